From an optimization exercise on the open Yosys and OpenROAD flow, aimed at small area; shortcuts taken in it are not production practice.
In this exercise RTL edits were held to simulation tests only and were not proved equivalent to the original.
Runs are listed by start time; runs that overlapped did not see each other's results, and the first one shown may already differ from the original design.
Not every run is shown, and edits may drop behaviour that the tests do not exercise.
Power figures rest on the tool's default switching activity, not on a simulated workload.

<file path="design/flow/design.v">
module obi_frame_mem #(
  parameter int NumWords   = 64,
  parameter int WaitCycles = 1,
  parameter int CntWidth   = 16
) (
  input  logic                clk_i,
  input  logic                rst_ni,
  input  logic                obi_req_i,
  input  logic [31:0]         obi_addr_i,
  input  logic                obi_we_i,
  input  logic [3:0]          obi_be_i,
  input  logic [31:0]         obi_wdata_i,
  input  logic [3:0]          obi_aid_i,
  output logic                obi_gnt_o,
  output logic                obi_rvalid_o,
  output logic [31:0]         obi_rdata_o,
  output logic [3:0]          obi_rid_o,
  output logic                obi_err_o,
  output logic [CntWidth-1:0] rd_cnt_o,
  output logic [CntWidth-1:0] wr_cnt_o,
  output logic                busy_o
);
  localparam int          IdxWidth = $clog2(NumWords);
  localparam logic [3:0]  WaitLast = 4'(WaitCycles);
  localparam logic [31:0] ErrData  = 32'hBADCAB1E;
  typedef enum logic [1:0] {
    IDLE  = 2'd0,
    STALL = 2'd1,
    GRANT = 2'd2
  } state_e;
  state_e                state;
  logic [3:0]            wait_cnt;
  logic [31:0]           mem [NumWords];
  logic [IdxWidth-1:0]   idx;
  logic                  gnt;
  logic                  out_of_range;
  logic                  do_read;
  logic                  do_write;
  logic                  rvalid_q;
  logic [31:0]           rdata_q;
  logic [3:0]            rid_q;
  assign idx = obi_addr_i[2 +: IdxWidth];
  logic err_q;
  logic unused_addr_bits;
  assign out_of_range     = |obi_addr_i[31:2+IdxWidth];
  assign unused_addr_bits = ^obi_addr_i[1:0];
  assign obi_err_o          = err_q;
  assign gnt      = obi_req_i & ((WaitCycles == 0) | (state == GRANT));
  assign do_read  = gnt & ~obi_we_i & ~out_of_range;
  assign do_write = gnt &  obi_we_i & ~out_of_range;
  assign obi_gnt_o    = gnt;
  assign obi_rvalid_o = rvalid_q;
  assign obi_rdata_o  = rdata_q;
  assign obi_rid_o    = rid_q;
  assign busy_o     = obi_req_i | rvalid_q;
  always_ff @(posedge clk_i or negedge rst_ni) begin
    if (!rst_ni) begin
      state    <= IDLE;
      wait_cnt <= 4'd0;
    end else begin
      case (state)
        IDLE: begin
          if (obi_req_i && (WaitCycles != 0)) begin
            wait_cnt <= 4'd1;
            state    <= (WaitLast == 4'd1) ? GRANT : STALL;
          end
        end
        STALL: begin
          if (!obi_req_i) begin
            wait_cnt <= 4'd0;
            state    <= IDLE;
          end else begin
            wait_cnt <= wait_cnt + 4'd1;
            if (wait_cnt + 4'd1 == WaitLast) begin
              state <= GRANT;
            end
          end
        end
        GRANT: begin
          wait_cnt <= 4'd0;
          state    <= IDLE;
        end
        default: begin
          wait_cnt <= 4'd0;
          state    <= IDLE;
        end
      endcase
    end
  end
  always_ff @(posedge clk_i) begin
    if (do_write) begin
      for (int b = 0; b < 4; b++) begin
        if (obi_be_i[b]) begin
          mem[idx][8*b +: 8] <= obi_wdata_i[8*b +: 8];
        end
      end
    end
  end
  always_ff @(posedge clk_i or negedge rst_ni) begin
    if (!rst_ni) begin
      rvalid_q <= 1'b0;
      rdata_q  <= 32'd0;
      rid_q    <= 4'd0;
    end else begin
      rvalid_q <= gnt;
      if (gnt) begin
        rid_q <= obi_aid_i;
        if (obi_we_i) begin
          rdata_q <= 32'd0;
        end else if (out_of_range) begin
          rdata_q <= ErrData;
        end else begin
          rdata_q <= mem[idx];
        end
      end
    end
  end
  always_ff @(posedge clk_i or negedge rst_ni) begin
    if (!rst_ni) begin
      err_q <= 1'b0;
    end else if (gnt) begin
      err_q <= out_of_range;
    end
  end
  always_ff @(posedge clk_i or negedge rst_ni) begin
    if (!rst_ni) begin
      rd_cnt_o <= '0;
      wr_cnt_o <= '0;
    end else begin
      if (do_read && (rd_cnt_o != '1)) begin
        rd_cnt_o <= rd_cnt_o + 1'b1;
      end
      if (do_write && (wr_cnt_o != '1)) begin
        wr_cnt_o <= wr_cnt_o + 1'b1;
      end
    end
  end
endmodule
</file>
<file path="design/flow/run.sh">
#!/bin/bash
# synth_recipe.tcl (not shown) runs the flow's synth.tcl, then flattens the netlist and writes it again
# the make line also repeats each setting of config.mk as NAME=value (left out here)
make -C /OpenROAD-flow-scripts/flow DESIGN_CONFIG=/design/flow/config.mk WORK_HOME=/design/flow/orfs CLKGATE_MAP_FILE= SYNTH_SCRIPT=/design/flow/synth_recipe.tcl finish
</file>
<file path="design/flow/config.mk">
export PLATFORM = sky130hd
export DESIGN_NAME = obi_frame_mem
export DESIGN_NICKNAME = obi_frame_mem
export VERILOG_FILES = /design/flow/design.v
export SDC_FILE = /design/flow/constraint.sdc
export NUM_CORES = 4
export LEC_CHECK = 0
export CAP_MARGIN = 20
export CORE_MARGIN = 2
export CORE_UTILIZATION = 40
export SLEW_MARGIN = 20
</file>
<file path="design/flow/constraint.sdc">
create_clock -name core_clock -period 3.5 [get_ports {clk_i}]
set_input_delay 0.7000 -clock core_clock [delete_from_list [all_inputs] [get_ports {clk_i}]]
set_output_delay 0.7000 -clock core_clock [all_outputs]
set_load 0.01 [all_outputs]
</file>
==> results of run 1 <==
==> metal layers <==
layer / vias to the layer above / GRT usage [%]
li1: 20500 / -
met1: 26100 / 36.3
met2: 3446 / 39.1
met3: 577 / 7.16
met4: 8 / 11.5
met5: - / 0.344
==> power by group through the flow <==
stage	Clock, uW	Sequential, uW	Combinational [uW]
floorplan	0	28400	1330
global placement	0	28500	3080
detailed placement	0	28500	3110
CTS	22900	27900	3120
global route	23900	27900	3270
finish	22700	27900	3190
==> sequential cells by signal, summed over array words and instances (netlist names) <==
register  cells
rvalid_q      1
state         1
wr_cnt_o     16
rid_q         4
rdata_q      32
mem        2048
rd_cnt_o     16
err_q         1
==> final cells by class <==
cell class / instances / area [sq um]
clock buffer: 276 / 5670
sequential: 2119 / 63300
clock inverter: 119 / 1240
antenna: 10 / 25.0
multi-input combinational: 2243 / 18100
inverter: 6 / 32.5
fill: 17300 / 108000
tap: 2704 / 3380
timing repair buffer: 781 / 7040
==> worst min path at each step <==
stage	startpoint	end	slack, ns	cells past startpoint
final	obi_wdata_i[11]	mem[38][11]	0.31	1
after global routing	obi_wdata_i[4]	mem[9][4]	0.30	1
after CTS	obi_wdata_i[4]	mem[14][4]	0.28	1
after detailed placement	state[1]	state[1]	0.47	1
after global placement	state[1]	state[1]	0.47	1
after floorplan	rst_ni	err_q	0.40	0
==> cells in the mapped netlist, types with 12 or more instances <==
cell          n  area [sq um]
a31oi_1      42           263
edfxtp_1   2048         61500
o22ai_1      93           582
clkbuf_1     97           364
buf_2       132           661
buf_1        24          90.1
buf_6        17           191
nor3_1       12          60.1
mux4_2      149          3360
a211oi_1     21           158
nor2_1      352          1320
a22o_1       40           350
a21oi_1     140           701
mux2i_1     229          2290
o2bb2ai_1    23           201
nand2_1     182           683
and3_1       25           156
o21ai_0     105           526
mux2_2      181          2040
dfrtp_1      71          1780
xnor2_1      21           184
a221o_1      34           340
a22oi_1     155          1160
nand3_1      50           250
buf_4        55           413
a221oi_1    200          1750
==> cell families (layout without fill, tap and decap cells) <==
kind of cell / Yosys count / count (layout) / synth area share (%)
other: 0 / 10 / 0
muxes: 559 / 559 / 9.27
AOI/OAI and AO/OA: 950 / 950 / 8.33
buffers and inverters: 331 / 1182 / 2.10
DFF: 2119 / 2119 / 76.3
adders and majority gates: 2 / 2 / 0.0302
and+or+nand+nor: 704 / 704 / 3.70
xor gates and xnor gates: 28 / 28 / 0.296
==> worst register-to-register path, cell delays in order (launching register included) <==
cell,delay (ns)
edfxtp_1,0.36
mux4_2,0.53
and3_1,0.21
a221o_1,0.29
a2111oi_0,0.61
buf_4,0.22
a31oi_1,0.06
==> what timing repair did <==
action / 4_1_cts / 5_1_grt
hold buffers: 1 / 0
setup buffers: 0 / 0
endpoints found under the setup margin: 0 / 0
hold endpoints to repair: 9 / 0
==> metrics by stage <==
step                setup WS (ns)  instances  hold WS (ns)  total power (uW)
finish                      0.592       8258         0.309             53800
global route                0.521       8248         0.304             55100
CTS                         0.553       8248         0.278             53900
detailed placement         0.0332       7852         0.474             31600
global placement           0.0251       7851         0.469             31500
floorplan                   0.631       4693         0.402             29800
==> load_flow_metrics.sql, run 1 <==
INSERT INTO impl_metrics (metric_group, metric, value, unit) VALUES
('run_status', 'outcome', 'timing/DRC/antenna clean', ''),
('detailed_routing', 'vias_after_detailed_routing', '50600', ''),
('critical_path', 'cp-end-kind', 'output pin', ''),
('place', 'gpl.final_weighted_congestion', '0.892', ''),
('final_layout', 'syn2layout_area_growth', '19.0', '%'),
('sta', 'worst_clock_skew', '0.0446', 'ns'),
('pwr', 'seq_power_share', '51.9', '%'),
('floorplan', 'die_height', '459', 'um'),
('grt', 'globalRoute.totalOverflow', '0', ''),
('pwr', 'p_leak', '0.0324', 'uW'),
('final_layout', 'final_core_utilization', '47.8', '%'),
('final_layout', 'leading_cell_type_in_the_layout_fill_and_taps_excluded', 'edfxtp_1', ''),
('pwr', 'power.switching', '12000', 'uW'),
('critical_path', 'regToRegStartpoint', 'mem[47][5]', ''),
('pwr', 'pwr_cell_area', '545', 'mW/mm^2'),
('place', 'buffer_ports.inserted', '145', ''),
('critical_path', 'r2r_setup_slack', '1.08', 'ns'),
('yosys', 'synth_seq_area_share', '76.3', '%'),
('sta', 'timing_hold_violations_final', '0', ''),
('yosys', 'unique_cell_type_count_in_the_yosys_netlist', '76', ''),
('floorplan', 'die_width', '459', 'um'),
('clocking', 'cts_root_buffer', 'clkbuf_16', ''),
('worst_hold_path', 'min_path_type', 'input pin to flop', ''),
('flow_run', 'maximum_capacitance_violations', '0', ''),
('final_layout', 'nets', '5441', ''),
('sta', 'relSlewSlack', '24.7', '%'),
('detailed_routing', 'remaining_drc_errors', '0', ''),
('critical_path', 'crit-reg2reg-capture', 'rdata_q[5]', ''),
('clocking', 'clk_latency', '0.87', 'ns'),
('final_layout', 'mostFrequentLayoutCells', 'edfxtp_1, buf_4, nor2_1, mux2i_1, clkbuf_16', ''),
('detailed_routing', 'top_layer', 'met5', ''),
('sta', 'finalCritPeriodShare', '83.1', '%'),
('pwr', 'max-vdd-ir-drop', '0.000553', 'V'),
('critical_path', 'cp_cell_sequence', 'clkdlybuf4s50_1, nand2_4, inv_1, clkdlybuf4s50_1', ''),
('sta', 'finalSetupTns', '0', 'ns'),
('clocking', 'numCtsBuffers', '212', ''),
('yosys', 'synth_enable_flop_cells', '2048', ''),
('detailed_routing', 'detail_route.wirelength', '281000', 'um'),
('critical_path', 'reg2reg_depth', '6', ''),
('critical_path', 'worstPathArrival', '2.21', 'ns'),
('sta', 'slew_viol_final', '0', ''),
('critical_path', 'worst-path-buf-inv', '3', ''),
('detailed_routing', 'detailedRoute.firstIterationViolations', '8085', ''),
('grt', 'grt_antenna_before_repair', '12', ''),
('grt', 'grt_first_pass_wirelength', '388000', 'um'),
('detailed_routing', 'route.layer.met1.wl', '109000', 'um'),
('clocking', 'ctsHtreeMaxLevel', '4', ''),
('sta', 'setup_repair_after_global_routing_missed_its_margin', 'no', ''),
('floorplan', 'row_count', '167', ''),
('critical_path', 'path_class', 'input pin to output pin', ''),
('place', 'half_perimeter_wire_length_after_detailed_placement', '182000', 'um'),
('detailed_routing', 'detail-route-antenna-nets', '0', ''),
('critical_path', 'timing.critical_path.depth', '4', ''),
('detailed_routing', 'met2RoutedLength', '124000', 'um'),
('critical_path', 'crit_start', 'obi_req_i', ''),
('yosys', 'syn_area', '0.0829', 'sq mm'),
('critical_path', 'critical_path.max_fanout', '8', ''),
('critical_path', 'timing.critical_path.from_type', 'input pin', ''),
('clocking', 'post_cts_resize_count', '0', ''),
('clocking', 'tritoncts', 'done', ''),
('detailed_routing', 'route.detailed.vias_per_inst', '6.13', ''),
('sta', 'fmaxAchievable', '0.344', 'GHz'),
('grt', 'global_route.usage.total', '26.3', '%'),
('pwr', 'switching_fraction_of_total_power', '22.3', '%'),
('yosys', 'syn-num-nets', '4771', ''),
('critical_path', 'timing.critical_path.required', '2.80', 'ns'),
('grt', 'grt_start_max_net_pins', '65', ''),
('grt', 'grt_pass1_vias', '48500', ''),
('yosys', 'syn_inst', '4693', ''),
('detailed_routing', 'drt_pass1_iterations', '8', ''),
('yosys', 'synthesis.yosys.warnings', '1', '');
==> run 2, diff against run 1 <==
==> design/flow/design.v (replaced) <==
module obi_frame_mem #(
  parameter int NumWords   = 64,
  parameter int WaitCycles = 1,
  parameter int CntWidth   = 16
) (
  input  logic                clk_i,
  input  logic                rst_ni,
  input  logic                obi_req_i,
  input  logic [31:0]         obi_addr_i,
  input  logic                obi_we_i,
  input  logic [3:0]          obi_be_i,
  input  logic [31:0]         obi_wdata_i,
  input  logic [3:0]          obi_aid_i,
  output logic                obi_gnt_o,
  output logic                obi_rvalid_o,
  output logic [31:0]         obi_rdata_o,
  output logic [3:0]          obi_rid_o,
  output logic                obi_err_o,
  output logic [CntWidth-1:0] rd_cnt_o,
  output logic [CntWidth-1:0] wr_cnt_o,
  output logic                busy_o
);
  localparam int          NumPairs = NumWords / 2;
  localparam int          PairW    = $clog2(NumPairs);
  localparam logic [31:0] ErrData  = 32'hBADCAB1E;
  logic stall_q;
  logic gnt;
  logic out_of_range;
  logic do_read;
  logic do_write;
  logic rvalid_q;
  assign out_of_range = |obi_addr_i[31:8];
  assign gnt          = obi_req_i & stall_q;
  assign do_read      = gnt & ~obi_we_i & ~out_of_range;
  assign do_write     = gnt &  obi_we_i & ~out_of_range;
  always_ff @(posedge clk_i or negedge rst_ni) begin
    if (!rst_ni) begin
      stall_q  <= 1'b0;
      rvalid_q <= 1'b0;
    end else begin
      stall_q  <= obi_req_i & ~stall_q;
      rvalid_q <= gnt;
    end
  end
  logic phase_q;
  logic pol_x_q;
  logic pol_y_q;
  always_ff @(posedge clk_i) begin
    phase_q <= ~phase_q;
    pol_x_q <= ~pol_y_q;
    pol_y_q <= pol_x_q;
  end
  logic             in_x;
  logic             pend_q;
  logic [3:0]       pend_be_q;
  logic [PairW-1:0] pend_pair_q;
  logic [31:0]      pend_data_q;
  assign in_x = (obi_addr_i[2] == phase_q);
  always_ff @(posedge clk_i) begin
    pend_q      <= do_write & in_x;
    pend_be_q   <= obi_be_i;
    pend_pair_q <= obi_addr_i[7:3];
    pend_data_q <= obi_wdata_i;
  end
  logic             wr_en;
  logic [3:0]       wr_be;
  logic [PairW-1:0] wr_pair;
  logic [31:0]      wr_data;
  assign wr_en   = pend_q | (do_write & ~in_x);
  assign wr_be   = pend_q ? pend_be_q   : obi_be_i;
  assign wr_pair = pend_q ? pend_pair_q : obi_addr_i[7:3];
  assign wr_data = (pend_q ? pend_data_q : obi_wdata_i) ^ {32{pol_y_q}};
  logic [31:0] mem_x [NumPairs];
  logic [31:0] mem_y [NumPairs];
  logic [31:0] x_d   [NumPairs];
  logic [3:0]  be_hit   [NumPairs];
  logic [3:0]  be_hit_n [NumPairs];
  logic [NumPairs-1:0] rd_sel;
  for (genvar p = 0; p < NumPairs; p++) begin : g_pair
    assign be_hit[p]   = {4{wr_en & (wr_pair == p)}} & wr_be;
    assign be_hit_n[p] = ~be_hit[p];
    assign rd_sel[p]   = (obi_addr_i[7:3] == p);
    for (genvar b = 0; b < 32; b++) begin : g_wbit
      ofm_wbit u_wbit (
        .y_i   (mem_y[p][b]),
        .wd_i  (wr_data[b]),
        .en_i  (be_hit[p][b/8]),
        .en_ni (be_hit_n[p][b/8]),
        .x_no  (x_d[p][b])
      );
    end
    always_ff @(posedge clk_i) begin
      mem_x[p] <= x_d[p];
      mem_y[p] <= mem_x[p];
    end
  end
  logic [31:0] rd_x;
  for (genvar b = 0; b < 32; b++) begin : g_rbit
    logic [NumPairs-1:0] col;
    for (genvar p = 0; p < NumPairs; p++) begin : g_col
      assign col[p] = mem_x[p][b];
    end
    ofm_rmux u_rmux (
      .d_i   (col),
      .sel_i (rd_sel),
      .q_o   (rd_x[b])
    );
  end
  logic [31:0] rdata_q;
  logic [3:0]  rid_q;
  logic        err_q;
  always_ff @(posedge clk_i) begin
    rid_q <= obi_aid_i;
    err_q <= out_of_range;
    if (in_x) begin
      rdata_q <= obi_we_i ? 32'd0 : (out_of_range ? ErrData : (rd_x ^ {32{pol_x_q}}));
    end
  end
  assign obi_gnt_o    = gnt;
  assign obi_rvalid_o = rvalid_q;
  assign obi_rdata_o  = rdata_q;
  assign obi_rid_o    = rid_q;
  assign obi_err_o    = err_q;
  assign busy_o       = obi_req_i | rvalid_q;
  always_ff @(posedge clk_i or negedge rst_ni) begin
    if (!rst_ni) begin
      rd_cnt_o <= '0;
      wr_cnt_o <= '0;
    end else begin
      if (do_read && (rd_cnt_o != '1)) begin
        rd_cnt_o <= rd_cnt_o + 1'b1;
      end
      if (do_write && (wr_cnt_o != '1)) begin
        wr_cnt_o <= wr_cnt_o + 1'b1;
      end
    end
  end
endmodule
module ofm_wbit (
  input  logic y_i,
  input  logic wd_i,
  input  logic en_i,
  input  logic en_ni,
  output logic x_no
);
  assign x_no = ~((y_i | en_i) & (wd_i | en_ni));
endmodule
module ofm_rmux (
  input  logic [31:0] d_i,
  input  logic [31:0] sel_i,
  output logic        q_o
);
  logic [10:0] t_n;
  for (genvar g = 0; g < 10; g++) begin : g_aoi
    ofm_aoi3 u_aoi (
      .d_i   (d_i[3*g +: 3]),
      .sel_i (sel_i[3*g +: 3]),
      .q_no  (t_n[g])
    );
  end
  ofm_aoi2 u_aoi_last (
    .d_i   (d_i[31:30]),
    .sel_i (sel_i[31:30]),
    .q_no  (t_n[10])
  );
  assign q_o = ~&t_n;
endmodule
module ofm_aoi3 (
  input  logic [2:0] d_i,
  input  logic [2:0] sel_i,
  output logic       q_no
);
  assign q_no = ~|(d_i & sel_i);
endmodule
module ofm_aoi2 (
  input  logic [1:0] d_i,
  input  logic [1:0] sel_i,
  output logic       q_no
);
  assign q_no = ~|(d_i & sel_i);
endmodule
--- a/design/flow/config.mk
+++ b/design/flow/config.mk
@@ -9,3 +9,4 @@
 export CORE_MARGIN = 2
 export CORE_UTILIZATION = 40
 export SLEW_MARGIN = 20
+export SYNTH_HIERARCHICAL = 1
==> run 2 against run 1 <==
Effect of this change: first-iteration DRC count shrank 43%; total power decreased by 7.0%; hold slack got worse by 0.015 ns; synthesized cell count shrank 6.9%; maximum frequency is 7.7% lower; via count decreased by 17%; sequential share of layout area fell by 5.3 points; worst setup slack got worse by 0.24 ns; final cell count shrank 11%; critical path type is now input pin to flop; critical endpoint is now rdata_q[0]; largest cell class unchanged.
==> load_flow_metrics.sql, run 2 <==
INSERT INTO impl_metrics (metric_group, metric, value, unit) VALUES
('final_layout', 'syn2layout_area_growth', '27.4', '%'),
('pwr', 'p_leak', '0.0296', 'uW'),
('yosys', 'synth_flop_cell', 'dfxtp_1', ''),
('grt', 'grt_antenna_before_repair', '5', ''),
('clocking', 'post-cts-setup-buffers', '0', ''),
('floorplan', 'die_height', '386', 'um'),
('final_layout', 'design_area', '0.0745', 'sq mm'),
('pwr', 'pwr_cell_area', '672', 'mW/mm^2'),
('yosys', 'synth_top_area_share', '71.8', '%'),
('grt', 'grt_pass1_vias', '42300', ''),
('final_layout', 'reg.largest.list', 'mem_x (1024), mem_y (1024)', ''),
('yosys', 'asyncSetResetFlopFracSynth', '1.57', '%'),
('critical_path', 'timing.critical_path.required', '4.08', 'ns'),
('clocking', 'tritoncts', 'done', ''),
('yosys', 'synth_seq_area_share', '74.9', '%'),
('place', 'gpl.final_weighted_congestion', '0.867', ''),
('sta', 'postLayoutSetupSlackWorst', '0.349', 'ns'),
('sta', 'worst_clock_skew', '0.0731', 'ns'),
('final_layout', 'layout_cell_share_with_drive_strength_beyond_1', '18.8', '%'),
('sta', 'fmaxAchievable', '0.317', 'GHz'),
('grt', 'global_route.usage.total', '23.8', '%'),
('critical_path', 'worst-path-buf-inv', '4', ''),
('floorplan', 'die_width', '386', 'um'),
('sta', 'setup_repair_after_global_routing_missed_its_margin', 'no', ''),
('yosys', 'synth_enable_flop_cells', '32', ''),
('detailed_routing', 'detailedRoute.firstIterationViolations', '4636', ''),
('sta', 'max_slew.worst_pin.slew', '1.17', 'ns'),
('clocking', 'cts_root_buffer', 'clkbuf_16', ''),
('yosys', 'syn_area_per_cell', '13.4', 'sq um'),
('critical_path', 'path_class', 'input pin to flop', ''),
('critical_path', 'crit_path_top_delay_cell', 'a222oi_1', ''),
('detailed_routing', 'remaining_drc_errors', '0', ''),
('pwr', 'max-vdd-ir-drop', '0.000390', 'V'),
('final_layout', 'nFillCells', '12500', ''),
('critical_path', 'cp_top_family', 'simple AND/OR/NAND/NOR gates', ''),
('yosys', 'syn_inst', '4368', ''),
('floorplan', 'io_pins', '148', ''),
('critical_path', 'cp_cell_sequence', 'clkdlybuf4s50_1, buf_4, nand2b_1, or2_2, buf_4, nor2_4, a222oi_1, nand4_1, buf_4, or3_1, xnor2_1, nor2_1', ''),
('yosys', 'synth_top_cells_by_count', 'dfxtp_1, o22ai_1, a222oi_1, nor2_1, nand2_1', ''),
('detailed_routing', 'detail_route.wirelength', '184000', 'um'),
('place', 'dp_worst_setup_slack', '-0.530', 'ns'),
('place', 'buffer_ports.inserted', '145', ''),
('clocking', 'post_cts_resize_count', '0', ''),
('yosys', 'ys_top_cells_by_area', 'dfxtp_1, o22ai_1, a222oi_1, edfxtp_1, dfrtp_1', ''),
('final_layout', 'nets', '5302', ''),
('yosys', 'synthesis.yosys.warnings', '16', ''),
('yosys', 'unique_cell_type_count_in_the_yosys_netlist', '48', ''),
('final_layout', 'leading_cell_type_in_the_layout_fill_and_taps_excluded', 'dfxtp_1', ''),
('clocking', 'clk_latency', '0.86', 'ns'),
('critical_path', 'timing.critical_path.from_type', 'input pin', ''),
('clocking', 'cts-root-to-sink-buffers', '3', ''),
('sta', 'slew_viol_final', '0', ''),
('clocking', 'worst_setup_hold_path_clk_slew', '0.06', 'ns'),
('critical_path', 'peak_per_stage_delay_on_the_critical_path', '0.64', 'ns'),
('sta', 'relSlewSlack', '21.6', '%'),
('clocking', 'ctsHtreeMaxLevel', '4', ''),
('yosys', 'yosysTopAreaCell', 'dfxtp_1', ''),
('floorplan', 'area_inside_the_core_boundary', '0.145', 'sq mm'),
('clocking', 'numCtsBuffers', '203', ''),
('critical_path', 'worstPathArrival', '3.73', 'ns'),
('yosys', 'yosysMostFrequentCell', 'dfxtp_1', ''),
('grt', 'globalRoute.totalOverflow', '0', ''),
('detailed_routing', 'detail-route-antenna-nets', '0', ''),
('sta', 'timing.hold.ws', '0.294', 'ns'),
('yosys', 'syn_area', '0.0585', 'sq mm'),
('detailed_routing', 'vias_after_detailed_routing', '42200', ''),
('place', 'post_dp_cell_area', '0.0676', 'sq mm'),
('detailed_routing', 'drt_pass1_iterations', '10', ''),
('critical_path', 'cp-end-kind', 'flop', ''),
('critical_path', 'critical_path.max_fanout', '7', ''),
('detailed_routing', 'routed_wire_length_per_instance', '25.2', 'um'),
('grt', 'grt_first_pass_wirelength', '273000', 'um'),
('clocking', 'cts.sink_count', '2164', ''),
('yosys', 'synth.ff_latch_count', '2164', ''),
('sta', 'setup_violations', '0', ''),
('critical_path', 'most_frequent_cell_on_critical_path', 'buf_4', ''),
('floorplan', 'die-area', '0.149', 'sq mm'),
('grt', 'grt_start_max_net_pins', '36', ''),
('detailed_routing', 'route.detailed.vias_per_inst', '5.78', ''),
('final_layout', 'mostFrequentLayoutCells', 'dfxtp_1, o22ai_1, buf_4, a222oi_1, clkbuf_16', ''),
('sta', 'finalCritPeriodShare', '90.0', '%'),
('floorplan', 'floorplan.initialDensity', '40.2', '%'),
('worst_hold_path', 'min_path_type', 'input pin to async pin', ''),
('yosys', 'syn-num-nets', '4446', ''),
('sta', 'timing_hold_violations_final', '0', ''),
('place', 'half_perimeter_wire_length_after_detailed_placement', '118000', 'um'),
('clocking', 'holdBufCountCts', '0', ''),
('floorplan', 'row_count', '140', ''),
('flow_run', 'maximum_capacitance_violations', '0', ''),
('sta', 'finalWorstPathRequiredPeriod', '3.15', 'ns'),
('run_status', 'outcome', 'timing/DRC/antenna clean', '');
-- run 2: changes by cell type after synthesis, sizes merged, moves of 166 or more --
cell	previous run	this run
a221oi	201	0
mux2	181	10
a222oi	7	320
edfxtp	2048	32
mux2i	229	37
nor2	356	190
buf	228	22
o22ai	93	1027
dfxtp	0	2098
-- run 2: report_power, final --
part	internal (uW)	total, uW	switching [uW]
Sequential	25300	25500	191
Combinational	888	1980	1090
Clock	13000	22600	9600
Total	39200	50100	10900
-- run 2: logic make-up after synthesis --
| group | Yosys count | share of synthesized area (%) |
|---|---|---|
| xor+xnor | 91 | 1.36 |
| compound gates | 1416 | 17.6 |
| buf+inv | 64 | 0.464 |
| fa+ha+maj | 2 | 0.0428 |
| flops | 2164 | 74.9 |
| simple gates | 584 | 4.86 |
| mux | 47 | 0.825 |
-- run 2: Yosys stat by module, one instance, submodules excluded --
module	cells inside	area, sq um	flops+latches
ofm_rmux	4	23.8	0
ofm_wbit	1	6.26	0
ofm_aoi2	1	12.5	0
ofm_aoi3	1	10.0	0
obi_frame_mem	2864	47700	2164
-- run 2: layout make-up --
cell class | count | area [sq um] | area share [%]
inverter | 21 | 78.8 | 0.106
multi-input combinational | 2140 | 14900 | 20.1
clock inverter | 71 | 887 | 1.19
antenna | 1 | 2.50 | 0.00336
timing repair buffer | 694 | 6330 | 8.49
tap | 1917 | 2400 | 3.22
sequential | 2164 | 43800 | 58.8
clock buffer | 302 | 6080 | 8.15
-- run 2: routing by layer --
metal	GRT usage, %	wire length, um	vias up
met4	8.58	6220	6
met2	36.9	82200	1805
met1	33.5	81300	21100
li1	-	-	19000
met5	0	34	-
met3	4.13	14200	345
-- run 2: worst paths after layout --
path                                 end  depth (start not counted)           from  slack [ns]
setup reg to reg            mem_x[21][4]                          6         pend_q        0.75
min in group core_clock    mem_y[23][25]                          0  mem_x[23][25]        0.31
hold reg to reg            mem_y[23][25]                          0  mem_x[23][25]        0.31
setup / recovery              rdata_q[0]                         12  obi_addr_i[6]        0.35
max in group asynchronous   wr_cnt_o[12]                          2         rst_ni        2.89
hold / removal                  rvalid_q                          2         rst_ni        0.29
-- run 2: stage by stage --
step | setup TNS, ns | power (uW) | cells | utilization, %
floorplan | 0 | 26900 | 4368 | -
CTS | 0 | 50300 | 7309 | 51.3
detailed placement | -9.44 | 28000 | 6936 | 46.5
finish | 0 | 50100 | 7310 | 51.3
global route | 0 | 51500 | 7309 | 51.3
global placement | -9.57 | 28000 | 6936 | 46.5
==> run 3, diff against run 2 <==
--- a/design/flow/design.v
+++ b/design/flow/design.v
@@ -23,16 +23,38 @@
   localparam int          NumPairs = NumWords / 2;
   localparam int          PairW    = $clog2(NumPairs);
   localparam logic [31:0] ErrData  = 32'hBADCAB1E;
+  logic phase_q;
+  logic pol_x_q;
+  logic pol_y_q;
+  always_ff @(posedge clk_i) begin
+    phase_q <= ~phase_q;
+    pol_x_q <= ~pol_y_q;
+    pol_y_q <= pol_x_q;
+  end
+  logic [PairW-1:0] pair_q;
+  logic             half_q;
+  logic [3:0]       be_q;
+  logic [31:0]      wdata_q;
+  logic             we_q;
+  logic             oor_q;
+  logic [3:0]       aid_q;
+  always_ff @(posedge clk_i) begin
+    pair_q  <= obi_addr_i[7:3];
+    half_q  <= obi_addr_i[2];
+    be_q    <= obi_be_i;
+    wdata_q <= obi_wdata_i ^ {32{pol_x_q}};
+    we_q    <= obi_we_i;
+    oor_q   <= |obi_addr_i[31:8];
+    aid_q   <= obi_aid_i;
+  end
   logic stall_q;
   logic gnt;
-  logic out_of_range;
+  logic rvalid_q;
   logic do_read;
   logic do_write;
-  logic rvalid_q;
-  assign out_of_range = |obi_addr_i[31:8];
-  assign gnt          = obi_req_i & stall_q;
-  assign do_read      = gnt & ~obi_we_i & ~out_of_range;
-  assign do_write     = gnt &  obi_we_i & ~out_of_range;
+  assign gnt      = obi_req_i & stall_q;
+  assign do_read  = gnt & ~we_q & ~oor_q;
+  assign do_write = gnt &  we_q & ~oor_q;
   always_ff @(posedge clk_i or negedge rst_ni) begin
     if (!rst_ni) begin
       stall_q  <= 1'b0;
@@ -42,34 +64,14 @@
       rvalid_q <= gnt;
     end
   end
-  logic phase_q;
-  logic pol_x_q;
-  logic pol_y_q;
+  logic wr_in_x;
+  logic pend_q;
+  logic wr_en;
+  assign wr_in_x = (half_q == phase_q);
+  assign wr_en   = pend_q | (do_write & ~wr_in_x);
   always_ff @(posedge clk_i) begin
-    phase_q <= ~phase_q;
-    pol_x_q <= ~pol_y_q;
-    pol_y_q <= pol_x_q;
+    pend_q <= do_write & wr_in_x;
   end
-  logic             in_x;
-  logic             pend_q;
-  logic [3:0]       pend_be_q;
-  logic [PairW-1:0] pend_pair_q;
-  logic [31:0]      pend_data_q;
-  assign in_x = (obi_addr_i[2] == phase_q);
-  always_ff @(posedge clk_i) begin
-    pend_q      <= do_write & in_x;
-    pend_be_q   <= obi_be_i;
-    pend_pair_q <= obi_addr_i[7:3];
-    pend_data_q <= obi_wdata_i;
-  end
-  logic             wr_en;
-  logic [3:0]       wr_be;
-  logic [PairW-1:0] wr_pair;
-  logic [31:0]      wr_data;
-  assign wr_en   = pend_q | (do_write & ~in_x);
-  assign wr_be   = pend_q ? pend_be_q   : obi_be_i;
-  assign wr_pair = pend_q ? pend_pair_q : obi_addr_i[7:3];
-  assign wr_data = (pend_q ? pend_data_q : obi_wdata_i) ^ {32{pol_y_q}};
   logic [31:0] mem_x [NumPairs];
   logic [31:0] mem_y [NumPairs];
   logic [31:0] x_d   [NumPairs];
@@ -77,13 +79,13 @@
   logic [3:0]  be_hit_n [NumPairs];
   logic [NumPairs-1:0] rd_sel;
   for (genvar p = 0; p < NumPairs; p++) begin : g_pair
-    assign be_hit[p]   = {4{wr_en & (wr_pair == p)}} & wr_be;
+    assign be_hit[p]   = {4{wr_en & (pair_q == p)}} & be_q;
     assign be_hit_n[p] = ~be_hit[p];
     assign rd_sel[p]   = (obi_addr_i[7:3] == p);
     for (genvar b = 0; b < 32; b++) begin : g_wbit
       ofm_wbit u_wbit (
         .y_i   (mem_y[p][b]),
-        .wd_i  (wr_data[b]),
+        .wd_i  (wdata_q[b]),
         .en_i  (be_hit[p][b/8]),
         .en_ni (be_hit_n[p][b/8]),
         .x_no  (x_d[p][b])
@@ -106,21 +108,21 @@
       .q_o   (rd_x[b])
     );
   end
+  logic        rd_in_x;
   logic [31:0] rdata_q;
-  logic [3:0]  rid_q;
-  logic        err_q;
+  logic        rpol_q;
+  assign rd_in_x = (obi_addr_i[2] == phase_q);
   always_ff @(posedge clk_i) begin
-    rid_q <= obi_aid_i;
-    err_q <= out_of_range;
-    if (in_x) begin
-      rdata_q <= obi_we_i ? 32'd0 : (out_of_range ? ErrData : (rd_x ^ {32{pol_x_q}}));
+    if (rd_in_x) begin
+      rdata_q <= rd_x;
+      rpol_q  <= pol_x_q;
     end
   end
   assign obi_gnt_o    = gnt;
   assign obi_rvalid_o = rvalid_q;
-  assign obi_rdata_o  = rdata_q;
-  assign obi_rid_o    = rid_q;
-  assign obi_err_o    = err_q;
+  assign obi_rdata_o  = we_q ? 32'd0 : (oor_q ? ErrData : (rdata_q ^ {32{rpol_q}}));
+  assign obi_rid_o    = aid_q;
+  assign obi_err_o    = oor_q;
   assign busy_o       = obi_req_i | rvalid_q;
   always_ff @(posedge clk_i or negedge rst_ni) begin
     if (!rst_ni) begin
==> design/flow/flow/run.sh (new file) <==
#!/bin/bash
# Standard layout (standard.sh, standard synthesis), with the port
# buffers made from sky130_fd_sc_hd__buf_2 instead of the delay buffer the
# default buffer_ports picks. Every input and output port still gets its
# own buffer. The make output goes to flow_make.log in the work folder.
set -euo pipefail
export BUFFER_PORTS_ARGS="-buffer_cell sky130_fd_sc_hd__buf_2"
bash standard.sh finish > flow_make.log 2>&1
==> design/flow/standard.sh (new file) <==
#!/bin/bash
# synth_recipe.tcl (not shown) runs the flow's synth.tcl, then flattens the netlist and writes it again
# the make line also repeats each setting of config.mk as NAME=value (left out here)
make -C /OpenROAD-flow-scripts/flow DESIGN_CONFIG=/design/flow/config.mk WORK_HOME=/design/flow/orfs CLKGATE_MAP_FILE= SYNTH_SCRIPT=/design/flow/synth_recipe.tcl "${@:-finish}"
--- a/design/flow/config.mk
+++ b/design/flow/config.mk
@@ -8,5 +8,7 @@
 export CAP_MARGIN = 20
 export CORE_MARGIN = 2
 export CORE_UTILIZATION = 40
+export CTS_CLUSTER_DIAMETER = 100
+export CTS_CLUSTER_SIZE = 25
 export SLEW_MARGIN = 20
 export SYNTH_HIERARCHICAL = 1
removed: design/flow/run.sh
==> run 3 against run 2 <==
Effect of this change: register-to-register slack lost 0.04 ns; synthesized cell count shrank 0.32%; utilization shrank 6.0 points; via count shrank 6.6%; total power shrank 22%; global-route usage shrank 1.6 points; combinational power shrank 35%; clock-buffer cell count shrank 181; die area is essentially flat; non-clock buffer count shrank 349; sequential power shrank 2%.
==> load_flow_metrics.sql, run 3 <==
INSERT INTO impl_metrics (metric_group, metric, value, unit) VALUES
('clocking', 'cts-root-to-sink-buffers', '3', ''),
('final_layout', 'layout_cell_share_with_drive_strength_beyond_1', '12.4', '%'),
('floorplan', 'row_count', '140', ''),
('floorplan', 'area_inside_the_core_boundary', '0.146', 'sq mm'),
('clocking', 'post_cts_resize_count', '0', ''),
('final_layout', 'final_core_utilization', '45.2', '%'),
('critical_path', 'timing.critical_path.required', '2.80', 'ns'),
('run_status', 'outcome', 'timing/DRC/antenna clean', ''),
('yosys', 'synth_simple_gate_area_share', '5.75', '%'),
('critical_path', 'crit_start', 'oor_q', ''),
('worst_hold_path', 'min_path_type', 'input pin to async pin', ''),
('sta', 'finalCritPeriodShare', '95.4', '%'),
('yosys', 'synth_seq_area_share', '75.0', '%'),
('place', 'half_perimeter_wire_length_after_detailed_placement', '109000', 'um'),
('detailed_routing', 'detail-route-antenna-nets', '0', ''),
('floorplan', 'io_pins', '148', ''),
('yosys', 'syn_inst', '4354', ''),
('flow_run', 'maximum_capacitance_violations', '0', ''),
('pwr', 'seq_power_share', '64.0', '%'),
('grt', 'globalRoute.totalOverflow', '0', ''),
('detailed_routing', 'remaining_drc_errors', '0', ''),
('floorplan', 'floorplan.initialDensity', '40.2', '%'),
('clocking', 'cts.sink_count', '2167', ''),
('floorplan', 'die_width', '387', 'um'),
('sta', 'timing_hold_violations_final', '0', ''),
('final_layout', 'mostFrequentLayoutCells', 'dfxtp_1, o22ai_1, a222oi_1, buf_4, nand2_1', ''),
('critical_path', 'reg2reg_depth', '5', ''),
('detailed_routing', 'vias_after_detailed_routing', '39500', ''),
('sta', 'relSlewSlack', '20.9', '%'),
('final_layout', 'reg.largest.list', 'mem_x (1024), mem_y (1024)', ''),
('sta', 'postLayoutSetupSlackWorst', '0.163', 'ns'),
('detailed_routing', 'detail_route.wirelength', '172000', 'um'),
('grt', 'grt_antenna_before_repair', '11', ''),
('pwr', 'max-vdd-ir-drop', '0.000450', 'V'),
('yosys', 'synth_top_cells_by_count', 'dfxtp_1, o22ai_1, a222oi_1, nand2_1, nor2_1', ''),
('place', 'buffer_ports.inserted', '145', ''),
('critical_path', 'regToRegStartpoint', 'pair_q[4]', ''),
('clocking', 'cts_root_buffer', 'clkbuf_16', ''),
('yosys', 'synth_top_area_share', '71.8', '%'),
('critical_path', 'timing.critical_path.from_type', 'flop', ''),
('yosys', 'synth-compound-area-share', '17.2', '%'),
('critical_path', 'cp-end-kind', 'output pin', ''),
('clocking', 'ctsHtreeMaxLevel', '3', ''),
('critical_path', 'crit-reg2reg-capture', 'mem_x[20][22]', ''),
('floorplan', 'die_height', '387', 'um'),
('sta', 'timing.hold.ws', '0.0450', 'ns'),
('yosys', 'asyncSetResetFlopFracSynth', '1.57', '%'),
('sta', 'fmaxAchievable', '0.300', 'GHz'),
('sta', 'setup_violations', '0', ''),
('yosys', 'synthAdderAreaFrac', '0.0427', '%'),
('detailed_routing', 'drt_pass1_iterations', '10', ''),
('grt', 'grt_first_pass_wirelength', '255000', 'um'),
('yosys', 'ys_top_cells_by_area', 'dfxtp_1, o22ai_1, a222oi_1, edfxtp_1, dfrtp_1', ''),
('place', 'dp_worst_setup_slack', '0.194', 'ns'),
('yosys', 'syn_area', '0.0585', 'sq mm'),
('grt', 'grt_start_max_net_pins', '35', ''),
('critical_path', 'r2r_setup_slack', '0.71', 'ns'),
('yosys', 'synth_flop_cell', 'dfxtp_1', ''),
('final_layout', 'syn2layout_area_growth', '12.5', '%'),
('yosys', 'synth.ff_latch_count', '2167', ''),
('yosys', 'syn-num-nets', '4432', ''),
('grt', 'global_route.usage.total', '22.2', '%'),
('yosys', 'yosysTopAreaCell', 'dfxtp_1', ''),
('detailed_routing', 'detailedRoute.firstIterationViolations', '4766', ''),
('clocking', 'holdBufCountCts', '0', ''),
('yosys', 'yosysMostFrequentCell', 'dfxtp_1', ''),
('critical_path', 'worstPathArrival', '2.64', 'ns'),
('yosys', 'synth_enable_flop_cells', '33', ''),
('pwr', 'switching_fraction_of_total_power', '21.8', '%'),
('clocking', 'tritoncts', 'done', ''),
('yosys', 'unique_cell_type_count_in_the_yosys_netlist', '45', ''),
('sta', 'finalSetupTns', '0', 'ns'),
('clocking', 'numCtsBuffers', '96', ''),
('yosys', 'combinational_family_with_the_most_area_after_synthesis', 'compound AO/OA/AOI/OAI gates', ''),
('yosys', 'synthesis.yosys.warnings', '16', ''),
('detailed_routing', 'route.detailed.vias_per_inst', '5.91', ''),
('pwr', 'power.clock.fraction', '32.7', '%'),
('detailed_routing', 'routed_wire_length_per_instance', '25.8', 'um'),
('pwr', 'power.switching', '8480', 'uW'),
('critical_path', 'path_class', 'flop to output pin', ''),
('pwr', 'p_leak', '0.0257', 'uW'),
('yosys', 'synth_mux_area_share', '0.115', '%'),
('sta', 'finalWorstPathRequiredPeriod', '3.34', 'ns'),
('floorplan', 'die-area', '0.149', 'sq mm'),
('clocking', 'clk_latency', '0.75', 'ns'),
('sta', 'max_slew.worst_pin.slew', '1.18', 'ns'),
('final_layout', 'nets', '4804', ''),
('critical_path', 'critical_path.max_fanout', '24', ''),
('yosys', 'syn_area_per_cell', '13.4', 'sq um'),
('pwr', 'comb_power_share', '3.3', '%'),
('pwr', 'intPower', '30400', 'uW'),
('yosys', 'synthXorXnorAreaFrac', '1.35', '%'),
('grt', 'grt_pass1_vias', '39300', ''),
('clocking', 'worst_setup_hold_path_clk_slew', '0.11', 'ns'),
('pwr', 'pwr_cell_area', '590', 'mW/mm^2'),
('sta', 'setup_repair_after_global_routing_missed_its_margin', 'no', ''),
('sta', 'worst_clock_skew', '0.0477', 'ns'),
('critical_path', 'crit_end', 'obi_rdata_o[12]', ''),
('clocking', 'post-cts-setup-buffers', '0', ''),
('place', 'gpl.final_weighted_congestion', '0.840', ''),
('final_layout', 'leading_cell_type_in_the_layout_fill_and_taps_excluded', 'dfxtp_1', ''),
('sta', 'slew_viol_final', '0', '');
run 3: cell types whose count changed after synthesis, moves of 18 or more:
cell and delta:
clkbuf_1 +19, a21oi_1 -18, xor2_1 +71, xnor2_1 -72
mux2i_1 -37, and2_1 +28, nor3_2 +45, nor2_1 -61
nand3_1 -23, nor3_1 +70
run 3: stage by stage:
| stage | cell area, sq um | power [uW] | std cells |
|---|---|---|---|
| after detailed placement | 63200 | 26700 | 6544 |
| after floorplan | 58500 | 26000 | 4354 |
| after CTS | 65800 | 39000 | 6671 |
| final | 65800 | 38800 | 6677 |
| after global placement | 63200 | 26700 | 6543 |
| after global routing | 65800 | 40000 | 6672 |
run 3: worst min-delay path by stage:
stage / start / end / slack [ns] / cells after the start
2_1_floorplan: mem_x[0][0] / mem_y[0][0] / 0.33 / 0
3_3_place_gp: mem_x[9][10] / mem_y[9][10] / 0.33 / 0
3_5_place_dp: mem_x[24][28] / mem_y[24][28] / 0.34 / 0
4_1_cts: obi_be_i[1] / be_q[1] / 0.02 / 1
5_1_grt: obi_be_i[1] / be_q[1] / 0.03 / 1
6_report: rst_ni / wr_cnt_o[10] / 0.04 / 1
run 3: layer usage:
metal	up-vias	wire [um]	part of all wire, %	global-route usage [%]
met4	2	5220	3.0	6.70
met2	1569	76000	44	34.2
met1	19800	77500	45	31.7
li1	17800	-	-	-
met5	-	13	0.0076	0
met3	237	13300	7.7	3.88
run 3: kinds of logic after synthesis:
kind of cell / count (synthesis)
compound gates: 1383
simple gates: 628
buf+inv: 78
mux: 6
fa+ha+maj: 2
xor+xnor: 90
flops: 2167
run 3: layout make-up:
cell class,count,area (sq um)
antenna,5,12.5
clock buffer,121,2540
clock inverter,6,82.6
fill,13200,79700
inverter,7,26.3
multi-input combinational,2109,14600
sequential,2167,43900
tap,1917,2400
timing repair buffer,345,2320
run 3: worst max-delay path, cell delays in order (launching register included):
cell and delay, ns:
dfxtp_1 0.39, buf_4 0.38, or2_2 0.64, nor2_1 0.25, buf_2 0.20
run 3: power by group through the flow:
stage / clock, uW / sequential [uW] / combinational (uW)
final: 12700 / 24900 / 1290
after global routing: 13700 / 24900 / 1340
after CTS: 12900 / 24900 / 1270
after detailed placement: 0 / 25400 / 1270
after global placement: 0 / 25400 / 1260
after floorplan: 0 / 25500 / 501
run 3: modules after synthesis (local to each module, per instance):
module,copies in the design,flops+latches
ofm_wbit,1024,0
ofm_aoi3,320,0
ofm_aoi2,32,0
obi_frame_mem,1,2167
ofm_rmux,32,0
==> run 4, diff against run 3 <==
==> design/flow/run.sh (new file) <==
#!/bin/bash
# synth_recipe.tcl (not shown) runs the flow's synth.tcl, then flattens the netlist and writes it again
# the make line also repeats each setting of config.mk as NAME=value (left out here)
make -C /OpenROAD-flow-scripts/flow DESIGN_CONFIG=/design/flow/config.mk WORK_HOME=/design/flow/orfs CLKGATE_MAP_FILE= SYNTH_SCRIPT=/design/flow/synth_recipe.tcl finish
removed: design/flow/flow/run.sh
removed: design/flow/standard.sh
==> run 4 against run 3 <==
Effect of this change: clock power is essentially flat; critical path depth grew 1; largest cell class unchanged; routed wire length shrank 0.36%; clock skew shrank 0.024 ns; final cell count grew 1.1%; register-to-register slack lost 0.27 ns; still clean on timing, DRC and antenna.
==> load_flow_metrics.sql, run 4 <==
INSERT INTO impl_metrics (metric_group, metric, value, unit) VALUES
('run_status', 'outcome', 'timing/DRC/antenna clean', ''),
('floorplan', 'row_count', '140', ''),
('critical_path', 'cp_top_family', 'buffers and inverters', ''),
('sta', 'finalWorstPathRequiredPeriod', '3.34', 'ns'),
('sta', 'slew_viol_final', '0', ''),
('final_layout', 'syn2layout_area_growth', '15.1', '%'),
('clocking', 'holdBufCountCts', '0', ''),
('yosys', 'syn_inst', '4354', ''),
('critical_path', 'timing.critical_path.required', '2.80', 'ns'),
('clocking', 'worst_setup_hold_path_clk_slew', '0.10', 'ns'),
('floorplan', 'die-area', '0.149', 'sq mm'),
('worst_hold_path', 'min_path_type', 'flop to flop', ''),
('sta', 'finalCritPeriodShare', '95.5', '%'),
('detailed_routing', 'route.detailed.vias_per_inst', '5.83', ''),
('pwr', 'pwr_cell_area', '578', 'mW/mm^2'),
('clocking', 'ctsHtreeMaxLevel', '3', ''),
('critical_path', 'cp_cell_sequence', 'buf_4, xor2_1, nor2_1, nor2_1, clkdlybuf4s50_1', ''),
('clocking', 'cts-root-to-sink-buffers', '3', ''),
('grt', 'grt_antenna_before_repair', '7', ''),
('grt', 'globalRoute.totalOverflow', '0', ''),
('yosys', 'yosysTopAreaCell', 'dfxtp_1', ''),
('critical_path', 'path_class', 'flop to output pin', ''),
('place', 'half_perimeter_wire_length_after_detailed_placement', '110000', 'um'),
('critical_path', 'critical_path.max_fanout', '14', ''),
('sta', 'setup_repair_after_global_routing_missed_its_margin', 'no', ''),
('sta', 'finalSetupTns', '0', 'ns'),
('detailed_routing', 'detail_route.wirelength', '171000', 'um'),
('floorplan', 'floorplan.initialDensity', '40.2', '%'),
('clocking', 'cts_root_buffer', 'clkbuf_16', ''),
('grt', 'grt_pass1_vias', '39200', ''),
('final_layout', 'layoutNonFillerInstCount', '6752', ''),
('clocking', 'tritoncts', 'done', ''),
('critical_path', 'worst-path-buf-inv', '2', ''),
('detailed_routing', 'vias_after_detailed_routing', '39400', ''),
('detailed_routing', 'detail-route-antenna-nets', '0', ''),
('clocking', 'clk_latency', '0.73', 'ns'),
('sta', 'relSlewSlack', '13.7', '%'),
('yosys', 'synthesis.yosys.warnings', '16', ''),
('floorplan', 'die_height', '387', 'um'),
('critical_path', 'cp-end-kind', 'output pin', ''),
('place', 'gpl.final_weighted_congestion', '0.828', ''),
('detailed_routing', 'remaining_drc_errors', '0', ''),
('final_layout', 'final_core_utilization', '46.3', '%'),
('floorplan', 'io_pins', '148', ''),
('sta', 'timing.hold.ws', '0.345', 'ns'),
('grt', 'global_route.usage.total', '22.2', '%'),
('critical_path', 'worstPathArrival', '2.64', 'ns'),
('critical_path', 'timing.critical_path.from_type', 'flop', ''),
('yosys', 'yosysMostFrequentCell', 'dfxtp_1', ''),
('yosys', 'syn_area_per_cell', '13.4', 'sq um'),
('detailed_routing', 'drt_pass1_iterations', '9', ''),
('pwr', 'p_leak', '0.0260', 'uW'),
('yosys', 'unique_cell_type_count_in_the_yosys_netlist', '45', ''),
('final_layout', 'nets', '4886', ''),
('place', 'placed_cells_incl_taps', '6623', ''),
('sta', 'timing_hold_violations_final', '0', ''),
('detailed_routing', 'routed_wire_length_per_instance', '25.4', 'um'),
('critical_path', 'peak_per_stage_delay_on_the_critical_path', '0.61', 'ns'),
('yosys', 'synth_flop_cell', 'dfxtp_1', ''),
('final_layout', 'leading_cell_type_in_the_layout_fill_and_taps_excluded', 'dfxtp_1', ''),
('clocking', 'cts.sink_count', '2167', ''),
('grt', 'grt_first_pass_wirelength', '256000', 'um'),
('place', 'buffer_ports.inserted', '145', ''),
('yosys', 'syn_area', '0.0585', 'sq mm'),
('yosys', 'ys_top_cells_by_area', 'dfxtp_1, o22ai_1, a222oi_1, edfxtp_1, dfrtp_1', ''),
('place', 'dp_worst_setup_slack', '-0.301', 'ns'),
('yosys', 'asyncSetResetFlopFracSynth', '1.57', '%'),
('grt', 'grt_start_max_net_pins', '35', ''),
('detailed_routing', 'detailedRoute.firstIterationViolations', '4489', ''),
('flow_run', 'maximum_capacitance_violations', '0', ''),
('pwr', 'max-vdd-ir-drop', '0.000362', 'V'),
('sta', 'worst_clock_skew', '0.0232', 'ns'),
('floorplan', 'area_inside_the_core_boundary', '0.146', 'sq mm'),
('sta', 'setup_violations', '0', ''),
('yosys', 'synth_top_cells_by_count', 'dfxtp_1, o22ai_1, a222oi_1, nand2_1, nor2_1', ''),
('critical_path', 'crit_path_top_delay_cell', 'clkdlybuf4s50_1', ''),
('sta', 'fmaxAchievable', '0.299', 'GHz'),
('final_layout', 'reg.largest.list', 'mem_x (1024), mem_y (1024)', ''),
('yosys', 'synth_enable_flop_cells', '33', ''),
('yosys', 'synth.ff_latch_count', '2167', ''),
('floorplan', 'die_width', '387', 'um'),
('final_layout', 'mostFrequentLayoutCells', 'dfxtp_1, o22ai_1, a222oi_1, buf_4, nand2_1', ''),
('final_layout', 'layout_cell_share_with_drive_strength_beyond_1', '10.9', '%'),
('yosys', 'syn-num-nets', '4432', ''),
('yosys', 'synth_top_area_share', '71.8', '%'),
('sta', 'postLayoutSetupSlackWorst', '0.157', 'ns'),
('clocking', 'numCtsBuffers', '97', ''),
('critical_path', 'most_frequent_cell_on_critical_path', 'nor2_1', ''),
('sta', 'max_slew.worst_pin.slew', '1.29', 'ns'),
('yosys', 'synth_seq_area_share', '75.0', '%');
## run 4: metrics by stage
| step | power (uW) | instance area [sq um] |
|---|---|---|
| after floorplan | 26000 | 58500 |
| after global placement | 26800 | 64600 |
| after detailed placement | 26800 | 64700 |
| after CTS | 39100 | 67300 |
| after global routing | 40100 | 67400 |
| final | 38900 | 67400 |
## run 4: worst paths after layout
kind,startpoint,slack (ns),end,cells after the start
setup / recovery,rpol_q,0.16,obi_rdata_o[1],5
hold / removal,mem_x[13][23],0.34,mem_y[13][23],0
setup reg to reg,pair_q[4],0.44,mem_x[30][6],5
hold reg to reg,mem_x[13][23],0.34,mem_y[13][23],0
max in group asynchronous,rst_ni,2.81,rd_cnt_o[0],2
min in group asynchronous,rst_ni,0.39,wr_cnt_o[8],2
## run 4: final cells by class
cell class | instances | area [sq um]
Fill cell | 13000 | 78200
Inverter | 7 | 26.3
Sequential cell | 2167 | 43900
Clock inverter | 6 | 66.3
Tap cell | 1917 | 2400
Timing Repair Buffer | 426 | 3900
Antenna cell | 1 | 2.50
Clock buffer | 119 | 2550
Multi-Input combinational cell | 2109 | 14600
## run 4: repair_timing
| item | in CTS | in global routing |
|---|---|---|
| gates resized for setup | 1 | 1 |
| cloned | 0 | 0 |
| setup endpoints to repair | 13 | 1 |
| setup buffers | 0 | 0 |
## run 4: kinds of logic (layout without fill, tap and decap cells)
kind of cell	after synthesis	in the layout	synth area share [%]
AOI/OAI and AO/OA	1383	1383	17.2
xor gates and xnor gates	90	90	1.35
adders and majority gates	2	2	0.0427
buffers and inverters	78	558	0.626
DFF	2167	2167	75.0
muxes	6	6	0.115
other	0	1	0
and+or+nand+nor	628	628	5.75
## run 4: power by group
group | leakage, uW | internal [uW] | total (uW) | switching, uW
combinational | 0.00664 | 499 | 1390 | 891
clock | 0.00128 | 5190 | 12700 | 7470
sequential | 0.0181 | 24800 | 24900 | 72.2
## run 4: routing by layer
metal  part of all wire (%)  track usage, %  vias to the layer above  wire (um)
li1                       -               -                    18000          -
met5                  0.033               0                        -         57
met2                     45            34.7                     1463      76600
met3                    7.4            3.34                      198      12700
met4                    2.1            5.69                       10       3680
met1                     46            32.1                    19700      78400
## run 4: modules after synthesis, one instance, submodules excluded
module         cell area (sq um)  copies in the design
ofm_aoi3                    10.0                   320
ofm_aoi2                    12.5                    32
ofm_rmux                    23.8                    32
obi_frame_mem              47800                     1
ofm_wbit                    6.26                  1024
## run 4: worst reg2reg max path: stages (launching register included)
cell     delay (ns)
dfxtp_1        1.04
nand3_1        0.47
nor3_2         0.61
buf_4          0.28
and2_1         0.39
o22ai_1        0.16
==> run 5, diff against run 4 <==
--- a/design/flow/design.v
+++ b/design/flow/design.v
@@ -34,7 +34,6 @@
   logic [PairW-1:0] pair_q;
   logic             half_q;
   logic [3:0]       be_q;
-  logic [31:0]      wdata_q;
   logic             we_q;
   logic             oor_q;
   logic [3:0]       aid_q;
@@ -42,7 +41,6 @@
     pair_q  <= obi_addr_i[7:3];
     half_q  <= obi_addr_i[2];
     be_q    <= obi_be_i;
-    wdata_q <= obi_wdata_i ^ {32{pol_x_q}};
     we_q    <= obi_we_i;
     oor_q   <= |obi_addr_i[31:8];
     aid_q   <= obi_aid_i;
@@ -72,22 +70,23 @@
   always_ff @(posedge clk_i) begin
     pend_q <= do_write & wr_in_x;
   end
+  logic [31:0] data_q;
   logic [31:0] mem_x [NumPairs];
   logic [31:0] mem_y [NumPairs];
   logic [31:0] x_d   [NumPairs];
-  logic [3:0]  be_hit   [NumPairs];
-  logic [3:0]  be_hit_n [NumPairs];
+  logic [3:0]  be_hit [NumPairs];
+  logic [NumPairs-1:0] pair_hit_n;
   logic [NumPairs-1:0] rd_sel;
   for (genvar p = 0; p < NumPairs; p++) begin : g_pair
-    assign be_hit[p]   = {4{wr_en & (pair_q == p)}} & be_q;
-    assign be_hit_n[p] = ~be_hit[p];
+    assign pair_hit_n[p] = ~(wr_en & (pair_q == p));
+    assign be_hit[p]     = {4{~pair_hit_n[p]}} & be_q;
     assign rd_sel[p]   = (obi_addr_i[7:3] == p);
     for (genvar b = 0; b < 32; b++) begin : g_wbit
       ofm_wbit u_wbit (
         .y_i   (mem_y[p][b]),
-        .wd_i  (wdata_q[b]),
+        .wd_i  (data_q[b]),
         .en_i  (be_hit[p][b/8]),
-        .en_ni (be_hit_n[p][b/8]),
+        .en_ni (pair_hit_n[p]),
         .x_no  (x_d[p][b])
       );
     end
@@ -108,19 +107,24 @@
       .q_o   (rd_x[b])
     );
   end
-  logic        rd_in_x;
-  logic [31:0] rdata_q;
-  logic        rpol_q;
+  logic rd_in_x;
+  logic rpol_q;
   assign rd_in_x = (obi_addr_i[2] == phase_q);
   always_ff @(posedge clk_i) begin
+    if (obi_we_i) begin
+      for (int b = 0; b < 4; b++) begin
+        data_q[8*b +: 8] <= (obi_wdata_i[8*b +: 8] ^ {8{pol_x_q}}) | {8{~obi_be_i[b]}};
+      end
+    end else if (rd_in_x) begin
+      data_q <= rd_x;
+    end
     if (rd_in_x) begin
-      rdata_q <= rd_x;
-      rpol_q  <= pol_x_q;
+      rpol_q <= pol_x_q;
     end
   end
   assign obi_gnt_o    = gnt;
   assign obi_rvalid_o = rvalid_q;
-  assign obi_rdata_o  = we_q ? 32'd0 : (oor_q ? ErrData : (rdata_q ^ {32{rpol_q}}));
+  assign obi_rdata_o  = we_q ? 32'd0 : (oor_q ? ErrData : (data_q ^ {32{rpol_q}}));
   assign obi_rid_o    = aid_q;
   assign obi_err_o    = oor_q;
   assign busy_o       = obi_req_i | rvalid_q;
==> design/flow/flow/run.sh (new file) <==
#!/bin/bash
# Standard layout (standard.sh, standard synthesis), with the port
# buffers made from sky130_fd_sc_hd__buf_2 instead of the delay buffer the
# default buffer_ports picks. Every input and output port still gets its
# own buffer. The make output goes to flow_make.log in the work folder.
set -euo pipefail
export BUFFER_PORTS_ARGS="-buffer_cell sky130_fd_sc_hd__buf_2"
bash standard.sh finish > flow_make.log 2>&1
==> design/flow/standard.sh (new file) <==
#!/bin/bash
# synth_recipe.tcl (not shown) runs the flow's synth.tcl, then flattens the netlist and writes it again
# the make line also repeats each setting of config.mk as NAME=value (left out here)
make -C /OpenROAD-flow-scripts/flow DESIGN_CONFIG=/design/flow/config.mk WORK_HOME=/design/flow/orfs CLKGATE_MAP_FILE= SYNTH_SCRIPT=/design/flow/synth_recipe.tcl "${@:-finish}"
removed: design/flow/run.sh
==> run 5 against run 4 <==
Effect of this change: sequential power hardly changed; die area is 1.5% lower; synthesized cell count decreased by 3.3%; maximum frequency up 9.5%; worst setup slack improved by 0.29 ns; sequential share of layout area grew 1.6 points; clock power about the same; clock skew up 0.0087 ns; global-route usage increased by 0.76 points; critical path type unchanged; largest power group unchanged; highest routed layer is now met4.
==> load_flow_metrics.sql, run 5 <==
INSERT INTO impl_metrics (metric_group, metric, value, unit) VALUES
('yosys', 'yosysMostFrequentCell', 'dfxtp_1', ''),
('sta', 'slew_viol_final', '0', ''),
('clocking', 'cts_root_buffer', 'clkbuf_16', ''),
('sta', 'finalWorstPathRequiredPeriod', '3.05', 'ns'),
('clocking', 'numCtsBuffers', '97', ''),
('critical_path', 'reg2reg_depth', '6', ''),
('critical_path', 'crit_path_top_delay_cell', 'edfxtp_1', ''),
('yosys', 'synth.ff_latch_count', '2135', ''),
('grt', 'grt_start_max_net_pins', '35', ''),
('grt', 'globalRoute.totalOverflow', '0', ''),
('floorplan', 'die_width', '384', 'um'),
('sta', 'max_slew.worst_pin.slew', '1.15', 'ns'),
('detailed_routing', 'detailedRoute.firstIterationViolations', '4510', ''),
('yosys', 'asyncSetResetFlopFracSynth', '1.59', '%'),
('critical_path', 'timing.critical_path.from_type', 'flop', ''),
('floorplan', 'area_inside_the_core_boundary', '0.143', 'sq mm'),
('yosys', 'synth_top_cells_by_count', 'dfxtp_1, o22ai_1, a222oi_1, and2_1, nor2_1', ''),
('sta', 'setup_violations', '0', ''),
('place', 'buffer_ports.inserted', '145', ''),
('final_layout', 'layout_cell_share_with_drive_strength_beyond_1', '11.7', '%'),
('sta', 'fmaxAchievable', '0.328', 'GHz'),
('critical_path', 'critical_path.max_fanout', '15', ''),
('critical_path', 'most_frequent_cell_on_critical_path', 'nor2_1', ''),
('critical_path', 'cp_top_family', 'flip-flops', ''),
('yosys', 'syn_area', '0.0577', 'sq mm'),
('yosys', 'synth_flop_cell', 'dfxtp_1', ''),
('sta', 'timing_hold_violations_final', '0', ''),
('worst_hold_path', 'min_path_type', 'input pin to async pin', ''),
('pwr', 'pwr_cell_area', '602', 'mW/mm^2'),
('critical_path', 'peak_per_stage_delay_on_the_critical_path', '0.79', 'ns'),
('critical_path', 'cp-end-kind', 'output pin', ''),
('final_layout', 'syn2layout_area_growth', '12.4', '%'),
('yosys', 'unique_cell_type_count_in_the_yosys_netlist', '51', ''),
('floorplan', 'die-area', '0.147', 'sq mm'),
('yosys', 'syn_area_per_cell', '13.7', 'sq um'),
('floorplan', 'row_count', '139', ''),
('place', 'half_perimeter_wire_length_after_detailed_placement', '116000', 'um'),
('final_layout', 'design_area', '0.0648', 'sq mm'),
('clocking', 'clk_latency', '0.73', 'ns'),
('pwr', 'p_leak', '0.0253', 'uW'),
('critical_path', 'path_class', 'flop to output pin', ''),
('clocking', 'tritoncts', 'done', ''),
('sta', 'finalCritPeriodShare', '87.2', '%'),
('sta', 'worst_clock_skew', '0.0319', 'ns'),
('sta', 'finalSetupTns', '0', 'ns'),
('pwr', 'max-vdd-ir-drop', '0.000468', 'V'),
('floorplan', 'die_height', '384', 'um'),
('clocking', 'cts.sink_count', '2135', ''),
('yosys', 'synth_top_area_share', '71.8', '%'),
('place', 'gpl.final_weighted_congestion', '0.851', ''),
('grt', 'grt_pass1_vias', '37900', ''),
('critical_path', 'regToRegStartpoint', 'stall_q', ''),
('clocking', 'holdBufCountCts', '0', ''),
('critical_path', 'crit-reg2reg-capture', 'mem_x[0][21]', ''),
('clocking', 'post_cts_resize_count', '0', ''),
('run_status', 'outcome', 'timing/DRC/antenna clean', ''),
('detailed_routing', 'drt_pass1_iterations', '9', ''),
('detailed_routing', 'remaining_drc_errors', '0', ''),
('sta', 'relSlewSlack', '22.8', '%'),
('final_layout', 'leading_cell_type_in_the_layout_fill_and_taps_excluded', 'dfxtp_1', ''),
('floorplan', 'io_pins', '148', ''),
('flow_run', 'maximum_capacitance_violations', '0', ''),
('final_layout', 'nets', '4664', ''),
('grt', 'grt_antenna_before_repair', '2', ''),
('clocking', 'ctsHtreeMaxLevel', '3', ''),
('detailed_routing', 'detail-route-antenna-nets', '0', ''),
('detailed_routing', 'routed_wire_length_per_instance', '26.7', 'um'),
('place', 'post_dp_cell_area', '0.0621', 'sq mm'),
('critical_path', 'worst-path-buf-inv', '2', ''),
('clocking', 'cts-root-to-sink-buffers', '3', ''),
('yosys', 'synth_enable_flop_cells', '33', ''),
('yosys', 'yosysTopAreaCell', 'dfxtp_1', ''),
('yosys', 'synthesis.yosys.warnings', '14', ''),
('yosys', 'synth_seq_area_share', '75.0', '%'),
('critical_path', 'timing.critical_path.depth', '5', ''),
('grt', 'grt_first_pass_wirelength', '255000', 'um'),
('critical_path', 'crit_start', 'data_q[8]', ''),
('detailed_routing', 'detail_route.wirelength', '174000', 'um'),
('clocking', 'worst_setup_hold_path_clk_slew', '0.10', 'ns'),
('clocking', 'post-cts-setup-buffers', '0', ''),
('detailed_routing', 'route.detailed.vias_per_inst', '5.94', ''),
('critical_path', 'r2r_setup_slack', '1.00', 'ns'),
('sta', 'setup_repair_after_global_routing_missed_its_margin', 'no', ''),
('final_layout', 'reg.largest.list', 'mem_x (1024), mem_y (1024), data_q (32)', ''),
('critical_path', 'worstPathArrival', '2.35', 'ns'),
('critical_path', 'cp_cell_sequence', 'buf_4, xor2_1, nor2_1, nor2_1, buf_2', ''),
('yosys', 'syn_inst', '4210', ''),
('grt', 'global_route.usage.total', '23.0', '%'),
('yosys', 'ys_top_cells_by_area', 'dfxtp_1, o22ai_1, a222oi_1, edfxtp_1, dfrtp_1', ''),
('yosys', 'syn-num-nets', '4288', ''),
('final_layout', 'mostFrequentLayoutCells', 'dfxtp_1, o22ai_1, a222oi_1, buf_4, buf_2', ''),
('floorplan', 'floorplan.initialDensity', '40.2', '%'),
('final_layout', 'nFillCells', '13000', ''),
('detailed_routing', 'vias_after_detailed_routing', '38800', ''),
('critical_path', 'timing.critical_path.required', '2.80', 'ns'),
('critical_path', 'crit_end', 'obi_rdata_o[8]', '');
## run 5: cell types whose count changed after synthesis, moves of 12 or more
cell      delta
o22a_1      +32
clkbuf_1    -12
dfxtp_1     -32
nor3_1      -64
and3_1      +19
and2_1      +79
nand2_1    -126
inv_1       +25
nor2_1      -32
nor3_2      -18
buf_2       -12
## run 5: worst min path at each step
stage,from,slack (ns),depth (start not counted),to
2_1_floorplan,mem_x[0][0],0.33,0,mem_y[0][0]
3_3_place_gp,mem_x[20][10],0.33,0,mem_y[20][10]
3_5_place_dp,mem_x[0][13],0.34,0,mem_y[0][13]
4_1_cts,obi_aid_i[3],0.009,1,aid_q[3]
5_1_grt,obi_aid_i[3],0.02,1,aid_q[3]
6_report,rst_ni,0.05,1,wr_cnt_o[10]
## run 5: area by class of cell
class	count	area (sq um)	share of cell area (%)
Timing Repair Buffer	320	2160	3.34
Clock buffer	119	2550	3.94
Tap cell	1903	2380	3.67
Multi-Input combinational cell	2000	14200	22.0
Sequential cell	2135	43200	66.7
Clock inverter	7	101	0.156
Inverter	32	120	0.185
Antenna cell	6	15.0	0.0232
## run 5: kinds of logic after synthesis
group	synth area share (%)
flip-flops	75.0
AO/OA/AOI/OAI	17.9
AND/OR/NAND/NOR	5.07
XOR/XNOR	1.41
buffers and inverters	0.525
multiplexers	0.0456
adder cells (fa/ha/maj)	0.0434
## run 5: metrics by stage
step	hold WS [ns]	std cells	total power [uW]	setup WS [ns]	util (%)
6_report	0.0451	6522	39000	0.447	45.2
5_1_grt	0.0192	6516	40100	0.349	45.2
4_1_cts	0.00911	6516	39200	0.400	45.2
3_5_place_dp	0.335	6390	26900	0.116	43.4
3_3_place_gp	0.334	6390	26900	0.102	43.4
2_1_floorplan	0.330	4210	25900	0.0267	-
## run 5: where the power goes
part,switching (uW),internal [uW]
combinational,1140,528
sequential,243,24400
clock,7450,5210
## run 5: metal layers
layer	GRT usage [%]	part of all wire, %	wire, um	vias up
met5	0	0	0	-
met3	3.41	6.7	11600	241
met2	35.6	46	79200	1423
met4	7.60	3.5	6100	0
li1	-	-	-	17400
met1	32.8	44	77000	19700
## run 5: per-module statistics from Yosys, one instance, submodules excluded
module	times used	area [sq um]	cells inside
ofm_rmux	32	23.8	4
ofm_wbit	1024	6.26	1
ofm_aoi3	320	10.0	1
ofm_aoi2	32	12.5	1
obi_frame_mem	1	46900	2706
==> run 6, diff against run 5 <==
--- a/design/flow/config.mk
+++ b/design/flow/config.mk
@@ -10,5 +10,6 @@
 export CORE_UTILIZATION = 40
 export CTS_CLUSTER_DIAMETER = 100
 export CTS_CLUSTER_SIZE = 25
+export PLACE_DENSITY = 0.85
 export SLEW_MARGIN = 20
 export SYNTH_HIERARCHICAL = 1
==> run 6 against run 5 <==
Effect of this change: still clean on timing, DRC and antenna; total power hardly changed; combinational power hardly changed; hold slack worse by 0.0037 ns; clock skew is 0.034 ns higher; largest cell class unchanged.
==> load_flow_metrics.sql, run 6 <==
INSERT INTO impl_metrics (metric_group, metric, value, unit) VALUES
('place', 'post_dp_cell_area', '0.0621', 'sq mm'),
('detailed_routing', 'detailedRoute.firstIterationViolations', '6151', ''),
('pwr', 'power.clock.fraction', '32.6', '%'),
('yosys', 'synth.ff_latch_count', '2135', ''),
('sta', 'finalSetupTns', '0', 'ns'),
('sta', 'finalWorstPathRequiredPeriod', '2.97', 'ns'),
('floorplan', 'row_count', '139', ''),
('detailed_routing', 'drt_pass1_iterations', '15', ''),
('clocking', 'post-cts-setup-buffers', '0', ''),
('sta', 'timing.hold.ws', '0.0414', 'ns'),
('pwr', 'switching_fraction_of_total_power', '22.6', '%'),
('yosys', 'syn_area_per_cell', '13.7', 'sq um'),
('yosys', 'syn_inst', '4210', ''),
('critical_path', 'timing.critical_path.required', '2.80', 'ns'),
('detailed_routing', 'route.detailed.vias_per_inst', '6.25', ''),
('clocking', 'post_cts_resize_count', '0', ''),
('pwr', 'seq_power_share', '63.1', '%'),
('floorplan', 'floorplan.initialDensity', '40.2', '%'),
('final_layout', 'design_area', '0.0649', 'sq mm'),
('yosys', 'yosysTopAreaCell', 'dfxtp_1', ''),
('clocking', 'numCtsBuffers', '98', ''),
('critical_path', 'timing.critical_path.from_type', 'flop', ''),
('sta', 'worst_clock_skew', '0.0663', 'ns'),
('yosys', 'synth_seq_area_share', '75.0', '%'),
('yosys', 'asyncSetResetFlopFracSynth', '1.59', '%'),
('sta', 'relSlewSlack', '21.8', '%'),
('critical_path', 'path_class', 'flop to output pin', ''),
('detailed_routing', 'detail-route-antenna-nets', '0', ''),
('detailed_routing', 'vias_after_detailed_routing', '40600', ''),
('pwr', 'comb_power_share', '4.3', '%'),
('place', 'half_perimeter_wire_length_after_detailed_placement', '110000', 'um'),
('clocking', 'cts.sink_count', '2135', ''),
('yosys', 'syn-num-nets', '4288', ''),
('clocking', 'holdBufCountCts', '0', ''),
('yosys', 'yosysMostFrequentCell', 'dfxtp_1', ''),
('sta', 'fmaxAchievable', '0.336', 'GHz'),
('yosys', 'ys_top_cells_by_area', 'dfxtp_1, o22ai_1, a222oi_1, edfxtp_1, dfrtp_1', ''),
('floorplan', 'area_inside_the_core_boundary', '0.143', 'sq mm'),
('pwr', 'p_leak', '0.0252', 'uW'),
('grt', 'global_route.usage.total', '22.1', '%'),
('sta', 'timing_hold_violations_final', '0', ''),
('sta', 'finalCritPeriodShare', '85.0', '%'),
('final_layout', 'leading_cell_type_in_the_layout_fill_and_taps_excluded', 'dfxtp_1', ''),
('floorplan', 'die-area', '0.147', 'sq mm'),
('sta', 'slew_viol_final', '0', ''),
('final_layout', 'mostFrequentLayoutCells', 'dfxtp_1, o22ai_1, a222oi_1, buf_2, buf_4', ''),
('detailed_routing', 'routed_wire_length_per_instance', '26.1', 'um'),
('run_status', 'outcome', 'timing/DRC/antenna clean', ''),
('critical_path', 'worstPathArrival', '2.27', 'ns'),
('sta', 'setup_repair_after_global_routing_missed_its_margin', 'no', ''),
('clocking', 'clk_latency', '0.75', 'ns'),
('yosys', 'unique_cell_type_count_in_the_yosys_netlist', '51', ''),
('yosys', 'synth_top_area_share', '71.8', '%'),
('flow_run', 'maximum_capacitance_violations', '0', ''),
('final_layout', 'reg.largest.list', 'mem_x (1024), mem_y (1024), data_q (32)', ''),
('place', 'buffer_ports.inserted', '145', ''),
('worst_hold_path', 'min_path_type', 'input pin to async pin', ''),
('final_layout', 'layout_cell_share_with_drive_strength_beyond_1', '11.3', '%'),
('critical_path', 'cp-end-kind', 'output pin', ''),
('critical_path', 'critical_path.max_fanout', '16', ''),
('yosys', 'synth_enable_flop_cells', '33', ''),
('final_layout', 'syn2layout_area_growth', '12.5', '%'),
('grt', 'globalRoute.totalOverflow', '0', ''),
('yosys', 'synth_top_cells_by_count', 'dfxtp_1, o22ai_1, a222oi_1, and2_1, nor2_1', ''),
('floorplan', 'die_width', '384', 'um'),
('grt', 'grt_antenna_before_repair', '12', ''),
('clocking', 'cts_root_buffer', 'clkbuf_16', ''),
('yosys', 'synth_flop_cell', 'dfxtp_1', ''),
('clocking', 'ctsHtreeMaxLevel', '3', ''),
('clocking', 'worst_setup_hold_path_clk_slew', '0.09', 'ns'),
('pwr', 'power.switching', '8800', 'uW'),
('sta', 'setup_violations', '0', ''),
('detailed_routing', 'remaining_drc_errors', '0', ''),
('clocking', 'cts-root-to-sink-buffers', '3', ''),
('grt', 'grt_pass1_vias', '40600', ''),
('pwr', 'pwr_cell_area', '601', 'mW/mm^2'),
('pwr', 'intPower', '30200', 'uW'),
('place', 'gpl.final_weighted_congestion', '0.926', ''),
('floorplan', 'die_height', '384', 'um'),
('sta', 'max_slew.worst_pin.slew', '1.17', 'ns'),
('clocking', 'tritoncts', 'done', ''),
('floorplan', 'io_pins', '148', ''),
('final_layout', 'nets', '4638', ''),
('grt', 'grt_first_pass_wirelength', '252000', 'um'),
('pwr', 'max-vdd-ir-drop', '0.000385', 'V'),
('grt', 'grt_start_max_net_pins', '35', ''),
('final_layout', 'final_core_utilization', '45.3', '%'),
('yosys', 'synthesis.yosys.warnings', '14', ''),
('detailed_routing', 'detail_route.wirelength', '170000', 'um'),
('yosys', 'syn_area', '0.0577', 'sq mm');
==> run 6: cell counts after synthesis <==
No cell type changed its count.
==> run 6: Yosys stat by module, one instance, submodules excluded <==
module / area, sq um / cells / flops+latches
obi_frame_mem: 46900 / 2706 / 2135
ofm_aoi2: 12.5 / 1 / 0
ofm_aoi3: 10.0 / 1 / 0
ofm_rmux: 23.8 / 4 / 0
ofm_wbit: 6.26 / 1 / 0
==> run 6: area by class of cell <==
type,count,area [sq um]
sequential,2135,43200
clock buffer,118,2550
inverter,32,120
fill,12100,78400
clock inverter,13,216
multi-input combinational,2000,14300
antenna,5,12.5
tap,1903,2380
timing repair buffer,293,2090
==> run 6: worst max-delay path, stage by stage (launching register included) <==
cell and delay (ns):
edfxtp_1 0.96, xor2_1 0.22, nor2_1 0.06, nor2_1 0.14
buf_2 0.16
==> run 6: final timing paths <==
kind                              start              to  slack, ns  depth (start not counted)
setup reg to reg                stall_q    mem_x[10][2]       0.62                          6
hold / removal                   rst_ni     rd_cnt_o[4]       0.04                          1
hold reg to reg            mem_x[26][9]    mem_y[26][9]       0.33                          0
max in group asynchronous        rst_ni     rd_cnt_o[9]       2.97                          1
min in group core_clock    obi_aid_i[3]        aid_q[3]       0.07                          1
setup / recovery              data_q[2]  obi_rdata_o[2]       0.53                          4
==> run 6: cell families (layout without fill, tap and decap cells) <==
| logic type | after synthesis | count (layout) | synth area share [%] |
|---|---|---|---|
| AO/OA/AOI/OAI | 1415 | 1415 | 17.9 |
| XOR/XNOR | 93 | 93 | 1.41 |
| adder cells (fa/ha/maj) | 2 | 2 | 0.0434 |
| buffers and inverters | 75 | 456 | 0.525 |
| flip-flops | 2135 | 2135 | 75.0 |
| multiplexers | 2 | 2 | 0.0456 |
| other | 0 | 5 | 0 |
| AND/OR/NAND/NOR | 488 | 488 | 5.07 |
==> run 6: layer usage <==
layer,track usage [%],vias to the layer above,routed length [um]
met1,27.8,20000,62400
met4,15.8,12,13300
met5,0,-,74
met3,5.43,612,19700
met2,33.1,2732,74400
li1,-,17300,-
==> run 6: power groups by stage <==
| stage | clock, uW | sequential, uW | combinational, uW |
|---|---|---|---|
| after floorplan | 0 | 25300 | 596 |
| after detailed placement | 0 | 25200 | 1590 |
| after global placement | 0 | 25200 | 1560 |
| after global routing | 13600 | 24600 | 1690 |
| final | 12700 | 24600 | 1670 |
| after CTS | 12800 | 24600 | 1600 |
==> run 6: through the flow <==
| step | worst slack (ns) | instances | total power (uW) |
|---|---|---|---|
| finish | 0.525 | 6499 | 39000 |
| global route | 0.467 | 6494 | 40000 |
| CTS | 0.512 | 6494 | 39000 |
| detailed placement | 0.182 | 6363 | 26800 |
| global placement | 0.280 | 6363 | 26700 |
| floorplan | 0.0267 | 4210 | 25900 |
==> run 7, diff against run 6 <==
==> design/flow/flow/run.sh (replaced) <==
#!/bin/bash
# Standard layout (standard.sh, standard synthesis) with two changes:
# - the port buffers are sky130_fd_sc_hd__buf_1 instead of the delay buffer
#   the default buffer_ports picks; every input and output port still gets
#   its own buffer;
# - clock tree synthesis uses the same sink clustering as config.mk, without
#   dummy loads.
# The make output goes to flow_make.log in the work folder; ORFS keeps each
# step's own log under orfs/logs.
set -euo pipefail
export BUFFER_PORTS_ARGS="-buffer_cell sky130_fd_sc_hd__buf_1"
export CTS_ARGS="-sink_clustering_enable -repair_clock_nets -sink_clustering_size 25 -sink_clustering_max_diameter 100 -dont_use_dummy_load"
bash standard.sh finish > flow_make.log 2>&1
--- a/design/flow/config.mk
+++ b/design/flow/config.mk
@@ -10,6 +10,5 @@
 export CORE_UTILIZATION = 40
 export CTS_CLUSTER_DIAMETER = 100
 export CTS_CLUSTER_SIZE = 25
-export PLACE_DENSITY = 0.85
 export SLEW_MARGIN = 20
 export SYNTH_HIERARCHICAL = 1
==> run 7 against run 6 <==
Effect of this change: still clean on timing, DRC and antenna; maximum frequency is 5.3% lower; register-to-register slack better by 0.12 ns; global-route usage is 0.71 points higher.
==> load_flow_metrics.sql, run 7 <==
INSERT INTO impl_metrics (metric_group, metric, value, unit) VALUES
('sta', 'finalWorstPathRequiredPeriod', '3.14', 'ns'),
('detailed_routing', 'dr_wl_met3', '10600', 'um'),
('final_layout', 'final_core_utilization', '45.1', '%'),
('place', 'placed_cells_incl_taps', '6402', ''),
('detailed_routing', 'remaining_drc_errors', '0', ''),
('pwr', 'max-vdd-ir-drop', '0.000420', 'V'),
('yosys', 'synthesis.yosys.warnings', '14', ''),
('yosys', 'synth_top_cells_by_count', 'dfxtp_1, o22ai_1, a222oi_1, and2_1, nor2_1', ''),
('grt', 'grt_first_pass_wirelength', '255000', 'um'),
('pwr', 'pwr_cell_area', '596', 'mW/mm^2'),
('floorplan', 'die_width', '384', 'um'),
('grt', 'grt_antenna_before_repair', '2', ''),
('sta', 'setup_violations', '0', ''),
('clocking', 'worst_setup_hold_path_clk_slew', '0.10', 'ns'),
('yosys', 'yosysTopAreaCell', 'dfxtp_1', ''),
('detailed_routing', 'vias_after_detailed_routing', '38800', ''),
('pwr', 'p_leak', '0.0248', 'uW'),
('floorplan', 'area_inside_the_core_boundary', '0.143', 'sq mm'),
('clocking', 'post-cts-setup-buffers', '0', ''),
('final_layout', 'mostFrequentLayoutCells', 'dfxtp_1, o22ai_1, a222oi_1, buf_4, buf_1', ''),
('detailed_routing', 'drt_pass1_iterations', '10', ''),
('clocking', 'tritoncts', 'done', ''),
('final_layout', 'nFillCells', '13100', ''),
('floorplan', 'io_pins', '148', ''),
('sta', 'timing.hold.ws', '0.0636', 'ns'),
('flow_run', 'maximum_capacitance_violations', '0', ''),
('yosys', 'syn_area_per_cell', '13.7', 'sq um'),
('yosys', 'syn-num-nets', '4288', ''),
('final_layout', 'layout_cell_share_with_drive_strength_beyond_1', '8.72', '%'),
('sta', 'finalSetupTns', '0', 'ns'),
('critical_path', 'r2r_setup_slack', '0.74', 'ns'),
('sta', 'fmaxAchievable', '0.318', 'GHz'),
('detailed_routing', 'route.layer.met1.wl', '76900', 'um'),
('clocking', 'post_cts_resize_count', '0', ''),
('clocking', 'clk_latency', '0.74', 'ns'),
('grt', 'grt_pass1_vias', '38300', ''),
('sta', 'timing_hold_violations_final', '0', ''),
('final_layout', 'layoutNonFillerInstCount', '6503', ''),
('detailed_routing', 'detail-route-antenna-nets', '0', ''),
('detailed_routing', 'top_layer', 'met5', ''),
('floorplan', 'floorplan.initialDensity', '40.2', '%'),
('clocking', 'numCtsBuffers', '97', ''),
('critical_path', 'worstPathArrival', '2.44', 'ns'),
('yosys', 'asyncSetResetFlopFracSynth', '1.59', '%'),
('final_layout', 'reg.largest.list', 'mem_x (1024), mem_y (1024), data_q (32)', ''),
('detailed_routing', 'met2RoutedLength', '79200', 'um'),
('yosys', 'synth_flop_cell', 'dfxtp_1', ''),
('yosys', 'syn_area', '0.0577', 'sq mm'),
('place', 'gpl.final_weighted_congestion', '0.832', ''),
('final_layout', 'leading_cell_type_in_the_layout_fill_and_taps_excluded', 'dfxtp_1', ''),
('critical_path', 'timing.critical_path.from_type', 'flop', ''),
('final_layout', 'syn2layout_area_growth', '12.1', '%'),
('detailed_routing', 'detailedRoute.firstIterationViolations', '4215', ''),
('grt', 'globalRoute.totalOverflow', '0', ''),
('sta', 'max_slew.worst_pin.slew', '1.09', 'ns'),
('yosys', 'yosysMostFrequentCell', 'dfxtp_1', ''),
('clocking', 'cts-root-to-sink-buffers', '3', ''),
('floorplan', 'die_height', '384', 'um'),
('sta', 'slew_viol_final', '0', ''),
('yosys', 'synth.ff_latch_count', '2135', ''),
('yosys', 'unique_cell_type_count_in_the_yosys_netlist', '51', ''),
('yosys', 'synth_seq_area_share', '75.0', '%'),
('final_layout', 'combined_area_of_the_multi_input_logic_cells', '0.0142', 'sq mm'),
('sta', 'worst_clock_skew', '0.0676', 'ns'),
('floorplan', 'die-area', '0.147', 'sq mm'),
('yosys', 'ys_top_cells_by_area', 'dfxtp_1, o22ai_1, a222oi_1, edfxtp_1, dfrtp_1', ''),
('sta', 'finalCritPeriodShare', '89.8', '%'),
('sta', 'setup_repair_after_global_routing_missed_its_margin', 'no', ''),
('floorplan', 'row_count', '139', ''),
('critical_path', 'cp-end-kind', 'output pin', ''),
('final_layout', 'nets', '4677', ''),
('grt', 'grt_start_max_net_pins', '35', ''),
('detailed_routing', 'detail_route.wirelength', '173000', 'um'),
('critical_path', 'path_class', 'flop to output pin', ''),
('pwr', 'totalPowerFinal', '38500', 'uW'),
('yosys', 'synth_top_area_share', '71.8', '%'),
('detailed_routing', 'route.detailed.vias_per_inst', '5.96', ''),
('clocking', 'holdBufCountCts', '1', ''),
('critical_path', 'timing.critical_path.required', '2.80', 'ns'),
('clocking', 'ctsHtreeMaxLevel', '3', ''),
('critical_path', 'critical_path.max_fanout', '25', ''),
('place', 'half_perimeter_wire_length_after_detailed_placement', '116000', 'um'),
('sta', 'relSlewSlack', '27.2', '%'),
('detailed_routing', 'routed_wire_length_per_instance', '26.5', 'um'),
('yosys', 'syn_inst', '4210', ''),
('clocking', 'cts_root_buffer', 'clkbuf_16', ''),
('final_layout', 'layout.area.seq', '0.0432', 'sq mm'),
('clocking', 'cts.sink_count', '2135', ''),
('worst_hold_path', 'min_path_type', 'input pin to async pin', ''),
('run_status', 'outcome', 'timing/DRC/antenna clean', ''),
('yosys', 'synth_enable_flop_cells', '33', ''),
('grt', 'global_route.usage.total', '22.8', '%'),
('place', 'buffer_ports.inserted', '145', '');
[run 7: cell count changes in the layout (fill, tap and decap cells not counted), moves of 4 or more]
cell       previous run  this run
buf_1                 0       143
clkinv_16             4         0
buf_4               128       164
clkbuf_1             19         0
inv_6                 5         0
buf_2               145         0
[run 7: kinds of logic (layout without fill, tap and decap cells)]
kind of cell	count (synthesis)	in the layout	synth area share, %
AOI/OAI and AO/OA	1415	1415	17.9
xor gates and xnor gates	93	93	1.41
adders and majority gates	2	2	0.0434
buffers and inverters	75	462	0.525
DFF	2135	2135	75.0
muxes	2	2	0.0456
other	0	3	0
and+or+nand+nor	488	488	5.07
[run 7: Yosys stat by module, one instance, submodules excluded]
module	flops+latches	cells inside	area, sq um	times used
obi_frame_mem	2135	2706	46900	1
ofm_aoi2	0	1	12.5	32
ofm_aoi3	0	1	10.0	320
ofm_rmux	0	4	23.8	32
ofm_wbit	0	1	6.26	1024
[run 7: path summary, 6_finish.rpt]
kind	start	cells past startpoint	end
worst max-delay path	rpol_q	5	obi_rdata_o[11]
worst min-delay path	rst_ni	1	wr_cnt_o[9]
worst max register to register	stall_q	6	mem_x[8][17]
worst min register to register	mem_x[8][7]	0	mem_y[8][7]
max in group asynchronous	rst_ni	1	rd_cnt_o[12]
min in group core_clock	obi_aid_i[0]	1	aid_q[0]
[run 7: per-layer routing]
metal	GRT usage [%]	vias up
met5	0	-
met4	7.34	2
met3	3.23	227
met2	35.9	1383
met1	32.3	19800
li1	-	17400
[run 7: worst max-delay path, stage by stage (launching register included)]
cell and delay [ns]:
edfxtp_1 0.60, buf_4 0.45, xor2_1 0.29, nor2_1 0.07, nor2_1 0.09, buf_1 0.20
[run 7: final cells by class]
cell class | count | area share (%)
antenna | 3 | 0.0116
clock buffer | 97 | 3.75
inverter | 32 | 0.186
multi-input combinational | 2000 | 22.0
sequential | 2135 | 66.9
tap | 1903 | 3.68
timing repair buffer | 333 | 3.48
[run 7: report_power, final]
group	switching, uW	internal (uW)	total, uW
sequential	262	24400	24700
clock	7240	4960	12200
combinational	1130	533	1660
[run 7: metrics by stage]
stage | area (sq um) | setup WS (ns)
2_1_floorplan | 57700 | 0.0267
3_3_place_gp | 62200 | 0.0613
3_5_place_dp | 62200 | 0.0696
4_1_cts | 64700 | 0.280
5_1_grt | 64700 | 0.193
6_report | 64700 | 0.358
==> run 8, diff against run 7 <==
--- a/design/flow/design.v
+++ b/design/flow/design.v
@@ -33,14 +33,14 @@
   end
   logic [PairW-1:0] pair_q;
   logic             half_q;
-  logic [3:0]       be_q;
+  logic [3:0]       be_n_q;
   logic             we_q;
   logic             oor_q;
   logic [3:0]       aid_q;
   always_ff @(posedge clk_i) begin
     pair_q  <= obi_addr_i[7:3];
     half_q  <= obi_addr_i[2];
-    be_q    <= obi_be_i;
+    be_n_q  <= ~obi_be_i;
     we_q    <= obi_we_i;
     oor_q   <= |obi_addr_i[31:8];
     aid_q   <= obi_aid_i;
@@ -79,7 +79,7 @@
   logic [NumPairs-1:0] rd_sel;
   for (genvar p = 0; p < NumPairs; p++) begin : g_pair
     assign pair_hit_n[p] = ~(wr_en & (pair_q == p));
-    assign be_hit[p]     = {4{~pair_hit_n[p]}} & be_q;
+    assign be_hit[p]     = ~({4{pair_hit_n[p]}} | be_n_q);
     assign rd_sel[p]   = (obi_addr_i[7:3] == p);
     for (genvar b = 0; b < 32; b++) begin : g_wbit
       ofm_wbit u_wbit (
==> run 8 against run 7 <==
Effect of this change: clock-buffer cell count decreased by 2; synthesized cell count decreased by 0.78%; maximum frequency decreased by 8.8%; largest cell class unchanged; total power decreased by 0.33%; sequential power about the same; worst setup slack got worse by 0.30 ns; non-clock buffer count increased by 131; clock power about the same; utilization increased by 0.90 points; critical endpoint is now obi_rdata_o[1]; hold slack got worse by 0.0045 ns; routed wire length decreased by 3.7%; global-route usage decreased by 0.69 points.
==> load_flow_metrics.sql, run 8 <==
INSERT INTO impl_metrics (metric_group, metric, value, unit) VALUES
('grt', 'grt_antenna_before_repair', '3', ''),
('clocking', 'numCtsBuffers', '95', ''),
('clocking', 'worst_setup_hold_path_clk_slew', '0.09', 'ns'),
('run_status', 'outcome', 'timing/DRC/antenna clean', ''),
('worst_hold_path', 'hold_end', 'aid_q[3]', ''),
('detailed_routing', 'route.detailed.vias_per_inst', '5.86', ''),
('worst_hold_path', 'min_path_type', 'input pin to flop', ''),
('yosys', 'synth_seq_area_share', '75.8', '%'),
('clocking', 'cts.sink_count', '2135', ''),
('final_layout', 'nFillCells', '12900', ''),
('clocking', 'cts-root-to-sink-buffers', '3', ''),
('yosys', 'synth_top_cells_by_count', 'dfxtp_1, o22ai_1, a222oi_1, nor2_1, nand3_1', ''),
('critical_path', 'worstPathArrival', '2.74', 'ns'),
('yosys', 'syn_area_per_cell', '13.7', 'sq um'),
('sta', 'finalCritPeriodShare', '98.4', '%'),
('yosys', 'syn_area', '0.0571', 'sq mm'),
('critical_path', 'timing.critical_path.from_type', 'flop', ''),
('detailed_routing', 'vias_after_detailed_routing', '38600', ''),
('critical_path', 'critical_path.max_fanout', '11', ''),
('yosys', 'syn-num-nets', '4255', ''),
('place', 'gpl.final_weighted_congestion', '0.838', ''),
('clocking', 'post_cts_resize_count', '0', ''),
('final_layout', 'reg.largest.list', 'mem_x (1024), mem_y (1024), data_q (32)', ''),
('clocking', 'clk_latency', '0.71', 'ns'),
('grt', 'globalRoute.totalOverflow', '0', ''),
('pwr', 'switching_fraction_of_total_power', '22.3', '%'),
('yosys', 'synth_top_area_share', '72.5', '%'),
('floorplan', 'area_inside_the_core_boundary', '0.142', 'sq mm'),
('final_layout', 'syn2layout_area_growth', '14.2', '%'),
('yosys', 'synth_enable_flop_cells', '33', ''),
('detailed_routing', 'detailedRoute.firstIterationViolations', '4361', ''),
('sta', 'finalSetupTns', '0', 'ns'),
('pwr', 'pwr_cell_area', '589', 'mW/mm^2'),
('yosys', 'asyncSetResetFlopFracSynth', '1.59', '%'),
('clocking', 'cts_root_buffer', 'clkbuf_16', ''),
('critical_path', 'crit-reg2reg-capture', 'mem_x[24][26]', ''),
('pwr', 'p_leak', '0.0253', 'uW'),
('floorplan', 'io_pins', '148', ''),
('yosys', 'synth_flop_cell', 'dfxtp_1', ''),
('grt', 'global_route.usage.total', '22.1', '%'),
('yosys', 'syn_inst', '4177', ''),
('sta', 'relSlewSlack', '19.8', '%'),
('place', 'buffer_ports.inserted', '145', ''),
('pwr', 'max-vdd-ir-drop', '0.000358', 'V'),
('worst_hold_path', 'timing.hold.worst_path_depth', '1', ''),
('clocking', 'tritoncts', 'done', ''),
('floorplan', 'die_height', '382', 'um'),
('yosys', 'synth.ff_latch_count', '2135', ''),
('sta', 'worst_clock_skew', '0.0395', 'ns'),
('critical_path', 'r2r_setup_slack', '0.69', 'ns'),
('final_layout', 'final_core_utilization', '46.0', '%'),
('final_layout', 'layoutNonFillerInstCount', '6587', ''),
('clocking', 'post-cts-setup-buffers', '0', ''),
('floorplan', 'die-area', '0.146', 'sq mm'),
('sta', 'fmaxAchievable', '0.290', 'GHz'),
('worst_hold_path', 'hold_wc_startpoint', 'obi_aid_i[3]', ''),
('yosys', 'yosysTopAreaCell', 'dfxtp_1', ''),
('critical_path', 'cp-end-kind', 'output pin', ''),
('grt', 'grt_start_max_net_pins', '36', ''),
('pwr', 'power.switching', '8570', 'uW'),
('critical_path', 'path_class', 'flop to output pin', ''),
('place', 'half_perimeter_wire_length_after_detailed_placement', '112000', 'um'),
('yosys', 'unique_cell_type_count_in_the_yosys_netlist', '43', ''),
('floorplan', 'row_count', '138', ''),
('sta', 'timing_hold_violations_final', '0', ''),
('sta', 'setup_violations', '0', ''),
('grt', 'grt_pass1_vias', '38500', ''),
('sta', 'max_slew.worst_pin.slew', '1.20', 'ns'),
('grt', 'grt_first_pass_wirelength', '248000', 'um'),
('pwr', 'totalPowerFinal', '38400', 'uW'),
('detailed_routing', 'detail_route.wirelength', '166000', 'um'),
('yosys', 'yosysMostFrequentCell', 'dfxtp_1', ''),
('clocking', 'ctsHtreeMaxLevel', '3', ''),
('pwr', 'power.clock.fraction', '31.4', '%'),
('sta', 'setup_repair_after_global_routing_missed_its_margin', 'no', ''),
('floorplan', 'die_width', '382', 'um'),
('detailed_routing', 'detail-route-antenna-nets', '0', ''),
('final_layout', 'leading_cell_type_in_the_layout_fill_and_taps_excluded', 'dfxtp_1', ''),
('final_layout', 'nets', '4776', ''),
('sta', 'slew_viol_final', '0', ''),
('yosys', 'synthesis.yosys.warnings', '14', ''),
('clocking', 'holdBufCountCts', '0', ''),
('detailed_routing', 'drt_pass1_iterations', '10', ''),
('flow_run', 'maximum_capacitance_violations', '0', ''),
('critical_path', 'reg2reg_depth', '6', ''),
('place', 'placed_cells_incl_taps', '6490', ''),
('floorplan', 'floorplan.initialDensity', '40.3', '%'),
('critical_path', 'regToRegStartpoint', 'stall_q', ''),
('final_layout', 'layout_cell_share_with_drive_strength_beyond_1', '11.2', '%'),
('yosys', 'ys_top_cells_by_area', 'dfxtp_1, o22ai_1, a222oi_1, edfxtp_1, dfrtp_1', ''),
('detailed_routing', 'routed_wire_length_per_instance', '25.2', 'um'),
('sta', 'finalWorstPathRequiredPeriod', '3.44', 'ns'),
('pwr', 'seq_power_share', '63.8', '%'),
('critical_path', 'timing.critical_path.required', '2.80', 'ns'),
('final_layout', 'mostFrequentLayoutCells', 'dfxtp_1, o22ai_1, a222oi_1, buf_4, nor2_1', ''),
('detailed_routing', 'remaining_drc_errors', '0', ''),
('pwr', 'comb_power_share', '4.9', '%'),
('pwr', 'intPower', '29800', 'uW');
-- run 8: changes by cell type after synthesis, sizes merged, moves of 3 or more --
cell,previous run,this run
nand2,21,14
nor2b,1,4
nor3,36,11
and3,21,3
and2,113,2
o21ai,4,0
inv,32,8
clkbuf,29,25
nand3,47,77
nor2,94,221
nand3b,6,3
xor2,66,71
-- run 8: power by group through the flow --
stage | Clock (uW) | Combinational, uW | Sequential [uW]
global placement | 0 | 1830 | 25100
floorplan | 0 | 595 | 25300
detailed placement | 0 | 1840 | 25100
global route | 13100 | 1930 | 24500
CTS | 12200 | 1840 | 24500
finish | 12000 | 1860 | 24500
-- run 8: worst max-delay path: stages, from the launching register on --
cell and delay [ns]:
edfxtp_1 0.83, buf_4 0.36, xor2_1 0.47, nor2_1 0.08, nor2_1 0.11, buf_1 0.15
-- run 8: cell type report --
type / count / area, sq um / area share (%)
timing repair buffer: 464 / 3190 / 4.89
tap: 1890 / 2360 / 3.63
sequential: 2135 / 43200 / 66.4
multi-input combinational: 1994 / 14000 / 21.4
inverter: 8 / 30.0 / 0.0461
antenna: 1 / 2.50 / 0.00384
clock buffer: 95 / 2380 / 3.65
-- run 8: cells by family (layout without fill, tap and decap cells) --
logic type	after synthesis	in the layout	synth area share [%]
AND/OR/NAND/NOR	484	484	4.26
multiplexers	2	2	0.0395
flip-flops	2135	2135	75.8
other	0	1	0
adder cells (fa/ha/maj)	2	2	0.0438
XOR/XNOR	96	96	1.47
AO/OA/AOI/OAI	1410	1410	18.1
buffers and inverters	48	567	0.344
-- run 8: worst max path at each step --
stage,slack [ns],depth (start not counted),start,to
floorplan,0.04,7,obi_addr_i[3],data_q[6]
global placement,0.09,8,obi_addr_i[4],data_q[5]
detailed placement,0.03,8,obi_addr_i[4],data_q[5]
CTS,0.15,5,rpol_q,obi_rdata_o[3]
global route,0.07,6,rpol_q,obi_rdata_o[29]
finish,0.06,5,rpol_q,obi_rdata_o[1]
-- run 8: per-layer routing --
metal | wire length (um) | global-route usage, % | vias to the layer above
met1 | 73400 | 31.3 | 19400
met5 | 0 | 0 | -
met4 | 6140 | 7.75 | 0
met2 | 74600 | 34.1 | 1384
met3 | 12000 | 3.69 | 247
li1 | - | - | 17500
-- run 8: metrics by stage --
step	cell area, sq um	hold slack [ns]	worst slack (ns)
floorplan	57100	0.330	0.0449
global placement	62700	0.333	0.0885
detailed placement	62800	0.334	0.0253
CTS	65100	0.0139	0.150
global route	65200	0.0233	0.0686
finish	65200	0.0590	0.0559
-- run 8: per-module statistics from Yosys, one instance, submodules excluded --
module | flip-flops and latches | copies in the design | cells | cell area [sq um]
ofm_aoi3 | 0 | 320 | 1 | 10.0
ofm_rmux | 0 | 32 | 4 | 23.8
obi_frame_mem | 2135 | 1 | 2673 | 46300
ofm_aoi2 | 0 | 32 | 1 | 12.5
ofm_wbit | 0 | 1024 | 1 | 6.26
==> run 9, diff against run 8 <==
--- a/design/flow/config.mk
+++ b/design/flow/config.mk
@@ -10,5 +10,6 @@
 export CORE_UTILIZATION = 40
 export CTS_CLUSTER_DIAMETER = 100
 export CTS_CLUSTER_SIZE = 25
+export GPL_TIMING_DRIVEN = 0
 export SLEW_MARGIN = 20
 export SYNTH_HIERARCHICAL = 1
==> run 9 against run 8 <==
Effect of this change: now fails the layout checks on setup timing; die area is the same; utilization barely moved; clock-buffer cell count did not move; clock skew up 0.013 ns; first-iteration DRC count is 2.9% lower; hold slack improved by 0.0096 ns; sequential share of layout area about the same; critical endpoint is now obi_rdata_o[25].
==> load_flow_metrics.sql, run 9 <==
INSERT INTO impl_metrics (metric_group, metric, value, unit) VALUES
('clocking', 'numCtsBuffers', '95', ''),
('run_status', 'outcome', 'failed layout checks', ''),
('grt', 'grt_start_max_net_pins', '33', ''),
('grt', 'gr-usage-met2', '33.4', '%'),
('yosys', 'synth.ff_latch_count', '2135', ''),
('detailed_routing', 'detail_route.wirelength', '162000', 'um'),
('floorplan', 'io_pins', '148', ''),
('sta', 'fmaxAchievable', '0.284', 'GHz'),
('critical_path', 'r2r_setup_slack', '0.21', 'ns'),
('yosys', 'synth_top_area_share', '72.5', '%'),
('critical_path', 'crit-reg2reg-capture', 'mem_x[14][7]', ''),
('grt', 'gr-usage-met1', '30.3', '%'),
('yosys', 'syn-num-nets', '4255', ''),
('critical_path', 'crit_start', 'rpol_q', ''),
('pwr', 'intPower', '30000', 'uW'),
('floorplan', 'floorplan.initialDensity', '40.3', '%'),
('yosys', 'yosysMostFrequentCell', 'dfxtp_1', ''),
('critical_path', 'timing.critical_path.required', '2.80', 'ns'),
('worst_hold_path', 'min_path_type', 'input pin to flop', ''),
('sta', 'setup_violations', '1', ''),
('yosys', 'ys_top_cells_by_area', 'dfxtp_1, o22ai_1, a222oi_1, edfxtp_1, dfrtp_1', ''),
('yosys', 'synth_seq_area_share', '75.8', '%'),
('yosys', 'synth_flop_cell', 'dfxtp_1', ''),
('place', 'post_dp_cell_area', '0.0627', 'sq mm'),
('grt', 'grt_antenna_before_repair', '4', ''),
('yosys', 'synth_top_cells_by_count', 'dfxtp_1, o22ai_1, a222oi_1, nor2_1, nand3_1', ''),
('pwr', 'p_leak', '0.0249', 'uW'),
('sta', 'finalCritPeriodShare', '101', '%'),
('pwr', 'seq_power_share', '63.9', '%'),
('sta', 'worst_clock_skew', '0.0521', 'ns'),
('sta', 'timing.hold.ws', '0.0686', 'ns'),
('pwr', 'max-vdd-ir-drop', '0.000419', 'V'),
('final_layout', 'design_area', '0.0652', 'sq mm'),
('sta', 'relSlewSlack', '24.4', '%'),
('grt', 'grt_first_pass_wirelength', '243000', 'um'),
('critical_path', 'path_class', 'flop to output pin', ''),
('critical_path', 'timing.critical_path.from_type', 'flop', ''),
('final_layout', 'leading_cell_type_in_the_layout_fill_and_taps_excluded', 'dfxtp_1', ''),
('critical_path', 'crit_end', 'obi_rdata_o[25]', ''),
('place', 'gpl.final_weighted_congestion', '0.857', ''),
('clocking', 'cts_root_buffer', 'clkbuf_16', ''),
('pwr', 'power.switching', '8580', 'uW'),
('yosys', 'syn_area_per_cell', '13.7', 'sq um'),
('pwr', 'power.clock.fraction', '31.2', '%'),
('final_layout', 'nets', '4617', ''),
('detailed_routing', 'vias_after_detailed_routing', '38000', ''),
('yosys', 'syn_area', '0.0571', 'sq mm'),
('pwr', 'switching_fraction_of_total_power', '22.2', '%'),
('floorplan', 'die-area', '0.146', 'sq mm'),
('clocking', 'clk_latency', '0.73', 'ns'),
('place', 'half_perimeter_wire_length_after_detailed_placement', '109000', 'um'),
('grt', 'global_route.usage.total', '21.6', '%'),
('clocking', 'worst_setup_hold_path_clk_slew', '0.09', 'ns'),
('critical_path', 'cp-end-kind', 'output pin', ''),
('sta', 'finalWorstPathRequiredPeriod', '3.53', 'ns'),
('run_status', 'checkFailReasons', 'setup timing', ''),
('floorplan', 'die_height', '382', 'um'),
('floorplan', 'row_count', '138', ''),
('sta', 'timing_hold_violations_final', '0', ''),
('yosys', 'synth_enable_flop_cells', '33', ''),
('yosys', 'synthesis.yosys.warnings', '14', ''),
('yosys', 'asyncSetResetFlopFracSynth', '1.59', '%'),
('final_layout', 'syn2layout_area_growth', '14.3', '%'),
('final_layout', 'mostFrequentLayoutCells', 'dfxtp_1, o22ai_1, a222oi_1, nor2_1, buf_1', ''),
('critical_path', 'critical_path.max_fanout', '10', ''),
('grt', 'grt_pass1_vias', '37900', ''),
('critical_path', 'worstPathArrival', '2.83', 'ns'),
('detailed_routing', 'routed_wire_length_per_instance', '25.2', 'um'),
('floorplan', 'die_width', '382', 'um'),
('clocking', 'ctsHtreeMaxLevel', '3', ''),
('worst_hold_path', 'timing.hold.worst_path_depth', '1', ''),
('place', 'buffer_ports.inserted', '145', ''),
('detailed_routing', 'remaining_drc_errors', '0', ''),
('clocking', 'tritoncts', 'done', ''),
('critical_path', 'reg2reg_depth', '7', ''),
('place', 'dp_worst_setup_slack', '-0.951', 'ns'),
('yosys', 'unique_cell_type_count_in_the_yosys_netlist', '43', ''),
('flow_run', 'maximum_capacitance_violations', '0', ''),
('sta', 'finalSetupTns', '-0.0255', 'ns'),
('final_layout', 'reg.largest.list', 'mem_x (1024), mem_y (1024), data_q (32)', ''),
('detailed_routing', 'route.detailed.vias_per_inst', '5.91', ''),
('yosys', 'syn_inst', '4177', ''),
('grt', 'global_route.usage.met3', '3.60', '%'),
('detailed_routing', 'detailedRoute.firstIterationViolations', '4234', ''),
('detailed_routing', 'drt_pass1_iterations', '12', ''),
('yosys', 'yosysTopAreaCell', 'dfxtp_1', ''),
('final_layout', 'layout_cell_share_with_drive_strength_beyond_1', '7.82', '%'),
('sta', 'max_slew.worst_pin.slew', '1.13', 'ns'),
('sta', 'slew_viol_final', '0', ''),
('detailed_routing', 'detail-route-antenna-nets', '0', ''),
('sta', 'postLayoutSetupSlackWorst', '-0.0255', 'ns'),
('critical_path', 'regToRegStartpoint', 'stall_q', ''),
('pwr', 'comb_power_share', '4.9', '%'),
('pwr', 'pwr_cell_area', '591', 'mW/mm^2'),
('grt', 'grt_busiest_layer', 'met2', ''),
('clocking', 'cts.sink_count', '2135', ''),
('clocking', 'cts-root-to-sink-buffers', '3', ''),
('floorplan', 'area_inside_the_core_boundary', '0.142', 'sq mm'),
('grt', 'globalRoute.totalOverflow', '0', '');
## run 9: cell types whose count changed in the layout (fill, tap and decap cells not counted), sizes merged
cell	delta
clkbuf	+24
dlygate4sd3	+1
buf	-184
## run 9: logic make-up (layout without fill, tap and decap cells)
kind of cell / count (synthesis) / in the layout / synth area share, %
and+or+nand+nor: 484 / 484 / 4.26
xor gates and xnor gates: 96 / 96 / 1.47
other: 0 / 1 / 0
DFF: 2135 / 2135 / 75.8
buffers and inverters: 48 / 408 / 0.344
adders and majority gates: 2 / 2 / 0.0438
muxes: 2 / 2 / 0.0395
AOI/OAI and AO/OA: 1410 / 1410 / 18.1
## run 9: layout make-up
type | instances | area [sq um]
fill | 12700 | 76400
sequential | 2135 | 43200
multi-input combinational | 1994 | 14100
timing repair buffer | 265 | 2860
clock buffer | 95 | 2380
tap | 1890 | 2360
buffer | 40 | 173
inverter | 8 | 30.0
antenna | 1 | 2.50
## run 9: per-module statistics from Yosys (local to each module, per instance)
module,cell area [sq um],cells,flip-flops and latches
obi_frame_mem,46300,2673,2135
ofm_aoi2,12.5,1,0
ofm_aoi3,10.0,1,0
ofm_rmux,23.8,4,0
ofm_wbit,6.26,1,0
## run 9: power by group through the flow
stage                     sequential, uW  combinational (uW)  clock, uW
after CTS                          24600                1870      12200
after global routing               24700                1960      13100
after detailed placement           25200                1850          0
final                              24600                1910      12000
after global placement             25600                1080          0
after floorplan                    25300                 595          0
## run 9: worst min-delay path by stage
stage	startpoint	endpoint	slack, ns
after floorplan	mem_x[0][0]	mem_y[0][0]	0.33
after global placement	mem_x[16][19]	mem_y[16][19]	0.33
after detailed placement	mem_x[18][17]	mem_y[18][17]	0.34
after CTS	obi_aid_i[2]	aid_q[2]	0.02
after global routing	obi_aid_i[2]	aid_q[2]	0.02
final	obi_aid_i[3]	aid_q[3]	0.07
## run 9: routing by layer
metal | share of wire (%) | vias to the layer above
met5 | 0.022 | -
met4 | 4.0 | 6
met3 | 7.0 | 260
met2 | 45 | 1353
met1 | 44 | 19100
li1 | - | 17300
## run 9: timing repair
action / in CTS / in global routing
hold buffers: 1 / 0
setup endpoints to repair: 829 / 252
pin swaps: 0 / 0
setup buffers: 1 / 0
endpoints found under the hold margin: 7 / 0
gates resized for setup: 5 / 21
## run 9: stage by stage
step | util [%] | instances | power, uW
4_1_cts | 46.0 | 6427 | 38700
6_report | 46.0 | 6428 | 38600
3_3_place_gp | 42.4 | 6212 | 26700
2_1_floorplan | - | 4177 | 25900
5_1_grt | 46.0 | 6427 | 39700
3_5_place_dp | 44.3 | 6330 | 27100
## run 9: critical path, cell delays in order (launching register included)
cell and delay, ns:
edfxtp_1 0.35, clkbuf_1 0.29, buf_4 0.45, xor2_2 0.60
nor2_1 0.11, nor2_1 0.13, buf_1 0.16
==> run 10, diff against run 9 <==
--- a/design/flow/design.v
+++ b/design/flow/design.v
@@ -33,14 +33,14 @@
   end
   logic [PairW-1:0] pair_q;
   logic             half_q;
-  logic [3:0]       be_n_q;
+  logic [3:0]       be_q;
   logic             we_q;
   logic             oor_q;
   logic [3:0]       aid_q;
   always_ff @(posedge clk_i) begin
     pair_q  <= obi_addr_i[7:3];
     half_q  <= obi_addr_i[2];
-    be_n_q  <= ~obi_be_i;
+    be_q    <= obi_be_i;
     we_q    <= obi_we_i;
     oor_q   <= |obi_addr_i[31:8];
     aid_q   <= obi_aid_i;
@@ -79,7 +79,7 @@
   logic [NumPairs-1:0] rd_sel;
   for (genvar p = 0; p < NumPairs; p++) begin : g_pair
     assign pair_hit_n[p] = ~(wr_en & (pair_q == p));
-    assign be_hit[p]     = ~({4{pair_hit_n[p]}} | be_n_q);
+    assign be_hit[p]     = {4{~pair_hit_n[p]}} & be_q;
     assign rd_sel[p]   = (obi_addr_i[7:3] == p);
     for (genvar b = 0; b < 32; b++) begin : g_wbit
       ofm_wbit u_wbit (
==> run 10 against run 9 <==
Effect of this change: still fails the layout checks on setup timing; global-route usage grew 0.81 points; critical path depth up 3; non-clock buffer count down 15; sequential share of layout area increased by 0.17 points.
==> load_flow_metrics.sql, run 10 <==
INSERT INTO impl_metrics (metric_group, metric, value, unit) VALUES
('critical_path', 'crit_end', 'data_q[5]', ''),
('yosys', 'syn_inst', '4210', ''),
('clocking', 'clk_latency', '0.72', 'ns'),
('worst_hold_path', 'hold_wc_startpoint', 'obi_aid_i[3]', ''),
('critical_path', 'timing.critical_path.from_type', 'input pin', ''),
('final_layout', 'design_area', '0.0650', 'sq mm'),
('floorplan', 'die_width', '384', 'um'),
('yosys', 'synthAdderAreaFrac', '0.0434', '%'),
('place', 'buffer_ports.inserted', '145', ''),
('clocking', 'cts.sink_count', '2135', ''),
('yosys', 'yosysTopAreaCell', 'dfxtp_1', ''),
('pwr', 'p_leak', '0.0247', 'uW'),
('grt', 'gr-usage-met1', '31.5', '%'),
('yosys', 'synth.ff_latch_count', '2135', ''),
('detailed_routing', 'remaining_drc_errors', '0', ''),
('place', 'post_dp_cell_area', '0.0626', 'sq mm'),
('grt', 'grt_start_max_net_pins', '33', ''),
('clocking', 'numCtsBuffers', '95', ''),
('pwr', 'pwr_cell_area', '592', 'mW/mm^2'),
('yosys', 'combinational_family_with_the_most_area_after_synthesis', 'compound AO/OA/AOI/OAI gates', ''),
('run_status', 'checkFailReasons', 'setup timing', ''),
('sta', 'worst_clock_skew', '0.0573', 'ns'),
('grt', 'globalRoute.totalOverflow', '0', ''),
('yosys', 'yosysMostFrequentCell', 'dfxtp_1', ''),
('pwr', 'totalPowerFinal', '38500', 'uW'),
('place', 'gpl.final_weighted_congestion', '0.842', ''),
('yosys', 'synth_enable_flop_cells', '33', ''),
('sta', 'fmaxAchievable', '0.283', 'GHz'),
('clocking', 'cts-root-to-sink-buffers', '3', ''),
('yosys', 'syn_area', '0.0577', 'sq mm'),
('detailed_routing', 'detail_route.wirelength', '170000', 'um'),
('yosys', 'synth_seq_area_share', '75.0', '%'),
('flow_run', 'maximum_capacitance_violations', '0', ''),
('detailed_routing', 'drt_pass1_iterations', '10', ''),
('detailed_routing', 'routed_wire_length_per_instance', '26.3', 'um'),
('final_layout', 'reg.largest.list', 'mem_x (1024), mem_y (1024), data_q (32)', ''),
('clocking', 'ctsHtreeMaxLevel', '3', ''),
('critical_path', 'r2r_setup_slack', '0.29', 'ns'),
('detailed_routing', 'vias_after_detailed_routing', '38600', ''),
('detailed_routing', 'route.detailed.vias_per_inst', '5.97', ''),
('yosys', 'synth_mux_area_share', '0.0456', '%'),
('sta', 'relSlewSlack', '19.5', '%'),
('critical_path', 'worstPathArrival', '4.01', 'ns'),
('place', 'dp_worst_setup_slack', '-0.818', 'ns'),
('critical_path', 'timing.critical_path.required', '3.98', 'ns'),
('yosys', 'asyncSetResetFlopFracSynth', '1.59', '%'),
('detailed_routing', 'detailedRoute.firstIterationViolations', '4408', ''),
('sta', 'setup_violations', '1', ''),
('grt', 'gr-usage-met2', '34.8', '%'),
('grt', 'global_route.usage.total', '22.4', '%'),
('sta', 'max_slew.worst_pin.slew', '1.21', 'ns'),
('grt', 'grt_antenna_before_repair', '6', ''),
('yosys', 'synthXorXnorAreaFrac', '1.41', '%'),
('yosys', 'synthesis.yosys.warnings', '14', ''),
('critical_path', 'reg2reg_depth', '6', ''),
('yosys', 'syn_area_per_cell', '13.7', 'sq um'),
('worst_hold_path', 'min_path_type', 'input pin to flop', ''),
('yosys', 'ys_top_cells_by_area', 'dfxtp_1, o22ai_1, a222oi_1, edfxtp_1, dfrtp_1', ''),
('sta', 'slew_viol_final', '0', ''),
('final_layout', 'nets', '4632', ''),
('critical_path', 'path_class', 'input pin to flop', ''),
('yosys', 'unique_cell_type_count_in_the_yosys_netlist', '51', ''),
('critical_path', 'crit-reg2reg-capture', 'mem_x[24][22]', ''),
('clocking', 'cts_root_buffer', 'clkbuf_16', ''),
('critical_path', 'crit_start', 'obi_addr_i[4]', ''),
('yosys', 'synth_top_cells_by_count', 'dfxtp_1, o22ai_1, a222oi_1, and2_1, nor2_1', ''),
('yosys', 'synth_simple_gate_area_share', '5.07', '%'),
('floorplan', 'die_height', '384', 'um'),
('detailed_routing', 'detail-route-antenna-nets', '0', ''),
('place', 'half_perimeter_wire_length_after_detailed_placement', '114000', 'um'),
('final_layout', 'syn2layout_area_growth', '12.8', '%'),
('sta', 'finalWorstPathRequiredPeriod', '3.53', 'ns'),
('critical_path', 'regToRegStartpoint', 'stall_q', ''),
('clocking', 'worst_setup_hold_path_clk_slew', '0.10', 'ns'),
('floorplan', 'floorplan.initialDensity', '40.2', '%'),
('sta', 'postLayoutSetupSlackWorst', '-0.0300', 'ns'),
('sta', 'setup_repair_after_global_routing_missed_its_margin', 'no', ''),
('yosys', 'synth_top_area_share', '71.8', '%'),
('critical_path', 'crit_path_top_delay_cell', 'clkbuf_1', ''),
('grt', 'grt_first_pass_wirelength', '251000', 'um'),
('floorplan', 'die-area', '0.147', 'sq mm'),
('yosys', 'synth_flop_cell', 'dfxtp_1', ''),
('grt', 'grt_busiest_layer', 'met2', ''),
('critical_path', 'critical_path.max_fanout', '26', ''),
('sta', 'finalSetupTns', '-0.0300', 'ns'),
('final_layout', 'leading_cell_type_in_the_layout_fill_and_taps_excluded', 'dfxtp_1', ''),
('final_layout', 'mostFrequentLayoutCells', 'dfxtp_1, o22ai_1, a222oi_1, buf_1, and2_1', ''),
('critical_path', 'cp_cell_sequence', 'buf_1, nand2b_1, clkbuf_1, nor2_4, buf_12, a222oi_1, nand4_1, or3_1, o22a_1', ''),
('critical_path', 'cp-end-kind', 'flop', ''),
('critical_path', 'peak_per_stage_delay_on_the_critical_path', '0.89', 'ns'),
('floorplan', 'area_inside_the_core_boundary', '0.143', 'sq mm'),
('run_status', 'outcome', 'failed layout checks', ''),
('final_layout', 'layout_cell_share_with_drive_strength_beyond_1', '7.93', '%'),
('sta', 'timing_hold_violations_final', '0', ''),
('yosys', 'synth-compound-area-share', '17.9', '%'),
('floorplan', 'row_count', '139', ''),
('grt', 'grt_pass1_vias', '38000', ''),
('floorplan', 'io_pins', '148', ''),
('pwr', 'max-vdd-ir-drop', '0.000358', 'V'),
('grt', 'global_route.usage.met3', '2.63', '%'),
('yosys', 'syn-num-nets', '4288', ''),
('sta', 'finalCritPeriodShare', '101', '%'),
('clocking', 'tritoncts', 'done', '');
## run 10: changes by cell type after synthesis, sizes merged, moves of 7 or more
cell / delta
nor2: -127
nand2: +7
nor3: +25
and2: +111
inv: +24
nand3: -30
and3: +18
## run 10: how the worst min path moves through the flow
stage                    endpoint  slack [ns]  depth (start not counted)
finish                   aid_q[3]        0.10                          1
global route             aid_q[3]        0.09                          1
CTS                      aid_q[3]        0.06                          1
detailed placement  mem_y[15][13]        0.34                          0
global placement    mem_y[23][26]        0.33                          0
floorplan             mem_y[0][0]        0.33                          0
## run 10: layer usage
metal	vias up	share of wire (%)
li1	17300	-
met1	19600	44
met2	1418	45
met3	269	6.6
met4	6	4.4
met5	-	0.023
## run 10: cells by family (layout without fill, tap and decap cells)
family                     after synthesis  in the layout
muxes                                    2              2
buffers and inverters                   75            417
DFF                                   2135           2135
adders and majority gates                2              2
and+or+nand+nor                        488            488
xor gates and xnor gates                93             93
other                                    0              3
AOI/OAI and AO/OA                     1415           1415
## run 10: metrics by stage
step	cells	util, %	hold slack, ns
6_report	6458	45.4	0.105
5_1_grt	6455	45.4	0.0914
4_1_cts	6449	45.3	0.0577
3_5_place_dp	6354	43.7	0.335
3_3_place_gp	6258	42.3	0.334
2_1_floorplan	4210	-	0.330
## run 10: worst max-delay path, delay by kind of cell
| family | cells | cell delay, ns |
|---|---|---|
| AO/OA/AOI/OAI | 2 | 0.72 |
| buffers and inverters | 3 | 1.28 |
| AND/OR/NAND/NOR | 4 | 1.29 |
## run 10: modules after synthesis, one instance, submodules excluded
| module | copies in the design | cells | flops+latches | cell area (sq um) |
|---|---|---|---|---|
| obi_frame_mem | 1 | 2706 | 2135 | 46900 |
| ofm_aoi2 | 32 | 1 | 0 | 12.5 |
| ofm_rmux | 32 | 4 | 0 | 23.8 |
| ofm_wbit | 1024 | 1 | 0 | 6.26 |
| ofm_aoi3 | 320 | 1 | 0 | 10.0 |
## run 10: where the power goes
part	switching, uW	internal, uW
Combinational	1170	678
Clock	7170	4870
Sequential	210	24400
Total	8540	30000
## run 10: what timing repair did
action	4_1_cts	5_1_grt
setup buffers	0	6
hold endpoints to repair	11	0
gates resized for setup	2	2
setup endpoints to repair	6	4
hold buffers	1	0
## run 10: layout make-up
type / instances / area (sq um)
Antenna cell: 3 / 7.51
Buffer: 42 / 183
Clock buffer: 95 / 2380
Fill cell: 13000 / 78300
Inverter: 32 / 120
Multi-Input combinational cell: 2000 / 14400
Sequential cell: 2135 / 43200
Tap cell: 1903 / 2380
Timing Repair Buffer: 248 / 2320

[static timing again, ports no longer ideal]
The results above use ideal ports. As a check the final layouts listed here were re-extracted and re-timed, cells and wires unchanged. Step 1 (the two cells are an assumption about what drives the block):
set clk [get_ports {clk_i}]
set_driving_cell -lib_cell sky130_fd_sc_hd__clkbuf_16 $clk
set_driving_cell -lib_cell sky130_fd_sc_hd__buf_2 [delete_from_list [all_inputs] $clk]
Step 2 also shifts input and output timing later by t, the mid clock arrival at the registers, as if the neighbouring blocks saw the same clock. Three values: ideal ports, drivers, drivers and shift; two values: the first two.
run | t, ns | setup slack, ns | hold WS [ns] | worst setup path after step 2
run 1 | 0.943 | 0.592 / 0.519 / -0.129 | 0.309 / 0.252 / 0.483 | input to register
run 2 | 0.907 | 0.349 / 0.412 / -0.495 | 0.294 / 0.232 / 0.314 | input to register
run 3 | 0.806 | 0.163 / 0.083 / 0.089 | 0.045 / -0.008 / 0.338 | input to register
run 4 | 0.796 | 0.157 / 0.074 / -0.352 | 0.345 / 0.335 / 0.345 | input to register
run 5 | 0.792 | 0.447 / 0.368 / 0.104 | 0.045 / -0.014 / 0.328 | input to register
run 6 | 0.784 | 0.525 / 0.457 / -0.177 | 0.041 / 0.003 / 0.330 | input to register
run 7 | 0.784 | 0.358 / 0.278 / -0.050 | 0.064 / 0.006 / 0.306 | input to register
run 8 | 0.768 | 0.056 / -0.009 / -0.039 | 0.059 / 0.021 / 0.329 | input to register
run 9 | 0.774 | -0.026 / -0.095 / -0.804 | 0.069 / 0.025 / 0.319 | input to register
run 10 | 0.768 | -0.030 / -0.060 / -0.829 | 0.105 / 0.051 / 0.317 | input to register
Met with ideal ports but missed after step 2: setup timing in 6 of these runs. For run 2, which loses most, drivers alone change the setup slack by +0.063 ns; drivers and shift together by -0.844 ns.
